This design comes from an exercise in tuning for small area and a short achievable clock period on the open sky130 flow, not from production work. At most, simulation tests tie the RTL to the original design; equivalence was not proved. Runs are listed by start time; runs that overlapped did not see each other's results, and the first one shown may already differ from the original design. Not every run is shown, and edits may drop behaviour that the tests do not exercise. Function not checked in run 2: the RTL went through the layout flow alone.

[run.sh]
#!/bin/bash
# synth_recipe.tcl (not shown) runs the flow's synth.tcl, then flattens the netlist and writes it again
# the make line also repeats each setting of config.mk as NAME=value (left out here)
make -C /OpenROAD-flow-scripts/flow DESIGN_CONFIG=/design/flow/config.mk WORK_HOME=/design/flow/orfs CLKGATE_MAP_FILE= SYNTH_SCRIPT=/design/flow/synth_recipe.tcl finish
[config.mk]
export PLATFORM = sky130hd
export DESIGN_NAME = pio_machine
export DESIGN_NICKNAME = pio_machine
export VERILOG_FILES = /design/flow/design.v
export SDC_FILE = /design/flow/constraint.sdc
export NUM_CORES = 4
export LEC_CHECK = 0
export CAP_MARGIN = 20
export CORE_MARGIN = 2
export CORE_UTILIZATION = 40
export SLEW_MARGIN = 20
[constraint.sdc]
create_clock -name core_clock -period 10.0 [get_ports {clk}]
set_input_delay 2.0000 -clock core_clock [delete_from_list [all_inputs] [get_ports {clk}]]
set_output_delay 2.0000 -clock core_clock [all_outputs]
set_load 0.01 [all_outputs]
[design.v]
package pio_pkg;
  typedef enum logic [2:0] {
    OP_JMP       = 3'd0,
    OP_IN        = 3'd2,
    OP_OUT       = 3'd3,
    OP_PUSH_PULL = 3'd4,
    OP_MOV       = 3'd5,
    OP_SET       = 3'd7
  } pio_opcode_e;
  typedef struct packed {
    pio_opcode_e op;
    logic [4:0]  delay;
    logic [2:0]  a;
    logic [4:0]  b;
  } pio_common_t;
  typedef struct packed {
    logic [7:0] head;         
    logic [2:0] cond;
    logic [4:0] addr;
  } pio_jmp_t;
  typedef struct packed {
    logic [7:0] head;
    logic [2:0] dst;
    logic [1:0] op;           
    logic [2:0] src;
  } pio_mov_t;
  typedef struct packed {
    logic [7:0] head;
    logic [2:0] sel;          
    logic [4:0] count;        
  } pio_shift_t;
  typedef struct packed {
    logic [7:0] head;
    logic       pull;
    logic       if_cond;
    logic       block;
    logic [4:0] rsvd;
  } pio_pushpull_t;
  typedef union packed {
    pio_common_t   c;
    pio_jmp_t      jmp;
    pio_mov_t      mov;
    pio_shift_t    shift;
    pio_pushpull_t pp;
  } pio_instr_u;
  typedef struct packed {
    logic [4:0] set_base;
    logic [2:0] set_count;
    logic [4:0] out_base;
    logic [5:0] out_count;
    logic [4:0] in_base;
  } pio_pin_cfg_t;
  typedef struct packed {
    logic in_right;
    logic out_right;
  } pio_shift_cfg_t;
  typedef struct packed {
    logic [5-1:0] wrap_top;
    logic [5-1:0] wrap_target;
  } pio_wrap_t;
  typedef struct packed {
    logic                        jmp;
    logic [5-1:0]        new_pc;
    logic                        set_pins;
    logic                        set_dirs;
    logic                        out_pins;
    logic                        out_dirs;
    logic [32-1:0]      pin_value;
    logic                        isr_load;
    logic                        isr_shift;
    logic [32-1:0]      isr_value;
    logic                        osr_load;
    logic                        osr_shift;
    logic [32-1:0]      osr_value;
    logic [6-1:0] shift_count;
  } pio_ctl_t;
endpackage
`timescale 1ns/1ps
module pio_clock_divider (
  input  logic        clk,
  input  logic        reset,
  input  logic        en,
  input  logic [15:0] div_int,
  output logic        tick
);
  logic [15:0] count;
  logic [15:0] reload;
  assign reload = (div_int > 16'd1) ? div_int - 16'd1 : '0;   
  assign tick   = en && (count == '0);
  always_ff @(posedge clk) begin
    if (reset) begin
      count <= '0;
    end else if (en) begin
      count <= (count == '0) ? reload : count - 16'd1;   
    end
  end
endmodule
`timescale 1ns/1ps
module pio_sequencer (
  input  logic                    clk,
  input  logic                    reset,
  input  logic                    tick,
  input  logic                    stall,
  input  logic                    jmp,
  input  logic [5-1:0]    new_pc,
  input  pio_pkg::pio_wrap_t      wrap,
  input  logic                    prog_we,
  input  logic [5-1:0]    prog_addr,
  input  logic [16-1:0] prog_data,
  output pio_pkg::pio_instr_u     instr,
  output logic                    busy,
  output logic [5-1:0]    pc
);
  logic [16-1:0] mem [32];
  logic [5-1:0]    pc_next;
  logic [4:0]              delay_cnt;
  logic                    advance;
  assign busy    = (delay_cnt != '0);
  assign advance = tick && !stall && !busy;   
  always_comb begin
    if (reset) begin
      pc_next = '0;
    end else if (!advance) begin
      pc_next = pc;
    end else if (jmp) begin
      pc_next = new_pc;
    end else if (pc == wrap.wrap_top) begin
      pc_next = wrap.wrap_target;
    end else begin
      pc_next = pc + 1'b1;
    end
  end
  always_ff @(posedge clk) begin
    if (prog_we) begin
      mem[prog_addr] <= prog_data;
    end
    instr <= mem[pc_next];
  end
  always_ff @(posedge clk) begin
    if (reset) begin
      pc        <= '0;
      delay_cnt <= '0;
    end else begin
      pc <= pc_next;
      if (advance) begin
        delay_cnt <= instr.c.delay;   
      end else if (tick && busy) begin
        delay_cnt <= delay_cnt - 1'b1;
      end
    end
  end
endmodule
`timescale 1ns/1ps
module pio_executor (
  input  logic                        clk,
  input  logic                        reset,
  input  logic                        tick,
  input  logic                        busy,
  input  pio_pkg::pio_instr_u         instr,
  input  logic [32-1:0]      input_pins,
  input  pio_pkg::pio_pin_cfg_t       pin_cfg,
  input  pio_pkg::pio_shift_cfg_t     shift_cfg,
  input  logic [32-1:0]      isr,
  input  logic [32-1:0]      osr,
  input  logic [6-1:0] isr_count,
  input  logic [6-1:0] osr_count,
  input  logic [32-1:0]      din,
  input  logic                        empty,
  input  logic                        full,
  output pio_pkg::pio_ctl_t           ctl,
  output logic                        stall,
  output logic                        push,
  output logic                        pull
);
  logic                        go;
  logic                        cond;
  logic [32-1:0]      x, y, x_next, y_next;
  logic [2*32-1:0]    pins_dbl;
  logic [32-1:0]      in_pins, in_src, mov_src, mov_val, out_data;
  logic [32:0]        mask_wide;
  logic [6-1:0] nbits;
  function automatic logic [31:0] pick(input logic [2:0] sel, input logic [31:0] p,
                                       input logic [31:0] xv, input logic [31:0] yv,
                                       input logic [31:0] iv, input logic [31:0] ov);
    case (sel)
      3'd0: pick = p;
      3'd1:    pick = xv;
      3'd2:    pick = yv;
      3'd6:  pick = iv;
      3'd7:  pick = ov;
      default:       pick = '0;   
    endcase
  endfunction
  assign go       = tick && !busy;
  assign pins_dbl = {input_pins, input_pins} >> pin_cfg.in_base;
  assign in_pins  = pins_dbl[32-1:0];   
  assign in_src   = pick(instr.shift.sel, in_pins, x, y, isr, osr);
  assign mov_src  = pick(instr.mov.src, in_pins, x, y, isr, osr);
  assign nbits     = (instr.shift.count == '0) ? 6'd32 : {1'b0, instr.shift.count};
  assign mask_wide = (33'd1 << nbits) - 33'd1;
  assign out_data  = shift_cfg.out_right ? (osr & mask_wide[32-1:0])
                                         : (osr >> (6'd32 - nbits));
  always_comb begin
    case (instr.mov.op)
      2'd1:    mov_val = ~mov_src;
      2'd2:    for (int i = 0; i < 32; i++) mov_val[i] = mov_src[32-1-i];
      default: mov_val = mov_src;
    endcase
  end
  always_comb begin
    case (instr.jmp.cond)
      3'd0:    cond = 1'b1;
      3'd1:    cond = (x == '0);
      3'd2:    cond = (x != '0);   
      3'd3:    cond = (y == '0);
      3'd4:    cond = (y != '0);
      3'd5:    cond = (x != y);
      3'd7:    cond = (osr_count < 6'd32);
      default: cond = 1'b0;
    endcase
  end
  always_comb begin
    ctl             = '0;
    stall           = 1'b0;
    push            = 1'b0;
    pull            = 1'b0;
    x_next          = x;
    y_next          = y;
    ctl.new_pc      = instr.jmp.addr;
    ctl.shift_count = nbits;
    if (go) begin
      case (instr.c.op)
        pio_pkg::OP_JMP: begin
          ctl.jmp = cond;
          if (instr.jmp.cond == 3'd2) x_next = x - 1'b1;
          if (instr.jmp.cond == 3'd4) y_next = y - 1'b1;
        end
        pio_pkg::OP_SET: begin
          ctl.pin_value = {27'd0, instr.c.b};
          case (instr.c.a)
            3'd0:    ctl.set_pins = 1'b1;
            3'd1:       x_next = {27'd0, instr.c.b};
            3'd2:       y_next = {27'd0, instr.c.b};
            3'd4: ctl.set_dirs = 1'b1;
            default: ;
          endcase
        end
        pio_pkg::OP_MOV: begin
          ctl.pin_value = mov_val;
          ctl.isr_value = mov_val;
          ctl.osr_value = mov_val;
          case (instr.mov.dst)
            3'd0: ctl.out_pins = 1'b1;   
            3'd1:    x_next = mov_val;
            3'd2:    y_next = mov_val;
            3'd6:  ctl.isr_load = 1'b1;
            3'd7:  ctl.osr_load = 1'b1;
            default: ;
          endcase
        end
        pio_pkg::OP_IN: begin
          ctl.isr_shift = 1'b1;
          ctl.isr_value = in_src;
        end
        pio_pkg::OP_OUT: begin
          ctl.osr_shift = 1'b1;
          ctl.pin_value = out_data;
          ctl.isr_value = out_data;
          case (instr.shift.sel)
            3'd0:    ctl.out_pins = 1'b1;
            3'd1:       x_next = out_data;
            3'd2:       y_next = out_data;
            3'd4: ctl.out_dirs = 1'b1;
            3'd6:     ctl.isr_load = 1'b1;
            default: ;
          endcase
        end
        pio_pkg::OP_PUSH_PULL: begin
          if (!instr.pp.pull) begin
            if (full && instr.pp.block) begin
              stall = 1'b1;
            end else begin
              push         = !full;   
              ctl.isr_load = 1'b1;    
            end
          end else if (!empty) begin
            pull          = 1'b1;
            ctl.osr_load  = 1'b1;
            ctl.osr_value = din;
          end else if (instr.pp.block) begin
            stall = 1'b1;
          end else begin
            ctl.osr_load  = 1'b1;     
            ctl.osr_value = x;
          end
        end
        default: ;
      endcase
    end
  end
  always_ff @(posedge clk) begin
    if (reset) begin
      x <= '0;
      y <= '0;
    end else begin
      x <= x_next;
      y <= y_next;
    end
  end
endmodule
`timescale 1ns/1ps
module pio_shift_in (
  input  logic                        clk,
  input  logic                        reset,
  input  logic                        tick,
  input  pio_pkg::pio_ctl_t           ctl,
  input  pio_pkg::pio_shift_cfg_t     shift_cfg,
  output logic [32-1:0]      isr,
  output logic [6-1:0] isr_count
);
  logic [2*32-1:0] right_cat, left_cat;
  logic [6:0] count_sum;
  assign right_cat = {ctl.isr_value, isr} >> ctl.shift_count;
  assign left_cat  = {isr, ctl.isr_value << (6'd32 - ctl.shift_count)} << ctl.shift_count;
  assign count_sum = isr_count + ctl.shift_count;
  always_ff @(posedge clk) begin
    if (reset) begin
      isr       <= '0;
      isr_count <= '0;
    end else if (tick) begin
      if (ctl.isr_load) begin
        isr       <= ctl.isr_value;
        isr_count <= '0;
      end else if (ctl.isr_shift) begin
        isr       <= shift_cfg.in_right ? right_cat[32-1:0]
                                        : left_cat[2*32-1:32];
        isr_count <= (count_sum > 7'd32) ? 6'd32 : count_sum[6-1:0];
      end
    end
  end
endmodule
`timescale 1ns/1ps
module pio_shift_out (
  input  logic                        clk,
  input  logic                        reset,
  input  logic                        tick,
  input  pio_pkg::pio_ctl_t           ctl,
  input  pio_pkg::pio_shift_cfg_t     shift_cfg,
  output logic [32-1:0]      osr,
  output logic [6-1:0] osr_count
);
  logic [2*32-1:0]  shifted;
  logic [6:0] count_sum;
  assign shifted   = shift_cfg.out_right ? ({32'd0, osr} >> ctl.shift_count)
                                         : ({32'd0, osr} << ctl.shift_count);
  assign count_sum = osr_count + ctl.shift_count;
  always_ff @(posedge clk) begin
    if (reset) begin
      osr       <= '0;
      osr_count <= 6'd32;   
    end else if (tick) begin
      if (ctl.osr_load) begin
        osr       <= ctl.osr_value;
        osr_count <= '0;
      end else if (ctl.osr_shift) begin
        osr       <= shifted[32-1:0];
        osr_count <= (count_sum > 7'd32) ? 6'd32 : count_sum[6-1:0];
      end
    end
  end
endmodule
`timescale 1ns/1ps
module pio_pin_mapper (
  input  logic                   clk,
  input  logic                   reset,
  input  logic                   tick,
  input  pio_pkg::pio_ctl_t      ctl,
  input  pio_pkg::pio_pin_cfg_t  pin_cfg,
  output logic [32-1:0] output_pins,
  output logic [32-1:0] pin_directions,
  output logic [32-1:0] output_pins_stb
);
  logic                   use_set, wr_pins, wr_dirs;
  logic [4:0]             base;
  logic [32-1:0] win, val;
  function automatic logic [31:0] rotl(input logic [31:0] v, input logic [4:0] s);
    logic [63:0] d;
    d = {v, v} << s;
    rotl = d[63:32];
  endfunction
  function automatic logic [31:0] low_mask(input logic [5:0] n);
    logic [32:0] m;
    m = (33'd1 << n) - 33'd1;
    low_mask = m[31:0];
  endfunction
  assign use_set = ctl.set_pins || ctl.set_dirs;
  assign base    = use_set ? pin_cfg.set_base : pin_cfg.out_base;
  assign win     = use_set ? rotl(low_mask({3'd0, pin_cfg.set_count}), base)
                           : rotl(low_mask(pin_cfg.out_count), base);
  assign val     = rotl(ctl.pin_value, base);   
  assign wr_pins = tick && (ctl.set_pins || ctl.out_pins);
  assign wr_dirs = tick && (ctl.set_dirs || ctl.out_dirs);
  always_ff @(posedge clk) begin
    if (reset) begin
      output_pins     <= '0;
      pin_directions  <= '0;
      output_pins_stb <= '0;
    end else begin
      if (wr_pins) begin
        output_pins <= (output_pins & ~win) | (val & win);
      end
      if (wr_dirs) begin
        pin_directions <= (pin_directions & ~win) | (val & win);
      end
      output_pins_stb <= (wr_pins || wr_dirs) ? win : '0;   
    end
  end
endmodule
`timescale 1ns/1ps
module pio_machine (
  input  logic                    clk,
  input  logic                    reset,
  input  logic                    en,
  input  logic [15:0]             div_int,
  input  logic [9:0]             wrap,        
  input  logic [23:0]            pin_cfg,     
  input  logic [1:0]             shift_cfg,   
  input  logic                    prog_we,
  input  logic [5-1:0]    prog_addr,
  input  logic [16-1:0] prog_data,
  input  logic [32-1:0]  input_pins,
  input  logic [32-1:0]  din,
  input  logic                    empty,
  input  logic                    full,
  output logic [5-1:0]    pc,
  output logic                    push,
  output logic                    pull,
  output logic [32-1:0]  dout,
  output logic [32-1:0]  output_pins,
  output logic [32-1:0]  pin_directions,
  output logic [32-1:0]  output_pins_stb
);
  logic                        tick, busy, stall;
  pio_pkg::pio_wrap_t          wrap_s;
  pio_pkg::pio_pin_cfg_t       pin_cfg_s;
  pio_pkg::pio_shift_cfg_t     shift_cfg_s;
  pio_pkg::pio_instr_u         instr;
  pio_pkg::pio_ctl_t           ctl;
  logic [32-1:0]      osr;
  logic [6-1:0] isr_count, osr_count;
  assign wrap_s      = wrap;
  assign pin_cfg_s   = pin_cfg;
  assign shift_cfg_s = shift_cfg;
  pio_clock_divider u_div (
    .clk(clk), .reset(reset), .en(en), .div_int(div_int), .tick(tick)
  );
  pio_sequencer u_seq (
    .clk(clk), .reset(reset), .tick(tick), .stall(stall), .jmp(ctl.jmp),
    .new_pc(ctl.new_pc), .wrap(wrap_s), .prog_we(prog_we), .prog_addr(prog_addr),
    .prog_data(prog_data), .instr(instr), .busy(busy), .pc(pc)
  );
  pio_executor u_exec (
    .clk(clk), .reset(reset), .tick(tick), .busy(busy), .instr(instr),
    .input_pins(input_pins), .pin_cfg(pin_cfg_s), .shift_cfg(shift_cfg_s),
    .isr(dout), .osr(osr), .isr_count(isr_count), .osr_count(osr_count),
    .din(din), .empty(empty), .full(full),
    .ctl(ctl), .stall(stall), .push(push), .pull(pull)
  );
  pio_shift_in u_isr (
    .clk(clk), .reset(reset), .tick(tick), .ctl(ctl), .shift_cfg(shift_cfg_s),
    .isr(dout), .isr_count(isr_count)
  );
  pio_shift_out u_osr (
    .clk(clk), .reset(reset), .tick(tick), .ctl(ctl), .shift_cfg(shift_cfg_s),
    .osr(osr), .osr_count(osr_count)
  );
  pio_pin_mapper u_pins (
    .clk(clk), .reset(reset), .tick(tick), .ctl(ctl), .pin_cfg(pin_cfg_s),
    .output_pins(output_pins), .pin_directions(pin_directions),
    .output_pins_stb(output_pins_stb)
  );
endmodule
==> results of run 1 <==
[layout by cell type (no fill, tap or decap), drive strengths merged, types with 91 or more instances in the layout]
master           n
buf            433
nor2           790
a211oi         154
mux2           104
mux4           167
clkbuf         104
dfxtp          272
o211ai         126
nand2b          91
mux2i          393
clkdlybuf4s50  269
a21oi          528
a22oi          113
nand3          141
nand2          748
o21ai          677
edfxtp         512
o22ai          130
nor3           182
[metrics by stage]
stage          std cells  util, %  setup slack, ns  hold WS, ns  area [sq um]
2_1_floorplan       7223        -             2.86        0.422         60900
3_3_place_gp        9260     44.3            0.908        0.466         67100
3_5_place_dp        9266     44.3             1.02        0.469         67200
4_1_cts             9423     46.3             1.74        0.486         70200
5_1_grt             9426     46.3             1.38        0.500         70200
6_report            9465     46.4             1.31        0.484         70300
[logic make-up after synthesis]
group,after synthesis
multiplexers,664
AND/OR/NAND/NOR,2472
AO/OA/AOI/OAI,2441
adder cells (fa/ha/maj),20
buffers and inverters,771
flip-flops,784
XOR/XNOR,71
[registers in the layout, summed over array words and instances, names as in the netlist, named ones only]
register and cells:
u_isr.isr 32, u_exec.y 32, u_seq.instr 16, u_div.count 16, u_seq.delay_cnt 5, u_seq.mem 512
u_osr.osr 32, u_seq.pc 5, u_exec.x 32, u_pins.output_pins_stb 32, u_osr.osr_count 6
[layer usage]
metal | vias up | part of all wire, % | GRT usage (%)
met5 | - | 0.062 | 0
met1 | 32800 | 37 | 57.0
met3 | 1415 | 12 | 15.3
met4 | 35 | 9.2 | 35.2
met2 | 5201 | 42 | 68.9
li1 | 27700 | - | -
[final timing paths]
kind                    to  slack [ns]  cells past startpoint
max          u_isr.isr[31]        1.31                     17
max reg2reg  u_isr.isr[31]        1.63                     20
min                   flop        0.48                      2
min reg2reg           flop        0.48                      2
[worst min-delay path, stage by stage (launching register included)]
cell	delay, ns
dfxtp_1	0.31
nand2b_1	0.07
mux2i_1	0.06
[area by class of cell]
class	count	area share, %
clock buffers	103	3.21
repair buffers	703	8.64
multi-input cells	5668	53.2
inverters	83	0.457
well taps	2030	3.61
clock inverters	54	1.07
diodes	40	0.142
flip-flops and latches	784	29.6
==> flow_summary.ini, run 1 <==
[timing]
worst_slew_pin_slew_ns = 1.36
post-route-min-period_ns = 8.69
finalSetupViolations = 0
finalHoldViolations = 0
period_share_pct = 86.9
finalMaxSlewViolations = 0
rsz0062_at_grt = no
tns_ns = 0
finClkSkew_ns = 0.0772
timing.fmax_mhz = 115
relSlewSlack_pct = 9.50

[setup_path]
arrival_ns = 9.25
cp_cell_sequence = clkdlybuf4s50_1 > nand2b_1 > buf_4 > o22ai_1 > o21ai_0 > and4_1 > a211oi_1 > o311a_1 > nor3_1 > o32ai_1 > nor4b_1 > o2111ai_1 > nor3_1 > a22oi_1 > mux4_2 > a2111oi_0 > a2111oi_0
crit-reg2reg-launch = u_seq.instr[1]
end_kind = flop
worstPathMaxFanout = 27
required_ns = 10.57
critPathBufInv = 2
worst-setup-path-type = primary input to flop
startpoint_type = primary input
critPathLaunch = pin_cfg[0]
cpLargestDelayFamily = simple AND/OR/NAND/NOR gates
crit_path_max_incr_delay_ns = 0.86
cpMaxStageDelayCell = nand2b_1

[synth]
synth_xor_area_share_pct = 1.02
yosys.area_share.simple_pct = 18.9
ys_seq_area_share_pct = 34.2
synth_ff_type = edfxtp_1
yosys.area.top_type_share_pct = 25.2
synth_comb_area_leader = compound AO/OA/AOI/OAI gates
ys_top_cells_by_area = edfxtp_1, dfxtp_1, mux2i_1, mux4_2, o21ai_0
async_flop_share_pct = 0
synth_top_area_cell = edfxtp_1
synthAdderAreaFrac_pct = 0.407
yosysUniqueCellTypes = 101
synth_nets = 7385
ys_ff_latch = 784
synthMuxAreaShare_pct = 14.6
synth_warnings = 6
synthTopCellsByCount = nor2_1, nand2_1, o21ai_0
synth-compound-area-share_pct = 25.9
syn_area_sq_um = 60900
avgSynthCellArea_sq_um = 8.43
synth_edf_count = 512
synthCells = 7223
synth.most_common_cell = nor2_1

[grt]
grt_max_degree = 106
gr-total-overflow = 0
grt_pass1_wl_um = 513000
antenna_found_initial = 56
grt_pass1_vias = 61500
grt_usage_pct = 46.9

[cts]
h-tree-depth = 3
clock_path_buffers = 3
clkLatencyLatePin_ns = 0.74
cts_hold_buf = 0
cts_tree = built
cts_inserted_buffers = 85
clock-sinks = 784
postCtsSetupBuffers = 0
clk_pin_slew_ns = 0.07
cts_resized = 0
root_buffer = clkbuf_16

[route]
vias = 67200
wl_per_cell_um = 40.0
drc = 0
ant_nets = 0
dr.pass1.iters = 9
viasPerCell = 7.10
wl_um = 379000
drt-initial-drc-count = 10500

[die]
start_util_pct = 40.2
die_area_sq_um = 155000
die_height_um = 394
ioPinCount = 278
core_sq_um = 152000
die_w_um = 394
row_count = 143

[finish]
multi_input_area_sq_um = 37400
seq_area_sq_um = 20800
syn_to_final_growth_pct = 15.5
drive_above_1_share_pct = 13.2
final_nets = 7487
fillers = 14800

[flow_run]
cap_violations = 0

[place]
dpl.hpwl_um = 283000
gp_congestion = 1.11
portBuffers = 277

[min_path]
hold_path_class = flop to flop

[outcome]
status = no timing/DRC/antenna violations
Power of run 1 is not shown: the default activity estimate is doubtful for this run.
==> inputs of run 2 (changes only) <==
==> design.v (replaced) <==
`timescale 1ns/1ps
module pio_machine (
  input  logic                    clk,
  input  logic                    reset,
  input  logic                    en,
  input  logic [15:0]             div_int,
  input  logic [9:0]             wrap,        
  input  logic [23:0]            pin_cfg,     
  input  logic [1:0]             shift_cfg,   
  input  logic                    prog_we,
  input  logic [5-1:0]    prog_addr,
  input  logic [16-1:0] prog_data,
  input  logic [32-1:0]  input_pins,
  input  logic [32-1:0]  din,
  input  logic                    empty,
  input  logic                    full,
  output logic [5-1:0]    pc,
  output logic                    push,
  output logic                    pull,
  output logic [32-1:0]  dout,
  output logic [32-1:0]  output_pins,
  output logic [32-1:0]  pin_directions,
  output logic [32-1:0]  output_pins_stb
);
  logic [4:0] wrap_top, wrap_target;
  logic [4:0] set_base, out_base, in_base;
  logic [2:0] set_count;
  logic [5:0] out_count;
  logic       in_right, out_right;
  assign {wrap_top, wrap_target} = wrap;
  assign {set_base, set_count, out_base, out_count, in_base} = pin_cfg;
  assign {in_right, out_right} = shift_cfg;
  function automatic logic [31:0] rotr(input logic [31:0] v, input logic [4:0] s);
    logic [31:0] t;
    t = v;
    if (s[0]) t = {t[0],     t[31:1]};
    if (s[1]) t = {t[1:0],   t[31:2]};
    if (s[2]) t = {t[3:0],   t[31:4]};
    if (s[3]) t = {t[7:0],   t[31:8]};
    if (s[4]) t = {t[15:0],  t[31:16]};
    rotr = t;
  endfunction
  function automatic logic [31:0] rotl(input logic [31:0] v, input logic [4:0] s);
    logic [31:0] t;
    t = v;
    if (s[0]) t = {t[30:0], t[31]};
    if (s[1]) t = {t[29:0], t[31:30]};
    if (s[2]) t = {t[27:0], t[31:28]};
    if (s[3]) t = {t[23:0], t[31:24]};
    if (s[4]) t = {t[15:0], t[31:16]};
    rotl = t;
  endfunction
  function automatic logic [31:0] therm(input logic [4:0] v);
    for (int i = 0; i < 32; i++) therm[i] = (5'(i) < v);
  endfunction
  logic [15:0] dcnt, dcnt_inc;
  logic        tick, dwrap;
  assign dcnt_inc = dcnt + 16'd1;
  assign dwrap    = (dcnt_inc == div_int) || (div_int == 16'd0);
  assign tick     = en && (dcnt == 16'd0);
  always_ff @(posedge clk) begin
    if (reset)     dcnt <= '0;
    else if (en)   dcnt <= dwrap ? 16'd0 : dcnt_inc;
  end
  logic [15:0] mem [32];
  logic [15:0] instr;
  logic [4:0]  pc_next, dly;
  logic        busy, go, stall, advance, jmp;
  logic [2:0] op, a;
  logic [4:0] b;
  assign op = instr[15:13];
  assign a  = instr[7:5];
  assign b  = instr[4:0];
  assign busy    = (dly != 5'd0);
  assign go      = tick && !busy;
  assign advance = go && !stall;
  always_comb begin
    if (reset)              pc_next = 5'd0;
    else if (!advance)      pc_next = pc;
    else if (jmp)           pc_next = b;
    else if (pc == wrap_top) pc_next = wrap_target;
    else                    pc_next = pc + 5'd1;
  end
  always_ff @(posedge clk) begin
    if (prog_we) mem[prog_addr] <= prog_data;
    instr <= mem[pc_next];
  end
  always_ff @(posedge clk) begin
    if (reset) begin
      pc  <= '0;
      dly <= '0;
    end else begin
      pc <= pc_next;
      if (advance)         dly <= instr[12:8];
      else if (tick && busy) dly <= dly - 5'd1;
    end
  end
  logic is_jmp, is_in, is_out, is_pp, is_mov, is_set;
  assign is_jmp = (op == 3'd0);
  assign is_in  = (op == 3'd2);
  assign is_out = (op == 3'd3);
  assign is_pp  = (op == 3'd4);
  assign is_mov = (op == 3'd5);
  assign is_set = (op == 3'd7);
  logic pp_pull, pp_block;
  assign pp_pull  = instr[7];
  assign pp_block = instr[5];
  logic [31:0] lm, tm;      
  assign lm = (b == 5'd0) ? 32'hFFFF_FFFF : therm(b);
  always_comb for (int i = 0; i < 32; i++) tm[i] = lm[31-i];
  logic [31:0] x, y, isr, osr;
  logic [5:0]  osr_count;
  assign dout = isr;
  logic        dsel_y, dz;
  logic [31:0] dv, dvm1;
  assign dsel_y = (a == 3'd3) || (a == 3'd4);
  assign dv     = dsel_y ? y : x;
  assign dvm1   = dv - 32'd1;
  assign dz     = (dv == '0);
  logic cond;
  always_comb begin
    case (a)
      3'd0:       cond = 1'b1;
      3'd1, 3'd3: cond = dz;
      3'd2, 3'd4: cond = !dz;
      3'd5:       cond = (x != y);
      3'd7:       cond = !osr_count[5];    
      default:    cond = 1'b0;
    endcase
  end
  assign jmp = is_jmp && cond;
  assign stall = go && is_pp && pp_block && (pp_pull ? empty : full);
  assign push  = go && is_pp && !pp_pull && !full;
  assign pull  = go && is_pp && pp_pull && !empty;
  logic [2:0] ssel;
  logic       spins;
  always_comb begin
    if (is_mov)     ssel = b[2:0];
    else if (is_pp) ssel = 3'd1;
    else            ssel = a;
  end
  assign spins = (ssel == 3'd0);
  logic [31:0] src_np, src;    
  always_comb begin
    case (ssel)
      3'd1:   src_np = x;
      3'd2:   src_np = y;
      3'd6: src_np = isr;
      3'd7: src_np = osr;
      default:      src_np = '0;
    endcase
  end
  assign src = spins ? input_pins : src_np;
  logic [1:0]  mop;
  logic [31:0] src_rev, mval;
  assign mop = is_mov ? b[4:3] : 2'd0;
  always_comb for (int i = 0; i < 32; i++) src_rev[i] = src[31-i];
  always_comb begin
    case (mop)
      2'd1:    mval = ~src;
      2'd2:    mval = src_rev;
      default: mval = src;
    endcase
  end
  logic        sh_right, mrg_pre;
  logic [4:0]  samt;
  logic [31:0] rin, rout;
  assign sh_right = is_out ? out_right : in_right;
  assign samt     = sh_right ? b : (5'd0 - b);
  assign mrg_pre  = in_right && (a != 3'd0);
  always_comb begin
    for (int i = 0; i < 32; i++)
      rin[i] = is_out ? osr[i] : ((mrg_pre && lm[i]) ? src_np[i] : isr[i]);
  end
  assign rout = rotr(rin, samt);
  logic [31:0] odata, osr_sh;
  assign odata  = lm & (out_right ? osr : rout);
  assign osr_sh = rout & ~(out_right ? tm : lm);
  logic        mov_pins, rev;
  logic [4:0]  vamt_a, vamt_b, vamt;
  logic [31:0] vin, vrot;
  assign mov_pins = is_mov && (a == 3'd0);
  assign rev      = (mop == 2'd2);
  assign vamt_a   = !(spins && (is_mov || is_in)) ? 5'd0 : (rev ? (5'd0 - in_base) : in_base);
  always_comb begin
    if (is_set)                  vamt_b = 5'd0 - set_base;
    else if (is_out || mov_pins) vamt_b = 5'd0 - out_base;
    else if (is_in && in_right)  vamt_b = b;
    else                         vamt_b = 5'd0;
  end
  assign vamt = vamt_a + vamt_b;
  always_comb begin
    if (is_set)      vin = {27'd0, b};
    else if (is_out) vin = odata;
    else             vin = mval;
  end
  assign vrot = rotr(vin, vamt);
  logic [31:0] isr_sh, in_m, in_d;
  assign in_m = !in_right ? lm : ((a == 3'd0) ? tm : 32'd0);
  assign in_d = (a == 3'd0) ? vrot : src_np;
  always_comb
    for (int i = 0; i < 32; i++) isr_sh[i] = in_m[i] ? in_d[i] : rout[i];
  logic [31:0] res;
  always_comb begin
    if (is_set)                  res = {27'd0, b};
    else if (is_out)             res = odata;
    else if (is_pp && !empty)    res = din;
    else                         res = vrot;
  end
  logic x_dec, y_dec, x_ld, y_ld, isr_clr, isr_ld, isr_shift, osr_ld, osr_shift;
  logic wr_pins, wr_dirs;
  logic dst_ok;    
  assign dst_ok    = go && (is_set || is_mov || is_out);
  assign x_dec     = go && is_jmp && (a == 3'd2);
  assign y_dec     = go && is_jmp && (a == 3'd4);
  assign x_ld      = dst_ok && (a == 3'd1);
  assign y_ld      = dst_ok && (a == 3'd2);
  assign isr_ld    = go && (is_mov || is_out) && (a == 3'd6);
  assign isr_clr   = go && is_pp && !pp_pull && !(full && pp_block);
  assign isr_shift = go && is_in;
  assign osr_ld    = go && ((is_mov && a == 3'd7) ||
                            (is_pp && pp_pull && !(empty && pp_block)));
  assign osr_shift = go && is_out;
  assign wr_pins   = dst_ok && (a == 3'd0);
  assign wr_dirs   = go && (is_set || is_out) && (a == 3'd4);
  always_ff @(posedge clk) begin
    if (reset)      x <= '0;
    else if (x_dec) x <= dvm1;
    else if (x_ld)  x <= res;
  end
  always_ff @(posedge clk) begin
    if (reset)      y <= '0;
    else if (y_dec) y <= dvm1;
    else if (y_ld)  y <= res;
  end
  always_ff @(posedge clk) begin
    if (reset || isr_clr) isr <= '0;
    else if (isr_ld)      isr <= res;
    else if (isr_shift)   isr <= isr_sh;
  end
  logic [6:0] ocnt_sum;
  assign ocnt_sum = {1'b0, osr_count} + ((b == 5'd0) ? 7'd32 : {2'd0, b});
  always_ff @(posedge clk) begin
    if (reset) begin
      osr       <= '0;
      osr_count <= 6'd32;
    end else if (osr_ld) begin
      osr       <= res;
      osr_count <= '0;
    end else if (osr_shift) begin
      osr       <= osr_sh;
      osr_count <= (ocnt_sum > 7'd32) ? 6'd32 : ocnt_sum[5:0];
    end
  end
  logic [4:0]  wbase;
  logic [5:0]  wcnt;
  logic [5:0]  wend;
  logic [31:0] lb, le, win, pval;
  assign wbase = is_set ? set_base : out_base;
  assign wcnt  = is_set ? {3'd0, set_count} : (out_count[5] ? 6'd32 : out_count);
  assign wend  = {1'b0, wbase} + wcnt;
  assign lb    = therm(wbase);
  assign le    = therm(wend[4:0]);
  assign win   = wend[5] ? (~lb | le) : (le & ~lb);
  assign pval  = vrot;
  always_ff @(posedge clk) begin
    if (reset) begin
      output_pins     <= '0;
      pin_directions  <= '0;
      output_pins_stb <= '0;
    end else begin
      if (wr_pins) output_pins    <= (output_pins & ~win) | (pval & win);
      if (wr_dirs) pin_directions <= (pin_directions & ~win) | (pval & win);
      output_pins_stb <= (wr_pins || wr_dirs) ? win : '0;
    end
  end
endmodule
==> run 2 against run 1 <==
Worst setup slack lost 0.077 ns. Final cell count is 21% lower. Clock-buffer cell count rose by 5. Flip-flop and latch count stayed put. Hold slack worse by 0.028 ns. Sequential share of layout area grew 6.5 points. Core utilization rose by 1.1 points. Still clean on timing, DRC and antenna. First-iteration DRC count shrank 16%. Maximum frequency is 0.88% lower. Via count is 22% lower. Design area fell by 18%. Critical path depth rose by 2.
==> flow_summary.ini, run 2 <==
[outcome]
status = no timing/DRC/antenna violations

[setup_path]
crit_path_max_incr_delay_ns = 1.00
end_kind = flop
cp_cell_sequence = buf_4 > nor2b_1 > buf_4 > mux2_2 > buf_4 > and4_1 > a211oi_4 > o22ai_1 > or2_1 > a22oi_1 > a31oi_1 > nor3b_2 > o2bb2ai_1 > a221oi_1 > a32oi_2 > nor2_1 > a211oi_1 > o21ai_0 > nor2b_1
critPathBufInv = 3
worst-setup-path-type = flop to flop
cpLargestDelayFamily = compound AO/OA/AOI/OAI gates
startpoint_type = flop
cpMaxStageDelayCell = a211oi_1
path_common_cell = buf_4
arrival_ns = 9.28
worst-path-stages = 19
worstPathMaxFanout = 20
reg2reg_depth = 19
required_ns = 10.52

[timing]
finalHoldViolations = 0
finalMaxSlewViolations = 0
worst_slew_pin_slew_ns = 1.34
post-route-min-period_ns = 8.77
period_share_pct = 87.7
tns_ns = 0
timing.fmax_mhz = 114
relSlewSlack_pct = 10.5
finClkSkew_ns = 0.0338
rsz0062_at_grt = no
finalSetupViolations = 0

[finish]
final_common_cell = nand2_1
largest_reg_flops = 512
seq_area_sq_um = 20800
syn_to_final_growth_pct = 18.2
fin_area_sq_um = 57700
fillers = 11600
drive_above_1_share_pct = 11.7
largest_register = mem
final_nets = 5953
final_cell_mix = nand2_1, edfxtp_1, nor2_1
multi_input_area_sq_um = 26200

[place]
postPlaceCellArea_sq_um = 54800
portBuffers = 277
gp_congestion = 1.21
dpl.hpwl_um = 206000

[synth]
avgSynthCellArea_sq_um = 8.90
yosys.area_share.simple_pct = 19.1
yosys.area.top_type_share_pct = 31.5
async_flop_share_pct = 0
synth.most_common_cell = nand2_1
synthAdderAreaFrac_pct = 1.23
synth-compound-area-share_pct = 26.1
synth_comb_area_leader = compound AO/OA/AOI/OAI gates
synthTopCellsByCount = nand2_1, edfxtp_1, nor2_1
yosysUniqueCellTypes = 125
synthCells = 5484
synth_ff_type = edfxtp_1
synth_nets = 5658
ys_seq_area_share_pct = 42.7
ys_top_cells_by_area = edfxtp_1, dfxtp_1, nand2_1, a21oi_1, nor2_1
synthMuxAreaShare_pct = 4.01
synth_top_area_cell = edfxtp_1
synth_xor_area_share_pct = 2.24
ys_ff_latch = 784
synth_edf_count = 512
syn_area_sq_um = 48800
synth_warnings = 1

[die]
core_sq_um = 121000
ioPinCount = 278
row_count = 128
die_area_sq_um = 125000
die_w_um = 353
die_height_um = 353
start_util_pct = 40.2

[cts]
h-tree-depth = 3
clock-sinks = 784
cts_tree = built
postCtsSetupBuffers = 0
clk_pin_slew_ns = 0.06
cts_hold_buf = 0
clkLatencyLatePin_ns = 0.68
clock_path_buffers = 3
root_buffer = clkbuf_16
cts_inserted_buffers = 81
cts_resized = 0

[grt]
grt_max_degree = 163
grt_pass1_vias = 47500
grt_usage_pct = 44.2
grt_pass1_wl_um = 389000
antenna_found_initial = 51
gr-total-overflow = 0

[route]
vias = 52300
ant_nets = 0
wl_um = 285000
drc = 0
wl_per_cell_um = 38.0
drt-initial-drc-count = 8808
viasPerCell = 6.95
dr.pass1.iters = 12

[flow_run]
cap_violations = 0

[min_path]
holdPathStages = 2
hold_path_class = flop to flop
run 2: per-layer routing:
| metal | share of wire [%] | track usage (%) | up-vias | wire length, um |
|---|---|---|---|---|
| li1 | - | - | 21600 | - |
| met2 | 41 | 63.6 | 4085 | 118000 |
| met4 | 11 | 37.1 | 20 | 30300 |
| met5 | 0.054 | 0.868 | - | 154 |
| met1 | 36 | 51.4 | 25300 | 101000 |
| met3 | 12 | 17.5 | 1298 | 35600 |
run 2: kinds of logic (layout without fill, tap and decap cells):
| family | count (synthesis) | count (layout) |
|---|---|---|
| adders and majority gates | 50 | 50 |
| and+or+nand+nor | 1985 | 1985 |
| other | 0 | 42 |
| buffers and inverters | 492 | 855 |
| muxes | 179 | 179 |
| AOI/OAI and AO/OA | 1869 | 1869 |
| DFF | 784 | 784 |
| xor gates and xnor gates | 125 | 125 |
run 2: path summary, 6_finish.rpt:
check                 start  endpoint  slack [ns]
setup reg to reg  instr[14]      x[5]        1.23
hold / removal         flop      flop        0.46
setup / recovery  instr[14]      x[5]        1.23
hold reg to reg        flop      flop        0.46
run 2: worst min-delay path, stage by stage (launching register included):
cell and delay [ns]:
dfxtp_1 0.31, nand2_1 0.05, a21oi_1 0.05
run 2: final cells by class:
| cell class | instances | area share (%) |
|---|---|---|
| clock inverters | 43 | 0.742 |
| well taps | 1625 | 3.52 |
| clock buffers | 108 | 3.99 |
| diodes | 42 | 0.182 |
| flip-flops and latches | 784 | 36.1 |
| repair buffers | 630 | 9.61 |
| multi-input cells | 4208 | 45.4 |
| inverters | 74 | 0.494 |
run 2: per-stage QoR:
| step | instances | hold slack [ns] | worst slack [ns] | util [%] |
|---|---|---|---|---|
| 2_1_floorplan | 5484 | 0.471 | 3.65 | - |
| 3_3_place_gp | 7315 | 0.440 | 1.58 | 45.1 |
| 3_5_place_dp | 7315 | 0.449 | 1.67 | 45.1 |
| 4_1_cts | 7466 | 0.457 | 2.07 | 47.4 |
| 5_1_grt | 7480 | 0.487 | 1.46 | 47.5 |
| 6_report | 7514 | 0.456 | 1.23 | 47.5 |
Power of run 2 is not shown: the default activity estimate is doubtful for this run.
==> inputs of run 3 (changes only) <==
--- a/design.v
+++ b/design.v
@@ -22,14 +22,22 @@
   output logic [32-1:0]  pin_directions,
   output logic [32-1:0]  output_pins_stb
 );
+  logic [9:0]  wrap_r;
+  logic [23:0] pin_cfg_r;
+  logic [1:0]  shift_cfg_r;
+  always_ff @(posedge clk) begin
+    wrap_r      <= wrap;
+    pin_cfg_r   <= pin_cfg;
+    shift_cfg_r <= shift_cfg;
+  end
   logic [4:0] wrap_top, wrap_target;
   logic [4:0] set_base, out_base, in_base;
   logic [2:0] set_count;
   logic [5:0] out_count;
   logic       in_right, out_right;
-  assign {wrap_top, wrap_target} = wrap;
-  assign {set_base, set_count, out_base, out_count, in_base} = pin_cfg;
-  assign {in_right, out_right} = shift_cfg;
+  assign {wrap_top, wrap_target} = wrap_r;
+  assign {set_base, set_count, out_base, out_count, in_base} = pin_cfg_r;
+  assign {in_right, out_right} = shift_cfg_r;
   function automatic logic [31:0] rotr(input logic [31:0] v, input logic [4:0] s);
     logic [31:0] t;
     t = v;
@@ -53,14 +61,19 @@
   function automatic logic [31:0] therm(input logic [4:0] v);
     for (int i = 0; i < 32; i++) therm[i] = (5'(i) < v);
   endfunction
-  logic [15:0] dcnt, dcnt_inc;
-  logic        tick, dwrap;
+  logic [15:0] dcnt, dcnt_inc, dcnt_d;
+  logic        tick, dwrap, dcnt_z;    
   assign dcnt_inc = dcnt + 16'd1;
   assign dwrap    = (dcnt_inc == div_int) || (div_int == 16'd0);
-  assign tick     = en && (dcnt == 16'd0);
+  assign tick     = en && dcnt_z;
+  always_comb begin
+    if (reset)   dcnt_d = '0;
+    else if (en) dcnt_d = dwrap ? 16'd0 : dcnt_inc;
+    else         dcnt_d = dcnt;
+  end
   always_ff @(posedge clk) begin
-    if (reset)     dcnt <= '0;
-    else if (en)   dcnt <= dwrap ? 16'd0 : dcnt_inc;
+    dcnt   <= dcnt_d;
+    dcnt_z <= (dcnt_d == 16'd0);
   end
   logic [15:0] mem [32];
   logic [15:0] instr;
@@ -71,29 +84,72 @@
   assign op = instr[15:13];
   assign a  = instr[7:5];
   assign b  = instr[4:0];
-  assign busy    = (dly != 5'd0);
+  assign busy    = !dly_z;
   assign go      = tick && !busy;
   assign advance = go && !stall;
+  logic [4:0] target;
   always_comb begin
-    if (reset)              pc_next = 5'd0;
-    else if (!advance)      pc_next = pc;
-    else if (jmp)           pc_next = b;
-    else if (pc == wrap_top) pc_next = wrap_target;
-    else                    pc_next = pc + 5'd1;
+    if (jmp)                 target = b;
+    else if (pc == wrap_top) target = wrap_target;
+    else                     target = pc + 5'd1;
   end
+  always_comb begin
+    if (reset)        pc_next = 5'd0;
+    else if (advance) pc_next = target;
+    else              pc_next = pc;
+  end
+  function automatic logic [9:0] amounts(input logic [15:0] w, input logic [23:0] pcfg,
+                                         input logic [1:0] scfg);
+    logic [2:0] wop, wa, wsel;
+    logic [4:0] wb, sb, ob, ib, xa, xb;
+    logic       w_out, w_in, w_mov, w_set, w_spins, w_rev, w_shr;
+    wop = w[15:13]; wa = w[7:5]; wb = w[4:0];
+    sb = pcfg[23:19]; ob = pcfg[15:11]; ib = pcfg[4:0];
+    w_out = (wop == 3'd3);
+    w_in  = (wop == 3'd2);
+    w_mov = (wop == 3'd5);
+    w_set = (wop == 3'd7);
+    wsel  = w_mov ? wb[2:0] : wa;
+    w_spins = (w_mov || w_in) && (wsel == 3'd0);
+    w_rev = w_mov && (wb[4:3] == 2'd2);
+    w_shr = w_out ? scfg[0] : scfg[1];
+    if (w_out)        xa = scfg[0] ? 5'd0 : (5'd0 - wb);
+    else if (w_spins) xa = w_rev ? (5'd0 - ib) : ib;
+    else              xa = 5'd0;
+    if (w_set)                                         xb = 5'd0 - sb;
+    else if (w_out || (w_mov && wa == 3'd0))  xb = 5'd0 - ob;
+    else if (w_in && scfg[1])                          xb = wb;
+    else                                               xb = 5'd0;
+    amounts = {5'(xa + xb), (w_shr ? wb : (5'd0 - wb))};
+  endfunction
+  logic [15:0] rd;
+  logic [4:0]  vamt, samt;
+  logic [4:0] raddr;
+  logic       refresh, iload;
+  assign raddr = reset ? 5'd0 : (refresh ? pc : target);
+  assign rd    = mem[raddr];
+  assign iload = reset || refresh || advance;
   always_ff @(posedge clk) begin
     if (prog_we) mem[prog_addr] <= prog_data;
-    instr <= mem[pc_next];
+    refresh <= prog_we;
+    if (iload) begin
+      instr        <= rd;
+      {vamt, samt} <= amounts(rd, pin_cfg, shift_cfg);
+    end
+  end
+  logic [4:0] dly_d;
+  logic       dly_z;    
+  always_comb begin
+    if (reset)             dly_d = '0;
+    else if (advance)      dly_d = instr[12:8];
+    else if (tick && busy) dly_d = dly - 5'd1;
+    else                   dly_d = dly;
   end
   always_ff @(posedge clk) begin
-    if (reset) begin
-      pc  <= '0;
-      dly <= '0;
-    end else begin
-      pc <= pc_next;
-      if (advance)         dly <= instr[12:8];
-      else if (tick && busy) dly <= dly - 5'd1;
-    end
+    if (reset) pc <= '0;
+    else       pc <= pc_next;
+    dly   <= dly_d;
+    dly_z <= (dly_d == 5'd0);
   end
   logic is_jmp, is_in, is_out, is_pp, is_mov, is_set;
   assign is_jmp = (op == 3'd0);
@@ -130,8 +186,11 @@
   end
   assign jmp = is_jmp && cond;
   assign stall = go && is_pp && pp_block && (pp_pull ? empty : full);
-  assign push  = go && is_pp && !pp_pull && !full;
-  assign pull  = go && is_pp && pp_pull && !empty;
+  logic pre_push, pre_pull;
+  assign pre_push = dcnt_z && dly_z && is_pp && !pp_pull;
+  assign pre_pull = dcnt_z && dly_z && is_pp && pp_pull;
+  assign push     = en && !full && pre_push;
+  assign pull     = en && !empty && pre_pull;
   logic [2:0] ssel;
   logic       spins;
   always_comb begin
@@ -163,10 +222,8 @@
     endcase
   end
   logic        sh_right, mrg_pre;
-  logic [4:0]  samt;
   logic [31:0] rin, rout;
   assign sh_right = is_out ? out_right : in_right;
-  assign samt     = sh_right ? b : (5'd0 - b);
   assign mrg_pre  = in_right && (a != 3'd0);
   always_comb begin
     for (int i = 0; i < 32; i++)
@@ -176,22 +233,10 @@
   logic [31:0] odata, osr_sh;
   assign odata  = lm & (out_right ? osr : rout);
   assign osr_sh = rout & ~(out_right ? tm : lm);
-  logic        mov_pins, rev;
-  logic [4:0]  vamt_a, vamt_b, vamt;
   logic [31:0] vin, vrot;
-  assign mov_pins = is_mov && (a == 3'd0);
-  assign rev      = (mop == 2'd2);
-  assign vamt_a   = !(spins && (is_mov || is_in)) ? 5'd0 : (rev ? (5'd0 - in_base) : in_base);
-  always_comb begin
-    if (is_set)                  vamt_b = 5'd0 - set_base;
-    else if (is_out || mov_pins) vamt_b = 5'd0 - out_base;
-    else if (is_in && in_right)  vamt_b = b;
-    else                         vamt_b = 5'd0;
-  end
-  assign vamt = vamt_a + vamt_b;
   always_comb begin
     if (is_set)      vin = {27'd0, b};
-    else if (is_out) vin = odata;
+    else if (is_out) vin = osr;       
     else             vin = mval;
   end
   assign vrot = rotr(vin, vamt);
@@ -262,7 +307,12 @@
   assign lb    = therm(wbase);
   assign le    = therm(wend[4:0]);
   assign win   = wend[5] ? (~lb | le) : (le & ~lb);
-  assign pval  = vrot;
+  logic [5:0]  oend;
+  logic [31:0] loe, owin;
+  assign oend = {1'b0, out_base} + ((b == 5'd0) ? 6'd32 : {1'b0, b});
+  assign loe  = therm(oend[4:0]);
+  assign owin = oend[5] ? (~lb | loe) : (loe & ~lb);
+  assign pval = is_out ? (vrot & owin) : vrot;
   always_ff @(posedge clk) begin
     if (reset) begin
       output_pins     <= '0;
--- a/config.mk
+++ b/config.mk
@@ -5,7 +5,9 @@
 export SDC_FILE = /design/flow/constraint.sdc
 export NUM_CORES = 4
 export LEC_CHECK = 0
+export ABC_AREA = 1
 export CAP_MARGIN = 20
 export CORE_MARGIN = 2
 export CORE_UTILIZATION = 40
+export SETUP_SLACK_MARGIN = 5
 export SLEW_MARGIN = 20
==> run 3 against run 2 <==
Area after synthesis is 1.5% lower. Worst setup slack improved by 3.1 ns. Register-to-register slack gained 3.1 ns. Global-route usage shrank 9.2 points. Die area down 1.5%. Via count down 5.3%. Sequential share of layout area is 0.68 points higher. Non-clock buffer count fell by 69. Critical path type unchanged. Largest cell class unchanged.
==> flow_summary.ini, run 3 <==
[outcome]
status = no timing/DRC/antenna violations

[cts]
clkLatencyLatePin_ns = 0.73
root_buffer = clkbuf_16
cts_tree = built
cts_inserted_buffers = 93
clock_path_buffers = 3
h-tree-depth = 3
clk_pin_slew_ns = 0.06
clock-sinks = 827

[synth]
synth_warnings = 1
yosysUniqueCellTypes = 62
async_flop_share_pct = 0
synth_nets = 6488
synth.most_common_cell = nand2_1
synthCells = 6310
yosys.area.top_type_share_pct = 33.6
synth_ff_type = edfxtp_1
ys_top_cells_by_area = edfxtp_1, dfxtp_1, nand3_1, nand2_1, inv_1
synthTopCellsByCount = nand2_1, nand3_1, inv_1
ys_ff_latch = 827
avgSynthCellArea_sq_um = 7.62
synth_edf_count = 537
synth_top_area_cell = edfxtp_1
syn_area_sq_um = 48100
ys_seq_area_share_pct = 45.6

[die]
ioPinCount = 278
start_util_pct = 40.2
row_count = 127
die_height_um = 351
core_sq_um = 119000
die_area_sq_um = 123000
die_w_um = 351

[finish]
final_cell_mix = nand2_1, nand3_1, inv_1
final_nets = 6799
largest_register = mem
syn_to_final_growth_pct = 24.1
final_common_cell = nand2_1
drive_above_1_share_pct = 12.4
largest_reg_flops = 512

[setup_path]
path_common_cell = buf_6
startpoint_type = flop
arrival_ns = 6.16
cpMaxStageDelayCell = edfxtp_1
end_kind = flop
worstPathMaxFanout = 7
r2r_setup_slack_ns = 4.30
crit_path_max_incr_delay_ns = 0.48
worst-setup-path-type = flop to flop
required_ns = 10.46

[timing]
timing.fmax_mhz = 176
relSlewSlack_pct = 23.0
finalMaxSlewViolations = 0
finalHoldViolations = 0
tns_ns = 0
post-route-min-period_ns = 5.70
rsz0062_at_grt = yes
period_share_pct = 57.0
hold-worst-slack_ns = 0.474
finalSetupViolations = 0
worst_slew_pin_slew_ns = 1.15
setup_ws_ns = 4.30
finClkSkew_ns = 0.0503

[route]
viasPerCell = 5.95
ant_nets = 0
vias = 49500
wl_per_cell_um = 26.7
dr.pass1.iters = 9
wl_um = 222000
drc = 0
drt-initial-drc-count = 6272

[place]
place_ws_ns = 2.05
dpl.hpwl_um = 150000
gp_congestion = 1.07
portBuffers = 277

[grt]
gr-total-overflow = 0
antenna_found_initial = 5
grt_pass1_vias = 45300
grt_max_degree = 78
grt_pass1_wl_um = 315000
grt_usage_pct = 35.0

[min_path]
hold_path_class = flop to flop

[flow_run]
cap_violations = 0
-- run 3: cell types whose count changed in the layout (fill, tap and decap cells not counted), sizes merged, moves of 85 or more --
cell,previous run,this run
and2,86,1
mux2i,114,1
a211oi,149,7
a21oi,424,239
inv,72,649
nand3,137,1158
nand2,728,1354
-- run 3: layer usage --
layer	GRT usage (%)	vias to the layer above	part of all wire (%)
met1	43.9	23700	38
li1	-	22300	-
met2	54.5	2804	44
met4	23.6	2	8.0
met3	7.05	620	9.5
met5	0	-	0.0059
-- run 3: through the flow --
step	cell area [sq um]	cells	utilization [%]
2_1_floorplan	48100	6310	-
3_3_place_gp	52400	7949	43.8
3_5_place_dp	52400	7950	43.8
4_1_cts	58600	8267	49.0
5_1_grt	59600	8313	49.9
6_report	59600	8316	49.9
-- run 3: layout make-up --
type | count | area, sq um
Timing Repair Buffer | 561 | 5800
Antenna cell | 3 | 7.51
Inverter | 655 | 2550
Fill cell | 11600 | 59900
Multi-Input combinational cell | 4476 | 24100
Sequential cell | 827 | 21900
Clock inverter | 51 | 614
Clock buffer | 124 | 2580
Tap cell | 1612 | 2020
Timing Repair inverter | 7 | 61.3
-- run 3: kinds of logic after synthesis --
group / count (synthesis) / synth area share, %
buffers and inverters: 1021 / 8.40
multiplexers: 1 / 0.0208
AND/OR/NAND/NOR: 3258 / 29.8
XOR/XNOR: 75 / 1.37
AO/OA/AOI/OAI: 1071 / 13.4
adder cells (fa/ha/maj): 57 / 1.43
flip-flops: 827 / 45.6
-- run 3: what timing repair did --
action	in CTS	in global routing
gates cloned	36	3
setup endpoints to repair	235	190
pin swaps	78	65
gates resized for setup	318	171
hold buffers	0	0
setup buffers	106	43
-- run 3: path summary, 6_finish.rpt --
check / from / endpoint / depth (start not counted)
worst max register to register: instr[6] / vamt[4] / 39
worst max-delay path: instr[6] / vamt[4] / 39
worst min register to register: osr_count[4] / osr_count[4] / 2
worst min-delay path: osr_count[4] / osr_count[4] / 2
-- run 3: critical path, delay by kind of cell, from the launching register on --
family / cells / cell delay [ns]
AO/OA/AOI/OAI: 7 / 1.15
adder cells (fa/ha/maj): 2 / 0.50
buffers and inverters: 11 / 1.32
flip-flops: 1 / 0.48
AND/OR/NAND/NOR: 19 / 1.94
Power of run 3 is not shown: the default activity estimate is doubtful for this run.
==> inputs of run 4 (changes only) <==
--- a/design.v
+++ b/design.v
@@ -23,21 +23,15 @@
   output logic [32-1:0]  output_pins_stb
 );
   logic [9:0]  wrap_r;
-  logic [23:0] pin_cfg_r;
-  logic [1:0]  shift_cfg_r;
-  always_ff @(posedge clk) begin
-    wrap_r      <= wrap;
-    pin_cfg_r   <= pin_cfg;
-    shift_cfg_r <= shift_cfg;
-  end
+  always_ff @(posedge clk) wrap_r <= wrap;
   logic [4:0] wrap_top, wrap_target;
   logic [4:0] set_base, out_base, in_base;
   logic [2:0] set_count;
   logic [5:0] out_count;
   logic       in_right, out_right;
   assign {wrap_top, wrap_target} = wrap_r;
-  assign {set_base, set_count, out_base, out_count, in_base} = pin_cfg_r;
-  assign {in_right, out_right} = shift_cfg_r;
+  assign {set_base, set_count, out_base, out_count, in_base} = pin_cfg;
+  assign {in_right, out_right} = shift_cfg;
   function automatic logic [31:0] rotr(input logic [31:0] v, input logic [4:0] s);
     logic [31:0] t;
     t = v;
@@ -98,7 +92,7 @@
     else if (advance) pc_next = target;
     else              pc_next = pc;
   end
-  function automatic logic [9:0] amounts(input logic [15:0] w, input logic [23:0] pcfg,
+  function automatic logic [14:0] amounts(input logic [15:0] w, input logic [23:0] pcfg,
                                          input logic [1:0] scfg);
     logic [2:0] wop, wa, wsel;
     logic [4:0] wb, sb, ob, ib, xa, xb;
@@ -116,14 +110,36 @@
     if (w_out)        xa = scfg[0] ? 5'd0 : (5'd0 - wb);
     else if (w_spins) xa = w_rev ? (5'd0 - ib) : ib;
     else              xa = 5'd0;
-    if (w_set)                                         xb = 5'd0 - sb;
-    else if (w_out || (w_mov && wa == 3'd0))  xb = 5'd0 - ob;
-    else if (w_in && scfg[1])                          xb = wb;
-    else                                               xb = 5'd0;
-    amounts = {5'(xa + xb), (w_shr ? wb : (5'd0 - wb))};
+    if (w_set && (wa == 3'd0 || wa == 3'd4))      xb = 5'd0 - sb;
+    else if ((w_out && (wa == 3'd0 || wa == 3'd4)) ||
+             (w_mov && wa == 3'd0))                           xb = 5'd0 - ob;
+    else if (w_in && scfg[1] && w_spins)                               xb = wb;
+    else                                                               xb = 5'd0;
+    amounts = {xa, xb, (w_shr ? wb : (5'd0 - wb))};
+  endfunction
+  function automatic logic [12:0] selects(input logic [15:0] w, input logic [1:0] scfg);
+    logic [2:0] wop, wa, wsel;
+    logic       w_out, w_in, w_mov, w_set, w_pp;
+    wop = w[15:13]; wa = w[7:5];
+    w_out = (wop == 3'd3);
+    w_in  = (wop == 3'd2);
+    w_mov = (wop == 3'd5);
+    w_set = (wop == 3'd7);
+    w_pp  = (wop == 3'd4);
+    if (w_mov)     wsel = w[2:0];
+    else if (w_pp) wsel = 3'd1;
+    else           wsel = wa;
+    selects = {wsel == 3'd1, wsel == 3'd2, wsel == 3'd6,
+               wsel == 3'd7, wsel == 3'd0, w_pp,
+               w_mov && w[4:3] == 2'd1, w_mov && w[4:3] == 2'd2,
+               w_set, w_out,
+               scfg[1] && wa != 3'd0,
+               !scfg[1], scfg[1] && wa == 3'd0};
   endfunction
   logic [15:0] rd;
-  logic [4:0]  vamt, samt;
+  logic [4:0]  vamt_a, vamt_b, vamt, samt;
+  logic        s_x, s_y, s_isr, s_osr, s_pins, s_pp, s_inv, s_rev, s_set, s_out,
+               s_mrg, s_inl, s_inpt;
   logic [4:0] raddr;
   logic       refresh, iload;
   assign raddr = reset ? 5'd0 : (refresh ? pc : target);
@@ -134,7 +150,9 @@
     refresh <= prog_we;
     if (iload) begin
       instr        <= rd;
-      {vamt, samt} <= amounts(rd, pin_cfg, shift_cfg);
+      {vamt_a, vamt_b, samt} <= amounts(rd, pin_cfg, shift_cfg);
+      {s_x, s_y, s_isr, s_osr, s_pins, s_pp, s_inv, s_rev, s_set, s_out,
+       s_mrg, s_inl, s_inpt} <= selects(rd, shift_cfg);
     end
   end
   logic [4:0] dly_d;
@@ -191,67 +209,36 @@
   assign pre_pull = dcnt_z && dly_z && is_pp && pp_pull;
   assign push     = en && !full && pre_push;
   assign pull     = en && !empty && pre_pull;
-  logic [2:0] ssel;
-  logic       spins;
+  logic [31:0] src_np, src, mval;
+  assign src_np = ({32{s_x}} & x) | ({32{s_y}} & y) | ({32{s_isr}} & isr) | ({32{s_osr}} & osr);
+  assign src    = s_pins ? input_pins : ((s_pp && !empty) ? din : src_np);
   always_comb begin
-    if (is_mov)     ssel = b[2:0];
-    else if (is_pp) ssel = 3'd1;
-    else            ssel = a;
-  end
-  assign spins = (ssel == 3'd0);
-  logic [31:0] src_np, src;    
-  always_comb begin
-    case (ssel)
-      3'd1:   src_np = x;
-      3'd2:   src_np = y;
-      3'd6: src_np = isr;
-      3'd7: src_np = osr;
-      default:      src_np = '0;
-    endcase
-  end
-  assign src = spins ? input_pins : src_np;
-  logic [1:0]  mop;
-  logic [31:0] src_rev, mval;
-  assign mop = is_mov ? b[4:3] : 2'd0;
-  always_comb for (int i = 0; i < 32; i++) src_rev[i] = src[31-i];
-  always_comb begin
-    case (mop)
-      2'd1:    mval = ~src;
-      2'd2:    mval = src_rev;
-      default: mval = src;
-    endcase
+    for (int i = 0; i < 32; i++)
+      mval[i] = s_rev ? src[31-i] : (src[i] ^ s_inv);
   end
-  logic        sh_right, mrg_pre;
   logic [31:0] rin, rout;
-  assign sh_right = is_out ? out_right : in_right;
-  assign mrg_pre  = in_right && (a != 3'd0);
   always_comb begin
     for (int i = 0; i < 32; i++)
-      rin[i] = is_out ? osr[i] : ((mrg_pre && lm[i]) ? src_np[i] : isr[i]);
+      rin[i] = s_out ? osr[i] : ((s_mrg && lm[i]) ? src_np[i] : isr[i]);
   end
   assign rout = rotr(rin, samt);
-  logic [31:0] odata, osr_sh;
-  assign odata  = lm & (out_right ? osr : rout);
+  logic [31:0] osr_sh;
   assign osr_sh = rout & ~(out_right ? tm : lm);
   logic [31:0] vin, vrot;
   always_comb begin
-    if (is_set)      vin = {27'd0, b};
-    else if (is_out) vin = osr;       
+    if (s_set)      vin = {27'd0, b};
+    else if (s_out) vin = osr & (out_right ? lm : tm);    
     else             vin = mval;
   end
+  assign vamt = vamt_a + vamt_b;
   assign vrot = rotr(vin, vamt);
   logic [31:0] isr_sh, in_m, in_d;
-  assign in_m = !in_right ? lm : ((a == 3'd0) ? tm : 32'd0);
-  assign in_d = (a == 3'd0) ? vrot : src_np;
+  assign in_m = s_inl ? lm : (s_inpt ? tm : 32'd0);
+  assign in_d = vrot;
   always_comb
     for (int i = 0; i < 32; i++) isr_sh[i] = in_m[i] ? in_d[i] : rout[i];
   logic [31:0] res;
-  always_comb begin
-    if (is_set)                  res = {27'd0, b};
-    else if (is_out)             res = odata;
-    else if (is_pp && !empty)    res = din;
-    else                         res = vrot;
-  end
+  assign res = vrot;
   logic x_dec, y_dec, x_ld, y_ld, isr_clr, isr_ld, isr_shift, osr_ld, osr_shift;
   logic wr_pins, wr_dirs;
   logic dst_ok;    
@@ -307,12 +294,7 @@
   assign lb    = therm(wbase);
   assign le    = therm(wend[4:0]);
   assign win   = wend[5] ? (~lb | le) : (le & ~lb);
-  logic [5:0]  oend;
-  logic [31:0] loe, owin;
-  assign oend = {1'b0, out_base} + ((b == 5'd0) ? 6'd32 : {1'b0, b});
-  assign loe  = therm(oend[4:0]);
-  assign owin = oend[5] ? (~lb | loe) : (loe & ~lb);
-  assign pval = is_out ? (vrot & owin) : vrot;
+  assign pval = vrot;
   always_ff @(posedge clk) begin
     if (reset) begin
       output_pins     <= '0;
==> run 4 against run 3 <==
Still clean. Area after synthesis down 5.0%. Worst setup slack better by 0.75 ns. Via count fell by 11%. Final cell count is 8.8% lower. Routed wire length shrank 10%. Maximum frequency grew 15%. Non-clock buffer count shrank 59. Synthesized cell count decreased by 9.6%. Highest routed layer unchanged.
==> flow_summary.ini, run 4 <==
[timing]
finalHoldViolations = 0
setup_ws_ns = 5.05
worst_slew_pin_slew_ns = 1.23
finalSetupViolations = 0
rsz0062_at_grt = yes
tns_ns = 0
post-route-min-period_ns = 4.95
relSlewSlack_pct = 18.0
finClkSkew_ns = 0.0648
timing.fmax_mhz = 202
finalMaxSlewViolations = 0
period_share_pct = 49.5

[place]
postPlaceCellArea_sq_um = 49700
dpl.hpwl_um = 133000
gp_congestion = 1.02
portBuffers = 277
place_ws_ns = 2.35

[route]
vias = 43900
ant_nets = 0
viasPerCell = 5.79
drt-initial-drc-count = 5574
wl_per_cell_um = 26.3
wl_um = 199000
dr.pass1.iters = 9
drc = 0

[synth]
ys_top_cells_by_area = edfxtp_1, dfxtp_1, nand2_1, o21ai_0, inv_1
yosysUniqueCellTypes = 68
yosys.area.top_type_share_pct = 36.5
synthCells = 5707
syn_area_sq_um = 45700
synth_edf_count = 555
avgSynthCellArea_sq_um = 8.00
synth_ff_type = edfxtp_1
synthTopCellsByCount = nand2_1, o21ai_0, inv_1
async_flop_share_pct = 0
ys_seq_area_share_pct = 48.3
synth_nets = 5877
ys_ff_latch = 824
synth_warnings = 1
synth_top_area_cell = edfxtp_1
synth.most_common_cell = nand2_1

[setup_path]
critPathLaunch = en
r2r_setup_slack_ns = 5.06
worstPathMaxFanout = 2
reg2reg_depth = 34
startpoint_type = primary input
end_kind = output pin
crit-reg2reg-launch = instr[6]
arrival_ns = 2.95
worst-setup-path-type = primary input to output pin
reg2reg_to = vamt_a[4]
required_ns = 8.00
endpoint = push

[die]
start_util_pct = 40.5
ioPinCount = 278
core_sq_um = 113000
die_w_um = 342
die_area_sq_um = 117000
die_height_um = 342
row_count = 123

[cts]
h-tree-depth = 3
clock_path_buffers = 3
clock-sinks = 824
clk_pin_slew_ns = 0.07
cts_tree = built
root_buffer = clkbuf_16
cts_hold_buf = 0
cts_inserted_buffers = 92
clkLatencyLatePin_ns = 0.71

[min_path]
hold_path_class = flop to flop
hold_start = osr_count[0]

[grt]
grt_pass1_wl_um = 278000
antenna_found_initial = 9
grt_pass1_vias = 40200
gr-total-overflow = 0
grt_max_degree = 101
grt_usage_pct = 32.5

[outcome]
status = no timing/DRC/antenna violations

[flow_run]
cap_violations = 0

[finish]
fin_area_sq_um = 55500
final_cell_mix = nand2_1, inv_1, edfxtp_1
largest_register = mem
final_common_cell = nand2_1
final_nets = 6176
drive_above_1_share_pct = 11.4
syn_to_final_growth_pct = 21.5
largest_reg_flops = 512
==> run 4: cell type report <==
cell class / instances / area [sq um]
multi-input cells: 3975 / 21000
clock buffers: 115 / 2470
repair inverters: 12 / 93.8
flip-flops and latches: 824 / 22100
fillers: 10800 / 57400
diodes: 3 / 7.51
inverters: 599 / 2360
repair buffers: 502 / 4950
clock inverters: 55 / 634
well taps: 1500 / 1880
==> run 4: repair_timing <==
action / CTS / global route
resized for setup: 209 / 190
endpoints found under the setup margin: 307 / 220
gates cloned: 28 / 16
pin swaps: 14 / 40
setup buffers: 55 / 50
==> run 4: stage by stage <==
step | cells | hold slack (ns) | utilization [%]
4_1_cts | 7516 | 0.476 | 48.1
6_report | 7585 | 0.476 | 49.2
3_5_place_dp | 7263 | 0.466 | 44.1
3_3_place_gp | 7262 | 0.458 | 44.1
2_1_floorplan | 5707 | 0.449 | -
5_1_grt | 7582 | 0.489 | 49.1
==> run 4: routing by layer <==
| layer | up-vias | global-route usage [%] | routed length (um) |
|---|---|---|---|
| met5 | - | 0 | 69 |
| met4 | 12 | 18.7 | 12900 |
| met3 | 511 | 6.39 | 20900 |
| met2 | 2531 | 50.2 | 87400 |
| met1 | 20800 | 42.4 | 77900 |
| li1 | 20100 | - | - |
==> run 4: worst min path at each step <==
stage	to	slack (ns)	cells after the start
5_1_grt	osr_count[4]	0.49	2
6_report	osr_count[0]	0.48	2
3_5_place_dp	osr_count[0]	0.47	2
4_1_cts	osr_count[0]	0.48	2
3_3_place_gp	osr_count[3]	0.46	2
2_1_floorplan	osr_count[4]	0.45	2
==> run 4: worst max-delay path: stages <==
cell	delay (ns)
buf_16	0.08
nand3_4	0.11
nor2_4	0.17
clkinvlp_4	0.22
nor3_2	0.21
buf_2	0.15
==> run 4: cell families (layout without fill, tap and decap cells) <==
family,after synthesis,after routing,share of synthesized area [%]
AO/OA/AOI/OAI,1359,1359,17.3
flip-flops,824,824,48.3
other,0,3,0
XOR/XNOR,111,111,2.13
buffers and inverters,925,1283,8.28
multiplexers,19,19,0.417
AND/OR/NAND/NOR,2437,2454,22.6
adder cells (fa/ha/maj),32,32,0.899
Power of run 4 is not shown: the default activity estimate is doubtful for this run.
==> inputs of run 5 (changes only) <==
--- a/config.mk
+++ b/config.mk
@@ -8,6 +8,7 @@
 export ABC_AREA = 1
 export CAP_MARGIN = 20
 export CORE_MARGIN = 2
-export CORE_UTILIZATION = 40
+export CORE_UTILIZATION = 55
+export CTS_BUF_LIST = sky130_fd_sc_hd__clkbuf_8
 export SETUP_SLACK_MARGIN = 5
 export SLEW_MARGIN = 20
==> run 5 against run 4 <==
Clock-buffer cell count increased by 31. Area after synthesis unchanged. Final cell count decreased by 5.4%. Clock skew increased by 0.015 ns. Critical path depth increased by 1. Maximum frequency decreased by 0.75%. First-iteration DRC count increased by 0.88%. Sequential share of layout area increased by 1.3 points. Hold slack got worse by 0.0042 ns. Critical path type unchanged.
==> flow_summary.ini, run 5 <==
[setup_path]
arrival_ns = 2.99
required_ns = 8.00
worst-setup-path-type = primary input to output pin
end_kind = output pin
startpoint_type = primary input
worstPathMaxFanout = 2

[synth]
yosysUniqueCellTypes = 68
syn_area_sq_um = 45700
async_flop_share_pct = 0
ys_ff_latch = 824
yosys.area.top_type_share_pct = 36.5
synth.most_common_cell = nand2_1
synthCells = 5707
ys_top_cells_by_area = edfxtp_1, dfxtp_1, nand2_1, o21ai_0, inv_1
synth_warnings = 1
synth_edf_count = 555
synth_top_area_cell = edfxtp_1
avgSynthCellArea_sq_um = 8.00
ys_seq_area_share_pct = 48.3
synth_nets = 5877
synth_ff_type = edfxtp_1
synthTopCellsByCount = nand2_1, o21ai_0, inv_1

[cts]
clk_pin_slew_ns = 0.05
clock-sinks = 824
cts_hold_buf = 0
clkLatencyLatePin_ns = 0.85
root_buffer = clkbuf_8
cts_inserted_buffers = 138
cts_tree = built
clock_path_buffers = 3
h-tree-depth = 4

[timing]
rsz0062_at_grt = yes
finalMaxSlewViolations = 0
finalSetupViolations = 0
relSlewSlack_pct = 16.8
post-route-min-period_ns = 4.99
tns_ns = 0
finalHoldViolations = 0
setup_ws_ns = 5.01
worst_slew_pin_slew_ns = 1.25
timing.fmax_mhz = 200
period_share_pct = 49.9
finClkSkew_ns = 0.0799
hold-worst-slack_ns = 0.472

[grt]
antenna_found_initial = 8
grt_usage_pct = 40.2
grt_pass1_wl_um = 256000
grt_max_degree = 97
gr-total-overflow = 0
grt_pass1_vias = 40400

[route]
wl_um = 177000
dr.pass1.iters = 17
drc = 0
vias = 44000
viasPerCell = 6.13
wl_per_cell_um = 24.7
ant_nets = 0
drt-initial-drc-count = 5623

[finish]
largest_register = mem
final_cell_mix = nand2_1, inv_1, edfxtp_1
final_common_cell = nand2_1
syn_to_final_growth_pct = 17.7
utilization_pct = 65.5
final_nets = 6157
drive_above_1_share_pct = 10.3
fillers = 7007
largest_reg_flops = 512

[die]
ioPinCount = 278
die_height_um = 292
core_sq_um = 82100
die_area_sq_um = 85300
die_w_um = 292
row_count = 105
start_util_pct = 55.6

[place]
portBuffers = 277
place_ws_ns = 3.02
dpl.hpwl_um = 120000
gp_congestion = 1.08

[min_path]
hold_path_class = flop to flop

[flow_run]
cap_violations = 0

[outcome]
status = no timing/DRC/antenna violations
run 5: cell counts after synthesis:
Identical to the previous run, type by type.
run 5: critical path: stages:
cell	delay [ns]
buf_4	0.11
buf_12	0.10
nand3_4	0.12
nor2_4	0.12
inv_2	0.08
nor3_4	0.26
buf_2	0.19
run 5: per-stage QoR:
| step | area (sq um) | cells |
|---|---|---|
| final | 53700 | 7177 |
| after global routing | 53700 | 7174 |
| after CTS | 52700 | 7124 |
| after detailed placement | 49100 | 6827 |
| after global placement | 49100 | 6823 |
| after floorplan | 45700 | 5707 |
run 5: per-layer routing:
layer,part of all wire [%],global-route usage [%],up-vias
li1,-,-,20100
met1,36,49.5,20700
met2,45,63.7,2587
met3,9.9,7.58,619
met4,8.3,29.1,4
met5,0.013,0,-
run 5: layout make-up:
class | count | area (sq um) | share of cell area [%]
Clock buffer | 146 | 2010 | 3.74
Multi-Input combinational cell | 3970 | 20800 | 38.7
Timing Repair Buffer | 447 | 4420 | 8.22
Sequential cell | 824 | 22100 | 41.0
Inverter | 599 | 2330 | 4.33
Clock inverter | 105 | 694 | 1.29
Tap cell | 1070 | 1340 | 2.49
Timing Repair inverter | 7 | 61.3 | 0.114
Antenna cell | 9 | 22.5 | 0.0419
run 5: path summary, 6_finish.rpt:
| kind | startpoint | to | slack [ns] | depth (start not counted) |
|---|---|---|---|---|
| setup / recovery | en | pull | 5.01 | 7 |
| hold reg to reg | osr_count[0] | osr_count[0] | 0.47 | 2 |
| setup reg to reg | samt[0] | osr[9] | 5.08 | 23 |
| hold / removal | osr_count[0] | osr_count[0] | 0.47 | 2 |
run 5: repair_timing:
action                                  in CTS  in global routing
gates cloned                                16                 10
endpoints found under the setup margin     258                223
resized for setup                          142                203
pin swaps                                   14                 19
setup buffers                               30                 33
run 5: kinds of logic (layout without fill, tap and decap cells):
| family | count (synthesis) | in the layout | synth area share [%] |
|---|---|---|---|
| other | 0 | 9 | 0 |
| AOI/OAI and AO/OA | 1359 | 1359 | 17.3 |
| xor gates and xnor gates | 111 | 111 | 2.13 |
| adders and majority gates | 32 | 32 | 0.899 |
| and+or+nand+nor | 2437 | 2449 | 22.6 |
| DFF | 824 | 824 | 48.3 |
| muxes | 19 | 19 | 0.417 |
| buffers and inverters | 925 | 1304 | 8.28 |
Power of run 5 is not shown: the default activity estimate is doubtful for this run.
==> inputs of run 6 (changes only) <==
--- a/design.v
+++ b/design.v
@@ -204,9 +204,15 @@
   end
   assign jmp = is_jmp && cond;
   assign stall = go && is_pp && pp_block && (pp_pull ? empty : full);
-  logic pre_push, pre_pull;
-  assign pre_push = dcnt_z && dly_z && is_pp && !pp_pull;
-  assign pre_pull = dcnt_z && dly_z && is_pp && pp_pull;
+  logic        pre_push, pre_pull;
+  logic [15:0] instr_d;
+  assign instr_d = iload ? rd : instr;
+  always_ff @(posedge clk) begin
+    pre_push <= (dcnt_d == 16'd0) && (dly_d == 5'd0) &&
+                (instr_d[15:13] == 3'd4) && !instr_d[7];
+    pre_pull <= (dcnt_d == 16'd0) && (dly_d == 5'd0) &&
+                (instr_d[15:13] == 3'd4) && instr_d[7];
+  end
   assign push     = en && !full && pre_push;
   assign pull     = en && !empty && pre_pull;
   logic [31:0] src_np, src, mval;
==> flow/run.sh (new file) <==
#!/bin/bash
# The standard layout (standard synthesis, floorplan, placement, CTS, routing) with
# config.mk's settings and two changes: the port buffers that placement inserts on every
# input and output are sky130_fd_sc_hd__buf_1 (timing repair still resizes them), and clock
# tree synthesis adds no dummy load cells. The make run's full output, including each
# tool's, goes to layout.log here; ORFS also keeps each step's log under orfs/logs/.
set -euo pipefail
bash standard.sh \
  "BUFFER_PORTS_ARGS=-buffer_cell sky130_fd_sc_hd__buf_1" \
  "CTS_ARGS=-sink_clustering_enable -repair_clock_nets -buf_list sky130_fd_sc_hd__clkbuf_8 -dont_use_dummy_load" \
  finish > layout.log 2>&1
==> standard.sh (new file) <==
#!/bin/bash
# synth_recipe.tcl (not shown) runs the flow's synth.tcl, then flattens the netlist and writes it again
# the make line also repeats each setting of config.mk as NAME=value (left out here)
make -C /OpenROAD-flow-scripts/flow DESIGN_CONFIG=/design/flow/config.mk WORK_HOME=/design/flow/orfs CLKGATE_MAP_FILE= SYNTH_SCRIPT=/design/flow/synth_recipe.tcl "${@:-finish}"
removed: run.sh
==> run 6 against run 5 <==
Still clean. Synthesized cell count up 0.63%. Register-to-register slack worse by 0.08 ns. Final cell count fell by 0.92%. Via count up 0.66%. Routed wire length up 4.6%. Flip-flop and latch count grew 2. Non-clock buffer count up 14. Clock-buffer cell count shrank 5. Critical endpoint is now isr[23].
==> flow_summary.ini, run 6 <==
[outcome]
status = no timing/DRC/antenna violations

[synth]
ys_seq_area_share_pct = 48.2
synth_top_area_cell = edfxtp_1
synth_xor_area_share_pct = 1.97
synth_comb_area_leader = simple AND/OR/NAND/NOR gates
yosys.area_share.simple_pct = 22.7
yosys.area.top_type_share_pct = 36.2
syn_area_sq_um = 45700
ys_ff_latch = 826
synthCells = 5743
synthAdderAreaFrac_pct = 0.831
synth_warnings = 1
synth_nets = 5913
synthTopCellsByCount = nand2_1, inv_1, o21ai_0
ys_top_cells_by_area = edfxtp_1, dfxtp_1, nand2_1, o21ai_0, nand3_1
synthMuxAreaShare_pct = 0.744
yosysUniqueCellTypes = 65
synth_ff_type = edfxtp_1
async_flop_share_pct = 0
synth-compound-area-share_pct = 17.1
synth_edf_count = 551
avgSynthCellArea_sq_um = 7.97
synth.most_common_cell = nand2_1

[timing]
finClkSkew_ns = 0.0805
finalMaxSlewViolations = 0
worst_slew_pin_slew_ns = 1.26
tns_ns = 0
timing.fmax_mhz = 197
relSlewSlack_pct = 16.3
finalSetupViolations = 0
post-route-min-period_ns = 5.07
setup_ws_ns = 4.93
period_share_pct = 50.7
rsz0062_at_grt = yes
finalHoldViolations = 0

[grt]
gr-usage-met1_pct = 53.3
grt_pass1_wl_um = 261000
gr-max-usage-layer = met2
grt_use_met2_pct = 62.9
grt_max_degree = 84
gr-total-overflow = 0
grt_usage_pct = 41.5
antenna_found_initial = 11
grt_use_met3_pct = 10.1
grt_pass1_vias = 39700

[cts]
h-tree-depth = 4
clkLatencyLatePin_ns = 0.84
cts_tree = built
clock-sinks = 826
clock_path_buffers = 3
clk_pin_slew_ns = 0.05
cts_inserted_buffers = 141
root_buffer = clkbuf_8

[route]
drc = 0
wl_per_cell_um = 26.1
viasPerCell = 6.22
dr.pass1.iters = 6
vias = 44300
wl_um = 185000
drt-initial-drc-count = 5894
ant_nets = 0

[place]
dpl.hpwl_um = 121000
gp_congestion = 1.08
dp.cells = 6863
place_ws_ns = 3.06
portBuffers = 277

[flow_run]
cap_violations = 0

[setup_path]
worst-setup-path-type = primary input to flop
arrival_ns = 5.69
reg2reg_depth = 22
r2r_setup_slack_ns = 5.00
worstPathMaxFanout = 28
end_kind = flop
reg2reg_to = osr[26]
required_ns = 10.62
startpoint_type = primary input
crit-reg2reg-launch = s_y

[min_path]
holdPathEnd = osr_count[0]
hold_path_class = flop to flop
holdPathStages = 2
hold_start = osr_count[0]

[finish]
final_nets = 6211
drive_above_1_share_pct = 10.3
fin_cells = 7111
largest_reg_flops = 512
largest_register = mem
final_cell_mix = nand2_1, inv_1, edfxtp_1
syn_to_final_growth_pct = 13.4
final_common_cell = nand2_1

[die]
core_sq_um = 82200
row_count = 105
ioPinCount = 278
start_util_pct = 55.6
die_height_um = 292
die_area_sq_um = 85500
die_w_um = 292
-- run 6: stage by stage --
step                util, %  area [sq um]  hold slack (ns)
floorplan                 -         45700            0.449
global route           63.1         51900            0.516
finish                 63.1         51900            0.475
detailed placement     57.9         47600            0.464
CTS                    61.3         50400            0.472
global placement       57.9         47600            0.460
-- run 6: area by class of cell --
class,count,area [sq um]
diodes,2,5.00
clock buffers,141,1940
fillers,7308,30300
inverters,631,2490
multi-input cells,3973,21000
flip-flops and latches,826,22100
well taps,1070,1340
repair buffers,461,3020
repair inverters,7,62.6
-- run 6: worst max-delay path, stage by stage --
cell and delay (ns):
buf_2 0.17, nor2_2 0.14, buf_6 0.17, clkinvlp_4 0.17, clkbuf_16 0.22, nand2_1 0.08, o21ai_0 0.08, a21oi_1 0.20
xor2_1 0.17, nand2_1 0.06, o21ai_0 0.19, a21oi_1 0.22, o21ai_1 0.26, nand2_1 0.08, nand2_1 0.12, nand2_1 0.05
o21ai_0 0.13, nand2_1 0.09, nand2_1 0.19, nand2_1 0.25, nand2_2 0.26, nand2_1 0.07, o21ai_1 0.17, a21oi_1 0.12
-- run 6: cell families (layout without fill, tap and decap cells) --
logic type      after synthesis  count (layout)
compound gates             1339            1339
xor+xnor                    103             103
fa+ha+maj                    29              29
buf+inv                     959            1240
flops                       826             826
mux                          34              34
other cells                   0               2
simple gates               2453            2468
-- run 6: repair_timing --
item	in CTS	in global routing
setup buffers	15	51
setup endpoints to repair	279	270
hold buffers	0	0
resized for setup	139	235
gates cloned	20	19
pin swaps	7	29
-- run 6: how the worst max path moves through the flow --
stage	slack [ns]	endpoint	startpoint
floorplan	5.18	flop	pin_cfg[10]
global placement	3.17	samt[2]	instr[7]
detailed placement	3.06	vamt_b[1]	instr[7]
CTS	5.00	pull	en
global route	4.85	isr[23]	empty
finish	4.93	isr[23]	empty
-- run 6: routing by layer --
layer | up-vias | share of wire (%)
met5 | - | 0.12
met4 | 20 | 7.6
met3 | 616 | 12
met2 | 2825 | 44
met1 | 20700 | 37
li1 | 20100 | -
Power of run 6 is not shown: the default activity estimate is doubtful for this run.
==> inputs of run 7 (changes only) <==
--- a/design.v
+++ b/design.v
@@ -22,14 +22,12 @@
   output logic [32-1:0]  pin_directions,
   output logic [32-1:0]  output_pins_stb
 );
-  logic [9:0]  wrap_r;
-  always_ff @(posedge clk) wrap_r <= wrap;
   logic [4:0] wrap_top, wrap_target;
   logic [4:0] set_base, out_base, in_base;
   logic [2:0] set_count;
   logic [5:0] out_count;
   logic       in_right, out_right;
-  assign {wrap_top, wrap_target} = wrap_r;
+  assign {wrap_top, wrap_target} = wrap;
   assign {set_base, set_count, out_base, out_count, in_base} = pin_cfg;
   assign {in_right, out_right} = shift_cfg;
   function automatic logic [31:0] rotr(input logic [31:0] v, input logic [4:0] s);
@@ -55,19 +53,18 @@
   function automatic logic [31:0] therm(input logic [4:0] v);
     for (int i = 0; i < 32; i++) therm[i] = (5'(i) < v);
   endfunction
-  logic [15:0] dcnt, dcnt_inc, dcnt_d;
-  logic        tick, dwrap, dcnt_z;    
-  assign dcnt_inc = dcnt + 16'd1;
-  assign dwrap    = (dcnt_inc == div_int) || (div_int == 16'd0);
-  assign tick     = en && dcnt_z;
+  logic [15:0] dcnt, dcnt_d;
+  logic        tick, dcnt_z;    
+  assign tick = en && dcnt_z;
   always_comb begin
-    if (reset)   dcnt_d = '0;
-    else if (en) dcnt_d = dwrap ? 16'd0 : dcnt_inc;
-    else         dcnt_d = dcnt;
+    if (reset)       dcnt_d = '0;
+    else if (!en)    dcnt_d = dcnt;
+    else if (dcnt_z) dcnt_d = div_int;
+    else             dcnt_d = dcnt - 16'd1;
   end
   always_ff @(posedge clk) begin
     dcnt   <= dcnt_d;
-    dcnt_z <= (dcnt_d == 16'd0);
+    dcnt_z <= (dcnt_d[15:1] == 15'd0);
   end
   logic [15:0] mem [32];
   logic [15:0] instr;
@@ -117,7 +114,7 @@
     else                                                               xb = 5'd0;
     amounts = {xa, xb, (w_shr ? wb : (5'd0 - wb))};
   endfunction
-  function automatic logic [12:0] selects(input logic [15:0] w, input logic [1:0] scfg);
+  function automatic logic [11:0] selects(input logic [15:0] w, input logic [1:0] scfg);
     logic [2:0] wop, wa, wsel;
     logic       w_out, w_in, w_mov, w_set, w_pp;
     wop = w[15:13]; wa = w[7:5];
@@ -130,7 +127,7 @@
     else if (w_pp) wsel = 3'd1;
     else           wsel = wa;
     selects = {wsel == 3'd1, wsel == 3'd2, wsel == 3'd6,
-               wsel == 3'd7, wsel == 3'd0, w_pp,
+               wsel == 3'd7, wsel == 3'd0,
                w_mov && w[4:3] == 2'd1, w_mov && w[4:3] == 2'd2,
                w_set, w_out,
                scfg[1] && wa != 3'd0,
@@ -138,7 +135,7 @@
   endfunction
   logic [15:0] rd;
   logic [4:0]  vamt_a, vamt_b, vamt, samt;
-  logic        s_x, s_y, s_isr, s_osr, s_pins, s_pp, s_inv, s_rev, s_set, s_out,
+  logic        s_x, s_y, s_isr, s_osr, s_pins, s_inv, s_rev, s_set, s_out,
                s_mrg, s_inl, s_inpt;
   logic [4:0] raddr;
   logic       refresh, iload;
@@ -151,7 +148,7 @@
     if (iload) begin
       instr        <= rd;
       {vamt_a, vamt_b, samt} <= amounts(rd, pin_cfg, shift_cfg);
-      {s_x, s_y, s_isr, s_osr, s_pins, s_pp, s_inv, s_rev, s_set, s_out,
+      {s_x, s_y, s_isr, s_osr, s_pins, s_inv, s_rev, s_set, s_out,
        s_mrg, s_inl, s_inpt} <= selects(rd, shift_cfg);
     end
   end
@@ -208,16 +205,16 @@
   logic [15:0] instr_d;
   assign instr_d = iload ? rd : instr;
   always_ff @(posedge clk) begin
-    pre_push <= (dcnt_d == 16'd0) && (dly_d == 5'd0) &&
+    pre_push <= (dcnt_d[15:1] == 15'd0) && (dly_d == 5'd0) &&
                 (instr_d[15:13] == 3'd4) && !instr_d[7];
-    pre_pull <= (dcnt_d == 16'd0) && (dly_d == 5'd0) &&
+    pre_pull <= (dcnt_d[15:1] == 15'd0) && (dly_d == 5'd0) &&
                 (instr_d[15:13] == 3'd4) && instr_d[7];
   end
   assign push     = en && !full && pre_push;
   assign pull     = en && !empty && pre_pull;
   logic [31:0] src_np, src, mval;
   assign src_np = ({32{s_x}} & x) | ({32{s_y}} & y) | ({32{s_isr}} & isr) | ({32{s_osr}} & osr);
-  assign src    = s_pins ? input_pins : ((s_pp && !empty) ? din : src_np);
+  assign src    = s_pins ? input_pins : src_np;
   always_comb begin
     for (int i = 0; i < 32; i++)
       mval[i] = s_rev ? src[31-i] : (src[i] ^ s_inv);
@@ -283,7 +280,7 @@
       osr       <= '0;
       osr_count <= 6'd32;
     end else if (osr_ld) begin
-      osr       <= res;
+      osr       <= (is_pp && !empty) ? din : res;    
       osr_count <= '0;
     end else if (osr_shift) begin
       osr       <= osr_sh;
==> run 7 against run 6 <==
Flip-flop and latch count is 11 lower. Synthesized cell count hardly changed. Via count is 1.5% lower. Worst setup slack better by 0.14 ns. Die area is 0.58% lower. Sequential share of layout area is 0.22 points higher. Critical endpoint is now isr[8].
==> flow_summary.ini, run 7 <==
[cts]
clkLatencyLatePin_ns = 0.85
h-tree-depth = 4
cts_hold_buf = 0
cts_inserted_buffers = 139
clock-sinks = 815
root_buffer = clkbuf_8
cts_tree = built
clock_path_buffers = 3
clk_pin_slew_ns = 0.06

[synth]
avgSynthCellArea_sq_um = 7.92
synth_ff_type = edfxtp_1
synth_edf_count = 550
synth_warnings = 1
ys_ff_latch = 815
synthCells = 5744
yosysUniqueCellTypes = 64
synth_top_area_cell = edfxtp_1
async_flop_share_pct = 0
synthTopCellsByCount = nand2_1, inv_1, o21ai_0
synth.most_common_cell = nand2_1
ys_seq_area_share_pct = 48.0
synth_nets = 5914
yosys.area.top_type_share_pct = 36.3
ys_top_cells_by_area = edfxtp_1, dfxtp_1, nand2_1, o21ai_0, inv_1
syn_area_sq_um = 45500

[route]
ant_nets = 0
wl_um = 178000
dr.pass1.iters = 8
wl_per_cell_um = 25.0
vias = 43600
drc = 0
viasPerCell = 6.14
drt-initial-drc-count = 5652

[timing]
rsz0062_at_grt = yes
timing.fmax_mhz = 203
post-route-min-period_ns = 4.93
setup_ws_ns = 5.07
tns_ns = 0
finalMaxSlewViolations = 0
finalHoldViolations = 0
worst_slew_pin_slew_ns = 1.11
period_share_pct = 49.3
finalSetupViolations = 0
finClkSkew_ns = 0.0766
relSlewSlack_pct = 25.9

[grt]
gr-total-overflow = 0
grt_pass1_wl_um = 255000
grt_usage_pct = 40.5
antenna_found_initial = 10
grt_max_degree = 99
grt_pass1_vias = 39400

[setup_path]
critPathLaunch = instr[3]
reg2reg_depth = 23
crit-reg2reg-launch = instr[3]
required_ns = 10.69
end_kind = flop
reg2reg_to = isr[8]
r2r_setup_slack_ns = 5.07
worstPathMaxFanout = 6
startpoint_type = flop
arrival_ns = 5.62
worst-setup-path-type = flop to flop

[min_path]
holdPathEnd = osr_count[2]
hold_start = osr_count[2]
hold_path_class = flop to flop
holdPathStages = 2

[finish]
fin_cells = 7098
fillers = 7410
largest_reg_flops = 512
drive_above_1_share_pct = 8.93
syn_to_final_growth_pct = 12.3
final_common_cell = nand2_1
largest_register = mem
final_cell_mix = nand2_1, inv_1, o21ai_0
final_nets = 6196
fin_area_sq_um = 51100

[place]
portBuffers = 277
dp.cells = 6875
place_ws_ns = 3.44
postPlaceCellArea_sq_um = 47400
dpl.hpwl_um = 118000
gp_congestion = 1.05

[die]
start_util_pct = 55.5
die_w_um = 292
row_count = 105
die_height_um = 292
core_sq_um = 82000
ioPinCount = 278
die_area_sq_um = 85000

[outcome]
status = no timing/DRC/antenna violations

[flow_run]
cap_violations = 0
-- run 7: critical path: stages, from the launching register on --
cell,delay (ns)
edfxtp_1,0.52
buf_4,0.24
nor2_1,0.40
inv_1,0.13
o21ai_0,0.43
nor2_2,0.13
nand2_1,0.08
o21ai_0,0.14
a21oi_1,0.54
nor3b_1,0.15
o21ai_0,0.33
nand2_1,0.08
o21ai_0,0.13
mux2i_1,0.11
inv_1,0.11
nand2_1,0.05
o21ai_1,0.16
nand2_1,0.10
nand2_2,0.31
clkinvlp_4,0.30
nor2_1,0.14
o22ai_1,0.08
nand2_1,0.08
inv_1,0.04
-- run 7: repair_timing --
action	4_1_cts	5_1_grt
endpoints found under the setup margin	233	218
cloned	15	7
resized for setup	96	118
pin swaps	5	12
setup buffers	19	38
-- run 7: final cells by class --
| cell class | instances | area, sq um | share of cell area [%] |
|---|---|---|---|
| Sequential cell | 815 | 21800 | 42.7 |
| Multi-Input combinational cell | 3932 | 20400 | 39.9 |
| Timing Repair Buffer | 460 | 2960 | 5.79 |
| Inverter | 674 | 2640 | 5.18 |
| Clock buffer | 139 | 1910 | 3.74 |
| Tap cell | 1070 | 1340 | 2.62 |
| Timing Repair inverter | 4 | 33.8 | 0.0661 |
| Antenna cell | 4 | 10.0 | 0.0196 |
-- run 7: kinds of logic after synthesis --
kind of cell	synth area share (%)
AOI/OAI and AO/OA	17.6
xor gates and xnor gates	1.58
and+or+nand+nor	22.5
DFF	48.0
adders and majority gates	0.880
muxes	0.682
buffers and inverters	8.78
-- run 7: worst max path at each step --
stage                      to  cells past startpoint  slack (ns)
finish                 isr[8]                     23        5.07
global route        vamt_b[1]                     30        4.93
CTS                 vamt_b[1]                     30        5.04
detailed placement    samt[3]                     29        3.44
global placement      samt[3]                     24        3.53
floorplan                flop                     16        5.08
-- run 7: layer usage --
layer / global-route usage (%) / vias up / wire [um]
met4: 29.1 / 6 / 15100
li1: - / 20000 / -
met2: 62.8 / 2568 / 79000
met5: 0 / - / 34
met1: 50.5 / 20400 / 65500
met3: 8.17 / 622 / 18100
-- run 7: metrics by stage --
step	hold WS [ns]	utilization [%]
2_1_floorplan	0.449	-
4_1_cts	0.477	61.2
5_1_grt	0.504	62.3
6_report	0.473	62.3
3_3_place_gp	0.459	57.8
3_5_place_dp	0.465	57.8
Power of run 7 is not shown: the default activity estimate is doubtful for this run.
==> inputs of run 8 (changes only) <==
==> run.sh (new file) <==
#!/bin/bash
# synth_recipe.tcl (not shown) runs the flow's synth.tcl, then flattens the netlist and writes it again
# the make line also repeats each setting of config.mk as NAME=value (left out here)
make -C /OpenROAD-flow-scripts/flow DESIGN_CONFIG=/design/flow/config.mk WORK_HOME=/design/flow/orfs CLKGATE_MAP_FILE= SYNTH_SCRIPT=/design/flow/synth_recipe.tcl finish
removed: flow/run.sh
removed: standard.sh
==> run 8 against run 7 <==
Clock skew shrank 0.039 ns. Final cell count grew 1.6%. Design area grew 5.2%. Highest routed layer unchanged. Area after synthesis is the same. Critical path type is now primary input to output pin. Worst setup slack lost 0.044 ns. Hold slack lost 0.0013 ns. Critical path depth shrank 19. Still clean. Non-clock buffer count grew 8. Die area is the same. Via count grew 1.3%.
==> flow_summary.ini, run 8 <==
[finish]
fillers = 7077
final_nets = 6207
final_cell_mix = nand2_1, inv_1, o21ai_0
drive_above_1_share_pct = 10.3
largest_reg_flops = 512
syn_to_final_growth_pct = 18.1
largest_register = mem
final_common_cell = nand2_1

[synth]
yosys.area_share.simple_pct = 22.5
synth_nets = 5914
synth_top_area_cell = edfxtp_1
synthCells = 5744
synth_edf_count = 550
ys_seq_area_share_pct = 48.0
synthTopCellsByCount = nand2_1, inv_1, o21ai_0
ys_top_cells_by_area = edfxtp_1, dfxtp_1, nand2_1, o21ai_0, inv_1
yosys.area.top_type_share_pct = 36.3
ys_ff_latch = 815
async_flop_share_pct = 0
yosysUniqueCellTypes = 64
syn_area_sq_um = 45500
avgSynthCellArea_sq_um = 7.92
synth_comb_area_leader = simple AND/OR/NAND/NOR gates
synth_xor_area_share_pct = 1.58
synth_ff_type = edfxtp_1
synth.most_common_cell = nand2_1
synth-compound-area-share_pct = 17.6
synthAdderAreaFrac_pct = 0.880
synthMuxAreaShare_pct = 0.682
synth_warnings = 1

[grt]
antenna_found_initial = 7
gr-total-overflow = 0
grt_usage_pct = 40.8
grt_max_degree = 84
grt_pass1_wl_um = 258000
grt_pass1_vias = 39800

[timing]
relSlewSlack_pct = 22.7
post-route-min-period_ns = 4.97
period_share_pct = 49.7
rsz0062_at_grt = yes
setup_ws_ns = 5.03
timing.fmax_mhz = 201
finalMaxSlewViolations = 0
tns_ns = 0
worst_slew_pin_slew_ns = 1.16
finalHoldViolations = 0
finalSetupViolations = 0
finClkSkew_ns = 0.0378
hold-worst-slack_ns = 0.472

[cts]
cts_inserted_buffers = 139
h-tree-depth = 4
clock-sinks = 815
cts_tree = built
clock_path_buffers = 3
clk_pin_slew_ns = 0.06
clkLatencyLatePin_ns = 0.82
root_buffer = clkbuf_8

[setup_path]
crit_path_max_incr_delay_ns = 0.54
cpLargestDelayFamily = buffers and inverters
cpMaxStageDelayCell = clkdlybuf4s50_1
startpoint_type = primary input
arrival_ns = 2.97
end_kind = output pin
critPathBufInv = 2
worst-setup-path-type = primary input to output pin
cp_cell_sequence = buf_6 > nand2_2 > nor2_1 > clkdlybuf4s50_1
worstPathMaxFanout = 15
required_ns = 8.00

[die]
die_area_sq_um = 85000
ioPinCount = 278
die_height_um = 292
die_w_um = 292
core_sq_um = 82000
row_count = 105
start_util_pct = 55.5

[place]
place_ws_ns = 2.85
gp_congestion = 1.07
portBuffers = 277
dpl.hpwl_um = 120000

[route]
drt-initial-drc-count = 6025
wl_um = 182000
maxUsedRoutingLayer = met5
dr.pass1.iters = 6
ant_nets = 0
drc = 0
wl_met3_um = 20000
met2_length_um = 80400
viasPerCell = 6.12
vias = 44100
wl_per_cell_um = 25.2
m1WireLength_um = 66400

[min_path]
hold_path_class = flop to flop

[flow_run]
cap_violations = 0

[outcome]
status = no timing/DRC/antenna violations
==> run 8: cell counts after synthesis <==
Identical to the previous run, type by type.
==> run 8: timing repair <==
item | in CTS | in global routing
gates cloned | 11 | 15
pin swaps | 8 | 28
endpoints found under the setup margin | 295 | 259
setup buffers | 26 | 46
hold buffers | 0 | 0
gates resized for setup | 130 | 201
==> run 8: final timing paths <==
kind / slack, ns / endpoint / cells past startpoint / from
hold reg to reg: 0.47 / osr_count[4] / 2 / osr_count[4]
hold / removal: 0.47 / osr_count[4] / 2 / osr_count[4]
setup / recovery: 5.03 / push / 4 / en
setup reg to reg: 5.04 / vamt_a[4] / 32 / instr[5]
==> run 8: logic make-up (layout without fill, tap and decap cells) <==
| family | count (synthesis) | count (layout) |
|---|---|---|
| other | 0 | 2 |
| and+or+nand+nor | 2438 | 2448 |
| AOI/OAI and AO/OA | 1343 | 1343 |
| muxes | 31 | 31 |
| adders and majority gates | 31 | 31 |
| DFF | 815 | 815 |
| xor gates and xnor gates | 82 | 82 |
| buffers and inverters | 1004 | 1387 |
==> run 8: cell type report <==
cell class	count	area [sq um]	share of cell area (%)
sequential	815	21800	40.6
multi-input combinational	3935	20600	38.3
timing repair buffer	468	4680	8.71
inverter	674	2680	4.98
clock buffer	150	2060	3.84
tap	1070	1340	2.49
clock inverter	91	519	0.967
timing repair inverter	4	32.5	0.0606
antenna	2	5.00	0.00932
==> run 8: worst min-delay path: stages, from the launching register on <==
cell	delay, ns
dfxtp_1	0.31
nand2_1	0.06
a21oi_1	0.05
==> run 8: per-stage QoR <==
step                      cell area, sq um  utilization (%)  std cells
after floorplan                      45500                -       5744
after global placement               49100             59.8       6867
after detailed placement             49100             59.8       6868
after CTS                            52400             63.9       7146
after global routing                 53700             65.5       7208
final                                53700             65.5       7209
==> run 8: layer usage <==
layer | vias to the layer above | GRT usage (%)
met2 | 2814 | 63.2
met3 | 641 | 9.07
li1 | 20100 | -
met4 | 6 | 27.5
met5 | - | 0
met1 | 20500 | 51.3
Power of run 8 is not shown: the default activity estimate is doubtful for this run.
==> inputs of run 9 (changes only) <==
--- a/design.v
+++ b/design.v
@@ -78,12 +78,9 @@
   assign busy    = !dly_z;
   assign go      = tick && !busy;
   assign advance = go && !stall;
-  logic [4:0] target;
-  always_comb begin
-    if (jmp)                 target = b;
-    else if (pc == wrap_top) target = wrap_target;
-    else                     target = pc + 5'd1;
-  end
+  logic [4:0] target, seq;
+  assign seq    = (pc == wrap_top) ? wrap_target : pc + 5'd1;
+  assign target = jmp ? b : seq;
   always_comb begin
     if (reset)        pc_next = 5'd0;
     else if (advance) pc_next = target;
@@ -114,6 +111,14 @@
     else                                                               xb = 5'd0;
     amounts = {xa, xb, (w_shr ? wb : (5'd0 - wb))};
   endfunction
+  function automatic logic [6:0] jconds(input logic [15:0] w);
+    logic [2:0] wa;
+    logic       wj;
+    wa = w[7:5];
+    wj = (w[15:13] == 3'd0);
+    jconds = {wj && wa == 3'd0, wj && wa == 3'd1, wj && wa == 3'd2, wj && wa == 3'd3,
+              wj && wa == 3'd4, wj && wa == 3'd5, wj && wa == 3'd7};
+  endfunction
   function automatic logic [11:0] selects(input logic [15:0] w, input logic [1:0] scfg);
     logic [2:0] wop, wa, wsel;
     logic       w_out, w_in, w_mov, w_set, w_pp;
@@ -135,11 +140,14 @@
   endfunction
   logic [15:0] rd;
   logic [4:0]  vamt_a, vamt_b, vamt, samt;
+  logic        j_al, j_xz, j_xnz, j_yz, j_ynz, j_ne, j_os;
   logic        s_x, s_y, s_isr, s_osr, s_pins, s_inv, s_rev, s_set, s_out,
                s_mrg, s_inl, s_inpt;
   logic [4:0] raddr;
   logic       refresh, iload;
-  assign raddr = reset ? 5'd0 : (refresh ? pc : target);
+  logic [4:0] seq_addr;
+  assign seq_addr = reset ? 5'd0 : (refresh ? pc : seq);
+  assign raddr    = (jmp && !reset && !refresh) ? b : seq_addr;
   assign rd    = mem[raddr];
   assign iload = reset || refresh || advance;
   always_ff @(posedge clk) begin
@@ -148,6 +156,7 @@
     if (iload) begin
       instr        <= rd;
       {vamt_a, vamt_b, samt} <= amounts(rd, pin_cfg, shift_cfg);
+      {j_al, j_xz, j_xnz, j_yz, j_ynz, j_ne, j_os} <= jconds(rd);
       {s_x, s_y, s_isr, s_osr, s_pins, s_inv, s_rev, s_set, s_out,
        s_mrg, s_inl, s_inpt} <= selects(rd, shift_cfg);
     end
@@ -182,24 +191,16 @@
   logic [31:0] x, y, isr, osr;
   logic [5:0]  osr_count;
   assign dout = isr;
-  logic        dsel_y, dz;
+  logic        dsel_y;
   logic [31:0] dv, dvm1;
   assign dsel_y = (a == 3'd3) || (a == 3'd4);
   assign dv     = dsel_y ? y : x;
   assign dvm1   = dv - 32'd1;
-  assign dz     = (dv == '0);
-  logic cond;
-  always_comb begin
-    case (a)
-      3'd0:       cond = 1'b1;
-      3'd1, 3'd3: cond = dz;
-      3'd2, 3'd4: cond = !dz;
-      3'd5:       cond = (x != y);
-      3'd7:       cond = !osr_count[5];    
-      default:    cond = 1'b0;
-    endcase
-  end
-  assign jmp = is_jmp && cond;
+  logic xz, yz;
+  assign xz  = (x == '0);
+  assign yz  = (y == '0);
+  assign jmp = j_al || (j_xz && xz) || (j_xnz && !xz) || (j_yz && yz) || (j_ynz && !yz) ||
+               (j_ne && (x != y)) || (j_os && !osr_count[5]);
   assign stall = go && is_pp && pp_block && (pp_pull ? empty : full);
   logic        pre_push, pre_pull;
   logic [15:0] instr_d;
==> flow/run.sh (new file) <==
#!/bin/bash
set -euo pipefail
bash standard.sh SETUP_SLACK_MARGIN=5.5 \
  "BUFFER_PORTS_ARGS=-buffer_cell sky130_fd_sc_hd__buf_1" \
  "CTS_ARGS=-sink_clustering_enable -repair_clock_nets -buf_list sky130_fd_sc_hd__clkbuf_8 -dont_use_dummy_load" \
  finish > layout.log 2>&1
==> standard.sh (new file) <==
#!/bin/bash
# synth_recipe.tcl (not shown) runs the flow's synth.tcl, then flattens the netlist and writes it again
# the make line also repeats each setting of config.mk as NAME=value (left out here)
make -C /OpenROAD-flow-scripts/flow DESIGN_CONFIG=/design/flow/config.mk WORK_HOME=/design/flow/orfs CLKGATE_MAP_FILE= SYNTH_SCRIPT=/design/flow/synth_recipe.tcl "${@:-finish}"
--- a/config.mk
+++ b/config.mk
@@ -10,5 +10,4 @@
 export CORE_MARGIN = 2
 export CORE_UTILIZATION = 55
 export CTS_BUF_LIST = sky130_fd_sc_hd__clkbuf_8
-export SETUP_SLACK_MARGIN = 5
 export SLEW_MARGIN = 20
removed: run.sh
==> run 9 against run 8 <==
Register-to-register slack improved by 0.53 ns. Area after synthesis is 2.2% higher. Clock-buffer cell count fell by 5. Flip-flop and latch count grew 7. Sequential share of layout area is 0.11 points higher. Design area is 0.69% higher. Worst setup slack gained 0.39 ns. Routed wire length rose by 4.9%. Hold slack barely moved. First-iteration DRC count is 6.8% higher. Critical path type is now primary input to flop.
==> flow_summary.ini, run 9 <==
[outcome]
status = no timing/DRC/antenna violations

[finish]
largest_reg_flops = 512
final_nets = 6503
syn_to_final_growth_pct = 16.4
largest_register = mem
final_cell_mix = nand2_1, inv_1, o21ai_0
drive_above_1_share_pct = 12.4
final_common_cell = nand2_1

[grt]
grt_pass1_wl_um = 265000
gr-total-overflow = 0
grt_usage_pct = 41.7
grt_max_degree = 74
antenna_found_initial = 11
grt_pass1_vias = 40700

[route]
vias = 46000
drt-initial-drc-count = 6436
dr.pass1.iters = 11
wl_um = 191000
wl_per_cell_um = 25.5
viasPerCell = 6.16
drc = 0
ant_nets = 0

[synth]
yosysUniqueCellTypes = 67
synth_top_area_cell = edfxtp_1
synth_edf_count = 557
ys_seq_area_share_pct = 47.4
synthTopCellsByCount = nand2_1, inv_1, o21ai_0
synth_warnings = 1
ys_top_cells_by_area = edfxtp_1, dfxtp_1, nand2_1, o21ai_0, nand3_1
syn_area_sq_um = 46500
synthCells = 5987
synth_ff_type = edfxtp_1
synth_nets = 6156
async_flop_share_pct = 0
avgSynthCellArea_sq_um = 7.76
ys_ff_latch = 822
yosys.area.top_type_share_pct = 36.0
synth.most_common_cell = nand2_1

[timing]
timing.fmax_mhz = 218
rsz0062_at_grt = yes
tns_ns = 0
worst_slew_pin_slew_ns = 0.983
relSlewSlack_pct = 34.3
finalHoldViolations = 0
period_share_pct = 45.8
setup_ws_ns = 5.42
finalSetupViolations = 0
post-route-min-period_ns = 4.58
finClkSkew_ns = 0.0820
finalMaxSlewViolations = 0

[setup_path]
startpoint_type = primary input
end_kind = flop
worstPathMaxFanout = 28
cpMaxStageDelayCell = or2_2
required_ns = 10.69
arrival_ns = 5.27
crit_path_max_incr_delay_ns = 0.36
path_common_cell = nand2_1
worst-setup-path-type = primary input to flop
cp_cell_sequence = buf_1 > buf_12 > nand2_1 > inv_2 > a22oi_1 > nor2_1 > nor3_1 > and2_1 > nand2_1 > o31ai_1 > or2_2 > nand3_1 > nand3_1 > nand2_1 > nand2_1 > nand3_1 > nand2_1 > o21bai_1 > inv_1

[die]
ioPinCount = 278
row_count = 106
die_height_um = 295
die_w_um = 295
start_util_pct = 55.5
die_area_sq_um = 86800
core_sq_um = 83700

[cts]
cts_tree = built
clk_pin_slew_ns = 0.06
cts_inserted_buffers = 145
clkLatencyLatePin_ns = 0.82
h-tree-depth = 4
clock_path_buffers = 3
clock-sinks = 822
root_buffer = clkbuf_8

[min_path]
hold_path_class = flop to flop

[place]
portBuffers = 277
dpl.hpwl_um = 121000
place_ws_ns = 3.00
gp_congestion = 1.09

[flow_run]
cap_violations = 0
## run 9: changes by cell type after synthesis, moves of 17 or more
cell | before | now
nand3_1 | 392 | 588
a31oi_1 | 86 | 67
o21ai_0 | 613 | 635
a221oi_1 | 37 | 20
o22ai_1 | 35 | 54
nand3b_1 | 50 | 19
o21ai_1 | 14 | 36
nand2_1 | 1342 | 1374
o211ai_1 | 193 | 129
nor2_1 | 514 | 575
o311ai_0 | 31 | 4
o221ai_1 | 7 | 37
## run 9: worst paths after layout
kind,startpoint,end,slack [ns],depth (start not counted)
setup / recovery,shift_cfg[0],isr[21],5.42,19
hold / removal,osr_count[3],osr_count[3],0.47,2
setup reg to reg,samt[0],isr[21],5.57,23
hold reg to reg,osr_count[3],osr_count[3],0.47,2
## run 9: stage by stage
stage / hold WS [ns] / instance area, sq um / util [%] / std cells
2_1_floorplan: 0.449 / 46600 / - / 5987
6_report: 0.472 / 54100 / 64.6 / 7472
3_3_place_gp: 0.457 / 48600 / 58.0 / 7170
3_5_place_dp: 0.464 / 48600 / 58.1 / 7171
5_1_grt: 0.493 / 54100 / 64.6 / 7468
4_1_cts: 0.472 / 51800 / 62.0 / 7361
## run 9: layout make-up
class                   count  area, sq um
repair inverters            2         18.8
multi-input cells        4166        22000
well taps                1134         1420
inverters                 687         2710
flip-flops and latches    822        22000
clock buffers             145         2000
diodes                      6         15.0
fillers                  7341        29600
repair buffers            510         3890
## run 9: critical path, delay by kind of cell
kind	cells	cell delay, ns
AND/OR/NAND/NOR	12	2.12
AO/OA/AOI/OAI	3	0.49
buffers and inverters	4	0.63
## run 9: kinds of logic (layout without fill, tap and decap cells)
logic type	after synthesis	in the layout	share of synthesized area, %
buf+inv	1014	1344	8.65
simple gates	2720	2734	24.8
mux	22	22	0.474
other cells	0	6	0
compound gates	1290	1291	16.2
xor+xnor	91	91	1.72
fa+ha+maj	28	28	0.792
flops	822	822	47.4
## run 9: repair_timing
| action | CTS | global route |
|---|---|---|
| setup endpoints to repair | 278 | 227 |
| pin swaps | 13 | 64 |
| setup buffers | 25 | 79 |
| hold buffers | 0 | 0 |
| gates cloned | 20 | 25 |
| gates resized for setup | 178 | 273 |
## run 9: per-layer routing
metal | global-route usage, % | part of all wire [%]
met2 | 63.1 | 44
met4 | 30.3 | 8.6
met1 | 52.1 | 35
met3 | 10.5 | 12
met5 | 0 | 0.035
Power of run 9 is not shown: the default activity estimate is doubtful for this run.
==> inputs of run 10 (changes only) <==
--- a/design.v
+++ b/design.v
@@ -40,16 +40,6 @@
     if (s[4]) t = {t[15:0],  t[31:16]};
     rotr = t;
   endfunction
-  function automatic logic [31:0] rotl(input logic [31:0] v, input logic [4:0] s);
-    logic [31:0] t;
-    t = v;
-    if (s[0]) t = {t[30:0], t[31]};
-    if (s[1]) t = {t[29:0], t[31:30]};
-    if (s[2]) t = {t[27:0], t[31:28]};
-    if (s[3]) t = {t[23:0], t[31:24]};
-    if (s[4]) t = {t[15:0], t[31:16]};
-    rotl = t;
-  endfunction
   function automatic logic [31:0] therm(input logic [4:0] v);
     for (int i = 0; i < 32; i++) therm[i] = (5'(i) < v);
   endfunction
@@ -79,13 +69,14 @@
   assign go      = tick && !busy;
   assign advance = go && !stall;
   logic [4:0] target, seq;
-  assign seq    = (pc == wrap_top) ? wrap_target : pc + 5'd1;
   assign target = jmp ? b : seq;
   always_comb begin
     if (reset)        pc_next = 5'd0;
     else if (advance) pc_next = target;
     else              pc_next = pc;
   end
+  always_ff @(posedge clk)
+    seq <= (pc_next == wrap_top) ? wrap_target : pc_next + 5'd1;
   function automatic logic [14:0] amounts(input logic [15:0] w, input logic [23:0] pcfg,
                                          input logic [1:0] scfg);
     logic [2:0] wop, wa, wsel;
@@ -232,7 +223,7 @@
   always_comb begin
     if (s_set)      vin = {27'd0, b};
     else if (s_out) vin = osr & (out_right ? lm : tm);    
-    else             vin = mval;
+    else            vin = mval;
   end
   assign vamt = vamt_a + vamt_b;
   assign vrot = rotr(vin, vamt);
==> run 10 against run 9 <==
Flip-flop and latch count grew 5. Worst setup slack better by 0.061 ns. Clock skew fell by 0.0073 ns. Sequential share of layout area rose by 1.8 points. Hold slack got worse by 0.0041 ns. Highest routed layer unchanged.
==> flow_summary.ini, run 10 <==
[finish]
seq_area_sq_um = 22100
multi_input_area_sq_um = 21200
final_nets = 6381
fillers = 7515
syn_to_final_growth_pct = 12.0
drive_above_1_share_pct = 10.0
final_cell_mix = nand2_1, inv_1, o21ai_0
largest_register = mem
largest_reg_flops = 512
final_common_cell = nand2_1

[synth]
synthCells = 5951
async_flop_share_pct = 0
ys_top_cells_by_area = edfxtp_1, dfxtp_1, nand2_1, o21ai_0, nand3_1
synth_ff_type = edfxtp_1
synth_warnings = 1
syn_area_sq_um = 46400
ys_seq_area_share_pct = 47.7
synthTopCellsByCount = nand2_1, inv_1, o21ai_0
ys_ff_latch = 827
yosysUniqueCellTypes = 64
yosys.area.top_type_share_pct = 36.0
avgSynthCellArea_sq_um = 7.80
synth_top_area_cell = edfxtp_1
synth_edf_count = 557
synth.most_common_cell = nand2_1
synth_nets = 6120

[die]
start_util_pct = 55.5
row_count = 106
core_sq_um = 83700
die_area_sq_um = 86800
die_w_um = 295
ioPinCount = 278
die_height_um = 295

[setup_path]
end_kind = output pin
required_ns = 8.00
worst-setup-path-type = primary input to output pin
worstPathMaxFanout = 5
arrival_ns = 2.52
startpoint_type = primary input
critPathLaunch = en
crit-reg2reg-launch = instr[1]

[route]
viasPerCell = 6.11
dr.pass1.iters = 6
drt-initial-drc-count = 5559
wl_um = 182000
drc = 0
ant_nets = 0
wl_per_cell_um = 24.8
vias = 44900

[timing]
finalMaxSlewViolations = 0
finClkSkew_ns = 0.0748
finalHoldViolations = 0
tns_ns = 0
rsz0062_at_grt = yes
worst_slew_pin_slew_ns = 1.12
timing.fmax_mhz = 221
relSlewSlack_pct = 25.5
post-route-min-period_ns = 4.52
period_share_pct = 45.2
finalSetupViolations = 0

[outcome]
status = no timing/DRC/antenna violations

[cts]
h-tree-depth = 4
cts_inserted_buffers = 141
root_buffer = clkbuf_8
clkLatencyLatePin_ns = 0.83
clk_pin_slew_ns = 0.05
cts_hold_buf = 0
cts_tree = built
clock-sinks = 827
clock_path_buffers = 3

[place]
gp_congestion = 1.04
dpl.hpwl_um = 124000
portBuffers = 277

[grt]
antenna_found_initial = 6
grt_pass1_vias = 41000
gr-total-overflow = 0
grt_pass1_wl_um = 262000
grt_usage_pct = 41.0
grt_max_degree = 82

[min_path]
hold_path_class = flop to flop
hold_start = osr_count[4]

[flow_run]
cap_violations = 0
[run 10: cell types whose count changed after synthesis, moves of 10 or more]
cell      previous run  this run
a21o_1               8        18
clkbuf_1           212       200
nand2_1           1374      1392
nand3_1            588       519
nor2_1             575       587
o211ai_1           129       118
o21ai_0            635       649
[run 10: worst max-delay path: stages]
cell	delay (ns)
buf_12	0.10
nand2_8	0.06
nor2_4	0.21
buf_6	0.14
[run 10: layout make-up]
cell class              instances  share of cell area [%]
diodes                          3                  0.0144
clock buffers                 141                    3.73
inverters                     684                    5.05
multi-input cells            4127                    40.8
flip-flops and latches        827                    42.6
well taps                    1134                    2.73
repair buffers                429                    5.09
repair inverters                2                  0.0289
[run 10: worst paths after layout]
kind                       end  slack (ns)  cells after the start
setup reg to reg        isr[9]        5.53                     22
setup / recovery          pull        5.48                      4
hold reg to reg   osr_count[4]        0.47                      2
hold / removal    osr_count[4]        0.47                      2
[run 10: layer usage]
metal / GRT usage (%) / part of all wire, % / wire length (um) / vias to the layer above
met1: 51.6 / 37 / 67100 / 21000
met3: 8.19 / 10 / 19100 / 551
met2: 64.8 / 45 / 82700 / 2803
met5: 0 / 0.0071 / 13 / -
li1: - / - / - / 20500
met4: 26.4 / 7.4 / 13400 / 2
[run 10: logic make-up (layout without fill, tap and decap cells)]
| group | after synthesis | in the layout | share of synthesized area (%) |
|---|---|---|---|
| AOI/OAI and AO/OA | 1292 | 1292 | 16.1 |
| other | 0 | 3 | 0 |
| xor gates and xnor gates | 88 | 88 | 1.66 |
| adders and majority gates | 29 | 29 | 0.814 |
| and+or+nand+nor | 2681 | 2688 | 24.4 |
| DFF | 827 | 827 | 47.7 |
| buffers and inverters | 1004 | 1256 | 8.70 |
| muxes | 30 | 30 | 0.649 |
[run 10: repair_timing]
item,in CTS,in global routing
gates cloned,10,7
resized for setup,153,154
pin swaps,10,15
setup buffers,15,32
endpoints found under the setup margin,279,222
[run 10: stage by stage]
step | cell area (sq um) | hold slack (ns) | setup slack (ns) | utilization [%] | instances
after floorplan | 46500 | 0.449 | 5.38 | - | 5951
after global placement | 48500 | 0.457 | 3.62 | 57.9 | 7136
after detailed placement | 48500 | 0.465 | 3.59 | 57.9 | 7137
after CTS | 51200 | 0.473 | 5.49 | 61.2 | 7303
after global routing | 52000 | 0.494 | 5.42 | 62.1 | 7345
final | 52000 | 0.468 | 5.48 | 62.2 | 7347
Power of run 10 is not shown: the default activity estimate is doubtful for this run.
==> inputs of run 11 (changes only) <==
==> flow/run.sh (replaced) <==
#!/bin/bash
set -euo pipefail
bash standard.sh SETUP_SLACK_MARGIN=5.7 \
  "BUFFER_PORTS_ARGS=-buffer_cell sky130_fd_sc_hd__buf_1" \
  "CTS_ARGS=-sink_clustering_enable -repair_clock_nets -buf_list sky130_fd_sc_hd__clkbuf_8 -dont_use_dummy_load" \
  finish > layout.log 2>&1
==> run 11 against run 10 <==
Area after synthesis unchanged. Sequential share of layout area fell by 0.64 points. Global-route usage is 0.35 points higher. Clock skew increased by 0.0068 ns. Clock-buffer cell count decreased by 1. Core utilization is 0.94 points higher. Synthesized cell count unchanged. Final cell count up 0.59%. Routed wire length is 2.5% higher. Flip-flop and latch count did not move. Register-to-register slack better by 0.11 ns. Worst setup slack better by 0.16 ns. Largest cell class unchanged. Highest routed layer unchanged.
==> flow_summary.ini, run 11 <==
[setup_path]
crit_path_max_incr_delay_ns = 0.52
cp_cell_sequence = buf_4 > nand2_1 > nor2_1 > nand2_1 > nand2_1 > inv_1 > o21ai_0 > a31oi_1 > nand2_1 > nand2_1 > nand2_1 > o21ai_0 > o21ai_0 > inv_1 > nand2_1 > o21ai_0 > o21ai_1 > nand2_1 > nand3_1 > nand3_1 > inv_1
arrival_ns = 5.10
worstPathMaxFanout = 6
critPathBufInv = 4
cpMaxStageDelayCell = o21ai_0
path_common_cell = nand2_1
end_kind = flop
worst-path-stages = 21
startpoint_type = flop
reg2reg_depth = 21
cpLargestDelayFamily = compound AO/OA/AOI/OAI gates
required_ns = 10.75
worst-setup-path-type = flop to flop

[grt]
gr-usage-met1_pct = 51.5
gr-total-overflow = 0
grt_use_met2_pct = 63.3
grt_pass1_vias = 40500
grt_usage_pct = 41.4
grt_max_degree = 83
gr-max-usage-layer = met2
grt_pass1_wl_um = 262000
antenna_found_initial = 9
grt_use_met3_pct = 9.74

[min_path]
holdPathStages = 2
hold_path_class = flop to flop

[synth]
synth_ff_type = edfxtp_1
synth_top_area_cell = edfxtp_1
synth_warnings = 1
ys_top_cells_by_area = edfxtp_1, dfxtp_1, nand2_1, o21ai_0, nand3_1
async_flop_share_pct = 0
ys_ff_latch = 827
avgSynthCellArea_sq_um = 7.80
synth_nets = 6120
synthTopCellsByCount = nand2_1, inv_1, o21ai_0
syn_area_sq_um = 46400
yosysUniqueCellTypes = 64
synth_edf_count = 557
yosys.area.top_type_share_pct = 36.0
ys_seq_area_share_pct = 47.7
synthCells = 5951
synth.most_common_cell = nand2_1

[route]
ant_nets = 0
vias = 45000
wl_per_cell_um = 25.3
wl_um = 187000
drt-initial-drc-count = 5424
viasPerCell = 6.09
drc = 0
dr.pass1.iters = 7

[timing]
finalMaxSlewViolations = 0
finClkSkew_ns = 0.0815
post-route-min-period_ns = 4.36
timing.fmax_mhz = 229
relSlewSlack_pct = 29.1
finalSetupViolations = 0
rsz0062_at_grt = yes
tns_ns = 0
worst_slew_pin_slew_ns = 1.06
period_share_pct = 43.6
finalHoldViolations = 0

[cts]
clkLatencyLatePin_ns = 0.84
clock_path_buffers = 3
cts_inserted_buffers = 140
cts_tree = built
clock-sinks = 827
root_buffer = clkbuf_8
clk_pin_slew_ns = 0.06
h-tree-depth = 4

[place]
gp_congestion = 1.08
dpl.hpwl_um = 125000
portBuffers = 277

[finish]
final_cell_mix = nand2_1, inv_1, o21ai_0
fillers = 7439
seq_area_sq_um = 22100
multi_input_area_sq_um = 21600
drive_above_1_share_pct = 12.0
largest_register = mem
final_common_cell = nand2_1
syn_to_final_growth_pct = 13.7
final_nets = 6422
largest_reg_flops = 512

[die]
die_area_sq_um = 86800
die_height_um = 295
start_util_pct = 55.5
core_sq_um = 83700
ioPinCount = 278
die_w_um = 295
row_count = 106

[outcome]
status = no timing/DRC/antenna violations

[flow_run]
cap_violations = 0
-- run 11: cell families after synthesis --
kind of cell / Yosys count / synth area share (%)
XOR/XNOR: 88 / 1.66
flip-flops: 827 / 47.7
multiplexers: 30 / 0.649
AND/OR/NAND/NOR: 2681 / 24.4
adder cells (fa/ha/maj): 29 / 0.814
buffers and inverters: 1004 / 8.70
AO/OA/AOI/OAI: 1292 / 16.1
-- run 11: layout make-up --
cell class	instances	share of cell area (%)
Sequential cell	827	41.9
Multi-Input combinational cell	4130	40.9
Timing Repair Buffer	469	5.79
Inverter	684	5.01
Clock buffer	140	3.65
Tap cell	1134	2.69
Antenna cell	5	0.0237
Timing Repair inverter	1	0.0142
-- run 11: worst min-delay path: cells and delay by family (launching register included) --
family	cells	cell delay, ns
flip-flops	1	0.32
AO/OA/AOI/OAI	1	0.06
AND/OR/NAND/NOR	1	0.06
-- run 11: layer usage --
| layer | wire (um) | vias to the layer above |
|---|---|---|
| li1 | - | 20600 |
| met1 | 68600 | 21000 |
| met2 | 82200 | 2750 |
| met3 | 20300 | 699 |
| met4 | 15600 | 8 |
| met5 | 57 | - |
-- run 11: through the flow --
stage | area (sq um) | instances | hold WS [ns] | worst slack, ns | utilization [%]
3_5_place_dp | 48600 | 7149 | 0.472 | 3.77 | 58.1
2_1_floorplan | 46600 | 5951 | 0.449 | 5.38 | -
4_1_cts | 51400 | 7325 | 0.482 | 5.64 | 61.4
5_1_grt | 52800 | 7388 | 0.506 | 5.60 | 63.1
6_report | 52800 | 7390 | 0.482 | 5.64 | 63.1
3_3_place_gp | 48600 | 7148 | 0.460 | 3.84 | 58.1
-- run 11: worst paths after layout --
kind / slack, ns / end / start
max: 5.64 / isr[10] / instr[3]
min: 0.48 / osr_count[3] / osr_count[3]
max reg2reg: 5.64 / isr[10] / instr[3]
min reg2reg: 0.48 / osr_count[3] / osr_count[3]
-- run 11: timing repair --
action,CTS,global route
gates cloned,10,12
setup endpoints to repair,265,220
resized for setup,155,248
setup buffers,26,46
pin swaps,14,42
hold buffers,0,0
Power of run 11 is not shown: the default activity estimate is doubtful for this run.

## re-timing with driven ports
The results above use ideal ports. As a check the final layouts listed here were re-extracted and re-timed, cells and wires unchanged. Step 1: set_driving_cell puts a clkbuf_16 on clk and a buf_2 on each other input, an assumption about the parent block. Step 2 moves the port delays by t, midway between the first and last clock arrival at a register: inputs arrive t later, outputs are due t later. That takes back most of the time a late clock gives input paths. a / b / c = ideal / step 1 / step 2; a / b = the first two.
| run | t (ns) | setup WS [ns] | latest minus earliest clock arrival (ns) |
|---|---|---|---|
| run 1 | 0.786 | 1.311 / 1.369 / 0.582 | 0.080 / 0.079 |
| run 2 | 0.734 | 1.234 / 1.234 / 1.058 | 0.038 / 0.038 |
| run 3 | 0.786 | 4.304 / 4.304 / 3.834 | 0.052 / 0.052 |
| run 4 | 0.752 | 5.050 / 4.918 / 4.317 | 0.067 / 0.067 |
| run 5 | 0.881 | 5.012 / 4.971 / 4.252 | 0.080 / 0.081 |
| run 6 | 0.869 | 4.933 / 4.959 / 4.113 | 0.089 / 0.090 |
| run 7 | 0.879 | 5.074 / 5.074 / 4.240 | 0.090 / 0.090 |
| run 8 | 0.868 | 5.030 / 4.994 / 4.207 | 0.039 / 0.038 |
| run 9 | 0.858 | 5.420 / 5.469 / 4.611 | 0.100 / 0.100 |
| run 10 | 0.861 | 5.481 / 5.419 / 4.801 | 0.074 / 0.075 |
| run 11 | 0.873 | 5.640 / 5.613 / 4.877 | 0.081 / 0.082 |
After both steps every run listed still meets setup and hold. The setup slack of run 7, which loses most, moves by 0.000 ns with the drivers and by -0.834 ns with both steps.
